This is an optimization exercise on Yosys and OpenROAD, whose aim is small area and a short achievable clock period, not a production implementation.
RTL that was checked went through simulation tests only; none was proved equivalent to the original.
Order is by start time. A run may have started before the one above it ended, and the first run may already hold edits.
Some runs may be left out. An edit can pass the tests and still lose a function that they never use.
The RTL of runs 1 to 3, 5, 7 and 12 was laid out without a check of its function.

File: constraint.sdc
create_clock -name core_clock -period 5.0 [get_ports {clk}]
set_input_delay 1.0000 -clock core_clock [delete_from_list [all_inputs] [get_ports {clk}]]
set_output_delay 1.0000 -clock core_clock [all_outputs]
set_load 0.01 [all_outputs]
File: config.mk
export PLATFORM = sky130hd
export DESIGN_NAME = stream_minhash_sketcher
export DESIGN_NICKNAME = stream_minhash_sketcher
export VERILOG_FILES = /design/flow/design.v
export SDC_FILE = /design/flow/constraint.sdc
export NUM_CORES = 4
export LEC_CHECK = 0
export CAP_MARGIN = 20
export CORE_MARGIN = 2
export CORE_UTILIZATION = 40
export SLEW_MARGIN = 20
File: run.sh
#!/bin/bash
# synth_recipe.tcl (not shown) runs the flow's synth.tcl, then flattens the netlist and writes it again
# the make line also repeats each setting of config.mk as NAME=value (left out here)
make -C /OpenROAD-flow-scripts/flow DESIGN_CONFIG=/design/flow/config.mk WORK_HOME=/design/flow/orfs CLKGATE_MAP_FILE= SYNTH_SCRIPT=/design/flow/synth_recipe.tcl finish
File: design.v
module stream_minhash_sketcher #(
  parameter int unsigned SKETCH_SIZE         = 16,
  parameter int unsigned H1_WIDTH            = 32,
  parameter int unsigned H2_WIDTH            = 32,
  parameter int unsigned LOG2_NUM_OF_BUCKETS = 8,
  parameter int unsigned DEDUP               = 1,
  parameter int unsigned CNT_WIDTH           = 16
) (
  input  logic                                       clk,
  input  logic                                       reset_n,
  input  logic                                       in_valid,
  output logic                                       in_ready,
  input  logic [H1_WIDTH-1:0]                        in_h1,
  input  logic [H2_WIDTH-1:0]                        in_h2,
  input  logic                                       in_last,
  output logic                                       sketch_valid,
  input  logic                                       sketch_ready,
  output logic [SKETCH_SIZE*LOG2_NUM_OF_BUCKETS-1:0] sketch_bucket,
  output logic [SKETCH_SIZE*H1_WIDTH-1:0]            sketch_h1,
  output logic [$clog2(SKETCH_SIZE+1)-1:0]           sketch_count,
  output logic [CNT_WIDTH-1:0]                       kmer_count
);
  localparam int unsigned S  = SKETCH_SIZE;
  localparam int unsigned W  = H1_WIDTH;
  localparam int unsigned L  = LOG2_NUM_OF_BUCKETS;
  localparam int unsigned CW = $clog2(SKETCH_SIZE + 1);
  logic           started, done_q;
  logic           accept, clear;
  logic [W-1:0]   h1_q  [S];
  logic [L-1:0]   bkt_q [S];
  logic [S-1:0]   v_q;
  logic [W-1:0]   nx_h1;
  logic [L-1:0]   nx_bkt;
  logic           nx_v;
  logic [S-1:0]   lt, gt, eq, sel_new, sel_sh;
  logic           dup;
  logic [CNT_WIDTH-1:0] kmer_q;
  always_ff @(posedge clk or negedge reset_n) begin
    if (!reset_n) started <= 1'b0;
    else          started <= 1'b1;
  end
  always_ff @(posedge clk or negedge reset_n) begin
    if (!reset_n)                     done_q <= 1'b0;
    else if (done_q)                  done_q <= !sketch_ready;
    else if (in_valid && started)     done_q <= in_last;
  end
  assign in_ready     = started & ~done_q;
  assign sketch_valid = done_q;
  assign accept       = in_valid & started & ~done_q;
  assign clear        = (done_q & sketch_ready) | ~started;
  assign nx_h1  = clear ? '1 : in_h1;
  assign nx_bkt = clear ? '0 : in_h2[L-1:0];
  assign nx_v   = ~clear;
  always_comb begin
    for (int unsigned i = 0; i < S; i++) begin
      lt[i] = v_q[i] & (h1_q[i] < in_h1);
      gt[i] = ~v_q[i] | (h1_q[i] > in_h1);
      eq[i] = v_q[i] & (h1_q[i] == in_h1);
    end
    dup = |eq;
    for (int unsigned i = 0; i < S; i++) begin
      if (i == 0) begin
        sel_new[i] = clear | (accept & gt[0]);
        sel_sh[i]  = 1'b0;
      end else begin
        sel_new[i] = clear | (accept & lt[i-1] & gt[i]);
        sel_sh[i]  = accept & ~dup & gt[i-1];
      end
    end
  end
  always_ff @(posedge clk) begin
    for (int unsigned i = 0; i < S; i++) begin
      if (sel_new[i]) begin
        h1_q[i]  <= nx_h1;
        bkt_q[i] <= nx_bkt;
        v_q[i]   <= nx_v;
      end else if (sel_sh[i]) begin
        h1_q[i]  <= h1_q[i-1];
        bkt_q[i] <= bkt_q[i-1];
        v_q[i]   <= v_q[i-1];
      end
    end
  end
  always_ff @(posedge clk) begin
    if (clear)                        kmer_q <= '0;
    else if (accept && kmer_q != '1)  kmer_q <= kmer_q + 1'b1;
  end
  always_comb begin
    sketch_count = '0;
    for (int unsigned i = 0; i < S; i++)
      if (v_q[i]) sketch_count = CW'(i + 1);
  end
  for (genvar g = 0; g < S; g++) begin : g_pack
    assign sketch_h1[g*W +: W]  = h1_q[g];
    assign sketch_bucket[g*L +: L] = bkt_q[g];
  end
  assign kmer_count = kmer_q;
endmodule
==> results of run 1 <==
worst max path at each step:
stage / startpoint / to / slack (ps) / depth (start not counted)
3_5_place_dp: in_h1[29] / h1_q[11][22] / -130 / 15
4_1_cts: v_q[1] / sketch_count[0] / 550 / 9
5_1_grt: in_h1[29] / h1_q[8][29] / 330 / 16
3_3_place_gp: in_h1[5] / h1_q[1][7] / -90 / 14
2_1_floorplan: in_h1[27] / bkt_q[4][0] / -80 / 10
6_report: in_h1[29] / h1_q[8][29] / 470 / 16
layer usage:
layer / GRT usage / share of wire / vias to the layer above
met2: 0.480 / 0.46 / 1367
met1: 0.402 / 0.43 / 17200
met3: 0.0535 / 0.076 / 267
met4: 0.113 / 0.039 / 4
met5: 0 / 0.00016 / -
li1: - / - / 15900
flip-flops by register name (all words and copies together), names as in the netlist:
signal,cells
h1_q,512
bkt_q,128
v_q,16
done_q,1
started,1
kmer_q,16
Yosys cell counts (all sizes together), types with 6 or more instances:
library cell    n  area (sq um)
o211ai         27           218
and3           17           106
nand3          66           335
nand4b          9          78.8
xor2            7          61.3
nand3b          6          45.0
nor3           67           335
a21oi         303          1550
o21ai          81           405
inv           109           409
a31oi          11          68.8
and4            8          70.1
xnor2           6          52.6
a2111oi         8           120
nor4           23           199
a211oi         23           183
nand2b          7          43.8
clkbuf         88           330
nand4         127           801
buf            79           634
o21bai          8          60.1
dfxtp          16           320
mux2i         482          4820
nor2          630          2360
nor2b          44           275
edfxtp        656         19700
ha            513          6420
nand2         202           761
a21o           54           405
cell type report:
class | count | area share
inverter | 109 | 0.00845
multi-input combinational | 2786 | 0.369
clock inverter | 36 | 0.00499
tap | 1380 | 0.0312
antenna | 2 | 0.0000904
sequential | 674 | 0.362
timing repair buffer | 1024 | 0.185
clock buffer | 105 | 0.0398
cells by family (layout without fill, tap and decap cells):
logic type | Yosys count | after routing
muxes | 482 | 482
AOI/OAI and AO/OA | 549 | 549
other | 1 | 3
buffers and inverters | 276 | 1274
xor gates and xnor gates | 13 | 13
and+or+nand+nor | 1228 | 1228
adders and majority gates | 513 | 513
DFF | 674 | 674
critical path: stages:
cell and delay, ps:
clkdlybuf4s50_1 650, clkinvlp_4 170, buf_4 210, ha_1 320, nand4_1 160, nor4_1 110, buf_4 160, a31oi_1 190
buf_4 210, nand3_1 110, a21oi_1 310, nand2_1 220, buf_4 230, or3b_2 460, nand3_2 140, buf_12 190
stage by stage:
stage	cell area, sq um	std cells	hold slack (ps)	TNS (ps)
floorplan	41900	3736	510	-25830
global placement	52900	5972	493	-8940
detailed placement	52900	5973	499	-14540
CTS	55400	6114	467	0
global route	55400	6115	499	0
finish	55400	6116	496	0
==> results.cfg, run 1 <==
[outcome]
outcome = timing/DRC/antenna clean

[drt]
vias = 34700
drcViolationCount = 0
drt_iter0_drc = 2901
drtAntennaViolNets = 0
wirelength_mm = 164
wl_per_cell_microns = 26.9
avgViaCountPerCell = 5.67
drt_pass1_iterations = 5

[synth]
syn_inst = 3736
synth_edf_count = 656
synth_compound_area_frac = 0.0792
synthSimpleGateAreaFrac = 0.134
synth_fa_ha_area_frac = 0.154
syn_nets = 4318
yosys.area_share.xor_xnor = 0.00273
ys_ff_latch = 674
ys_warn_count = 4
synth.distinct_cells = 74
yosysSeqAreaShare = 0.481
async_flop_share = 0.00297
avgSynthCellArea_sq_um = 11.2
synthFlopType = edfxtp_1
synth_comb_area_leader = adder cells
syn_area_sq_um = 41700
muxShareOfSynthArea = 0.116

[finish]
fill_cells = 9167
final_cell_mix = clkdlybuf4s50_1 (707), edfxtp_1 (656), nor2_1 (628)
syn_to_final_growth_pct = 32.8
final_util = 0.535
final_layout_size_suffix_gt1_frac = 0.104
final_common_cell = clkdlybuf4s50_1
seqCellArea_sq_um = 20100
nets = 5259
multi_input_area_sq_um = 20400

[clocking]
ctsHtreeMaxLevel = 3
cts_buffers = 82
cts_root_buf = clkbuf_16
post_cts.repair.setup_buffers = 0
clkSlewWorstSetupHoldPaths_ps = 50
ctsHoldBuffers = 0
cts_sinks = 674
clock_path_buffers = 3
ctsResizeCount = 0
cts_tree = done
clock_latency_ps = 670

[global_routing]
grt_usage = 0.299
first_global_vias = 33800
grt_pass1_wl_mm = 234
antenna_found_initial = 7
overflow = 0
grt_max_degree = 148

[setup_path]
reg2reg_from = h1_q[1][14]
startpoint_type = primary input
crit_required_ps = 5350
worst-setup-path-type = primary input to register
rrSetupSlack_ps = 1050
arrival_ps = 4880
r2r_end = h1_q[1][7]
critPathCaptureType = register
rr_worst_depth = 11
cp_max_fo = 21

[sta]
fin_ws_ps = 474
max_slew_margin = 0.254
fin_crit_sh = 0.905
finalHoldViolations = 0
setup_viol = 0
report.final.slew_viol_count = 0
fmax_mhz = 221
rsz0062_at_grt = false
worstMarginPinSlew_ps = 1120
min_period_ps = 4530
finalClockSkew_ps = 29.9

[floorplan]
rows = 118
core_area_sq_um = 103000
die-width_microns = 327
start_util = 0.403
io_pins = 732
fp.dieH_microns = 327
dieArea_sq_um = 107000

[job]
maxCapViolCount = 0

[place]
numPortBuffers = 707
dp_hpwl_mm = 130
pre_cts_slack_ps = -127
gp_congestion = 0.943

[min_path]
hp-class = primary input to asynchronous set/reset pin
Power of run 1 is not shown: the default activity estimate is doubtful for this run.
==> run 2, diff against run 1 <==
--- a/design.v
+++ b/design.v
@@ -26,12 +26,11 @@
   localparam int unsigned CW = $clog2(SKETCH_SIZE + 1);
+  localparam int unsigned N  = W + L + 1;    
   logic           started, done_q;
-  logic           accept, clear;
-  logic [W-1:0]   h1_q  [S];
-  logic [L-1:0]   bkt_q [S];
-  logic [S-1:0]   v_q;
-  logic [W-1:0]   nx_h1;
-  logic [L-1:0]   nx_bkt;
-  logic           nx_v;
-  logic [S-1:0]   lt, gt, eq, sel_new, sel_sh;
-  logic           dup;
+  logic           accept, clear, dup;
+  logic [N-1:0]   ent_q [S];
+  logic [N-1:0]   ent_d [S];
+  logic [N-1:0]   nx_ent;
+  logic [W-1:0]   xn;
+  logic [S-1:0]   v_q, c_gt, c_ltn, lt, gt, eq;
+  logic [S-1:0]   sel_new, sel_sh, sel_keep;
   logic [CNT_WIDTH-1:0] kmer_q;
@@ -42,5 +41,5 @@
   always_ff @(posedge clk or negedge reset_n) begin
-    if (!reset_n)                     done_q <= 1'b0;
-    else if (done_q)                  done_q <= !sketch_ready;
-    else if (in_valid && started)     done_q <= in_last;
+    if (!reset_n)                 done_q <= 1'b0;
+    else if (done_q)              done_q <= !sketch_ready;
+    else if (in_valid && started) done_q <= in_last;
   end
@@ -50,10 +49,13 @@
   assign clear        = (done_q & sketch_ready) | ~started;
-  assign nx_h1  = clear ? '1 : in_h1;
-  assign nx_bkt = clear ? '0 : in_h2[L-1:0];
-  assign nx_v   = ~clear;
+  assign nx_ent = clear ? {1'b0, {L{1'b0}}, {W{1'b1}}} : {1'b1, in_h2[L-1:0], in_h1};
+  assign xn     = ~in_h1;
+  for (genvar g = 0; g < S; g++) begin : g_cmp
+    assign v_q[g] = ent_q[g][N-1];
+    mh_cmp #(.W(W)) u_cmp (.q(ent_q[g][W-1:0]), .xn(xn), .gt(c_gt[g]), .ltn(c_ltn[g]));
+  end
   always_comb begin
     for (int unsigned i = 0; i < S; i++) begin
-      lt[i] = v_q[i] & (h1_q[i] < in_h1);
-      gt[i] = ~v_q[i] | (h1_q[i] > in_h1);
-      eq[i] = v_q[i] & (h1_q[i] == in_h1);
+      gt[i] = ~v_q[i] | c_gt[i];
+      lt[i] = v_q[i] & ~c_ltn[i];
+      eq[i] = v_q[i] & ~c_gt[i] & c_ltn[i];
     end
@@ -68,14 +70,13 @@
       end
+      sel_keep[i] = ~(sel_new[i] | sel_sh[i]);
     end
   end
-  always_ff @(posedge clk) begin
-    for (int unsigned i = 0; i < S; i++) begin
-      if (sel_new[i]) begin
-        h1_q[i]  <= nx_h1;
-        bkt_q[i] <= nx_bkt;
-        v_q[i]   <= nx_v;
-      end else if (sel_sh[i]) begin
-        h1_q[i]  <= h1_q[i-1];
-        bkt_q[i] <= bkt_q[i-1];
-        v_q[i]   <= v_q[i-1];
+  for (genvar g = 0; g < S; g++) begin : g_slot
+    for (genvar b = 0; b < N; b++) begin : g_bit
+      if (g == 0) begin : g_first
+        mh_mux2 u_mux (.sa(sel_new[g]), .a(nx_ent[b]), .sb(sel_keep[g]), .b(ent_q[g][b]),
+                       .y(ent_d[g][b]));
+      end else begin : g_rest
+        mh_mux3 u_mux (.sa(sel_new[g]), .a(nx_ent[b]), .sb(sel_sh[g]), .b(ent_q[g-1][b]),
+                       .sc(sel_keep[g]), .c(ent_q[g][b]), .y(ent_d[g][b]));
       end
@@ -84,4 +85,7 @@
   always_ff @(posedge clk) begin
-    if (clear)                        kmer_q <= '0;
-    else if (accept && kmer_q != '1)  kmer_q <= kmer_q + 1'b1;
+    for (int unsigned i = 0; i < S; i++) ent_q[i] <= ent_d[i];
+  end
+  always_ff @(posedge clk) begin
+    if (clear)                       kmer_q <= '0;
+    else if (accept && kmer_q != '1) kmer_q <= kmer_q + 1'b1;
   end
@@ -93,4 +97,4 @@
   for (genvar g = 0; g < S; g++) begin : g_pack
-    assign sketch_h1[g*W +: W]  = h1_q[g];
-    assign sketch_bucket[g*L +: L] = bkt_q[g];
+    assign sketch_h1[g*W +: W]     = ent_q[g][W-1:0];
+    assign sketch_bucket[g*L +: L] = ent_q[g][W+L-1:W];
   end
@@ -98 +102,68 @@
 endmodule
+module mh_mux3 (
+  input  logic sa, a, sb, b, sc, c,
+  output logic y
+);
+  assign y = (sa & a) | (sb & b) | (sc & c);
+endmodule
+module mh_mux2 (
+  input  logic sa, a, sb, b,
+  output logic y
+);
+  assign y = (sa & a) | (sb & b);
+endmodule
+module mh_cmp_leaf (
+  input  logic q, xn,
+  output logic gn, l
+);
+  assign gn = ~(q & xn);
+  assign l  = ~(q | xn);
+endmodule
+module mh_cmp_node_a (
+  input  logic gn1, l1, gn0, l0,
+  output logic g, ln
+);
+  assign g  = ~(gn1 & (l1 | gn0));
+  assign ln = ~(l1 | (gn1 & l0));
+endmodule
+module mh_cmp_node_b (
+  input  logic g1, ln1, g0, ln0,
+  output logic gn, l
+);
+  assign gn = ~(g1 | (ln1 & g0));
+  assign l  = ~(ln1 & (g1 | ln0));
+endmodule
+module mh_cmp #(
+  parameter int unsigned W = 32
+) (
+  input  logic [W-1:0] q,
+  input  logic [W-1:0] xn,
+  output logic         gt,
+  output logic         ltn
+);
+  logic [31:0] gn0, l0;       
+  logic [15:0] g1, ln1;       
+  logic [7:0]  gn2, l2;       
+  logic [3:0]  g3, ln3;       
+  logic [1:0]  gn4, l4;       
+  for (genvar k = 0; k < 32; k++) begin : g_l0
+    mh_cmp_leaf u (.q(q[k]), .xn(xn[k]), .gn(gn0[k]), .l(l0[k]));
+  end
+  for (genvar k = 0; k < 16; k++) begin : g_l1
+    mh_cmp_node_a u (.gn1(gn0[2*k+1]), .l1(l0[2*k+1]), .gn0(gn0[2*k]), .l0(l0[2*k]),
+                     .g(g1[k]), .ln(ln1[k]));
+  end
+  for (genvar k = 0; k < 8; k++) begin : g_l2
+    mh_cmp_node_b u (.g1(g1[2*k+1]), .ln1(ln1[2*k+1]), .g0(g1[2*k]), .ln0(ln1[2*k]),
+                     .gn(gn2[k]), .l(l2[k]));
+  end
+  for (genvar k = 0; k < 4; k++) begin : g_l3
+    mh_cmp_node_a u (.gn1(gn2[2*k+1]), .l1(l2[2*k+1]), .gn0(gn2[2*k]), .l0(l2[2*k]),
+                     .g(g3[k]), .ln(ln3[k]));
+  end
+  for (genvar k = 0; k < 2; k++) begin : g_l4
+    mh_cmp_node_b u (.g1(g3[2*k+1]), .ln1(ln3[2*k+1]), .g0(g3[2*k]), .ln0(ln3[2*k]),
+                     .gn(gn4[k]), .l(l4[k]));
+  end
+  mh_cmp_node_a u_root (.gn1(gn4[1]), .l1(l4[1]), .gn0(gn4[0]), .l0(l4[0]), .g(gt), .ln(ltn));
+endmodule
--- a/config.mk
+++ b/config.mk
@@ -11 +11,3 @@
 export SLEW_MARGIN = 20
+export SYNTH_HIERARCHICAL = 1
+export SYNTH_MINIMUM_KEEP_SIZE = 0
==> run 2 against run 1 <==
Against the previous run: setup slack got worse by 320 ps; critical path depth is 3 higher; fmax shrank 6.5%; count of clock-buffer cells in the layout increased by 14; non-clock buffer count rose by 35; flip-flop and latch count unchanged; register-to-register slack got worse by 270 ps; routed wire length rose by 9.2%; via count rose by 18%; cell area down 9.2%; global-route usage grew 4.1 points; critical endpoint is now ent_q[6][4]; highest routed layer is now met4.
==> results.cfg, run 2 <==
[drt]
drt_pass1_iterations = 14
vias = 41000
wl_per_cell_microns = 26.7
wirelength_mm = 179
drtAntennaViolNets = 0
drt_iter0_drc = 7990
avgViaCountPerCell = 6.11
drcViolationCount = 0

[setup_path]
arrival_ps = 5370
startpoint_type = primary input
cp_max_fo = 16
worst-setup-path-type = primary input to register
critPathCaptureType = register
crit_required_ps = 5530

[synth]
avgSynthCellArea_sq_um = 8.07
synth_edf_count = 0
synth_largest_area_cell = dfxtp_1
ys_top_cells_by_count = dfxtp_1 (672), inv_1 (667), a222oi_1 (615)
yosys.area_share.xor_xnor = 0.00202
synth.distinct_cells = 48
synth_comb_area_leader = compound AO/OA/AOI/OAI gates
synth.most_common_cell = dfxtp_1
ys_warn_count = 10
synth_compound_area_frac = 0.354
synthSimpleGateAreaFrac = 0.116
yosysSeqAreaShare = 0.346
yosys-top-cells-area = dfxtp_1 (34%), a222oi_1 (16%), buf_4 (12%)
ys_ff_latch = 674
syn_inst = 4844
async_flop_share = 0.00297
synthFlopType = dfxtp_1
netlist.area_leader.share = 0.344
syn_area_sq_um = 39100
syn_nets = 4914
synth_fa_ha_area_frac = 0.000320
muxShareOfSynthArea = 0.000512

[global_routing]
overflow = 0
grt_max_degree = 48
first_global_vias = 36300
grt_pass1_wl_mm = 252
antenna_found_initial = 2
grt_usage = 0.340

[finish]
fill_cells = 9131
top_register = ent_q
top_regs = ent_q (656), kmer_q (16)
syn_to_final_growth_pct = 28.6
final_common_cell = clkdlybuf4s50_1
final_util = 0.520
final_layout_size_suffix_gt1_frac = 0.189
num_antenna_cells = 0
nets = 5440
largest_register_ffs = 656
final_cell_mix = clkdlybuf4s50_1 (707), dfxtp_1 (672), inv_1 (665)
stdcell_count = 6706

[sta]
min_period_ps = 4840
fin_ws_ps = 157
setup_viol = 0
fmax_mhz = 206
setup_tns_ps = 0
max_slew_margin = 0.436
fin_crit_sh = 0.969
report.final.slew_viol_count = 0
finalClockSkew_ps = 34.8
worstMarginPinSlew_ps = 844
finalHoldViolations = 0
rsz0062_at_grt = false

[floorplan]
core_area_sq_um = 96700
fp.dieH_microns = 317
io_pins = 732
dieArea_sq_um = 100000
start_util = 0.404
rows = 114
die-width_microns = 317

[clocking]
clkSlewWorstSetupHoldPaths_ps = 60
cts_tree = done
post_cts.repair.setup_buffers = 0
cts_root_buf = clkbuf_16
ctsResizeCount = 0
cts_buffers = 80
clock_latency_ps = 660
clock_path_buffers = 3
cts_sinks = 674
ctsHoldBuffers = 0
ctsHtreeMaxLevel = 3

[place]
numPortBuffers = 707
dp_cells = 6564
gp_congestion = 0.949
pre_cts_slack_ps = -427
dp_hpwl_mm = 134

[outcome]
outcome = timing/DRC/antenna clean

[min_path]
hp-class = register to register

[job]
maxCapViolCount = 0
## run 2: cell type report
cell class                 count  area [sq um]  share of cell area
sequential                   674         13500               0.269
clock buffer                 119          2420              0.0482
clock inverter                23           299             0.00595
multi-input combinational   2888         18900               0.376
tap                         1276          1600              0.0318
inverter                     667          2500              0.0498
timing repair buffer        1059         11000               0.219
## run 2: path summary, 6_finish.rpt
check,from,endpoint,slack [ps],cells after the start
max,in_h1[31],ent_q[6][4],160,19
min,ent_q[15][34],ent_q[15][34],480,2
max reg2reg,ent_q[9][31],ent_q[6][4],780,15
min reg2reg,ent_q[15][34],ent_q[15][34],480,2
max in group asynchronous,reset_n,started,4360,1
min in group asynchronous,reset_n,done_q,520,1
## run 2: logic make-up after synthesis
family          after synthesis
other cells                   1
flops                       674
mux                           2
compound gates             1710
buf+inv                    1282
simple gates               1165
fa+ha+maj                     1
xor+xnor                      9
## run 2: modules after synthesis, one instance, submodules excluded, excerpt
| module | cell area [sq um] | copies in the design |
|---|---|---|
| mh_cmp_node_a | 13.8 | 336 |
| mh_cmp_leaf | 7.51 | 512 |
| mh_cmp_node_b | 13.8 | 160 |
| mh_mux3 | 13.8 | 615 |
| mh_mux2 | 8.76 | 41 |
| stream_minhash_sketcher | 19600 | 1 |
## run 2: worst max-delay path, stage by stage
cell and delay [ps]:
clkdlybuf4s50_1 450, inv_1 60, buf_12 150, nor2_1 160, o21ai_1 120, o21ai_1 260
o21ai_1 220, buf_4 190, a21oi_2 290, a21oi_2 140, and3b_1 210, a2111o_1 390
or4_4 430, a21o_1 210, buf_4 180, o21ba_2 230, buf_4 230, a222oi_1 360
inv_1 70
## run 2: per-layer routing
layer,global-route usage,part of all wire
met5,0,0
met4,0.167,0.056
met3,0.0847,0.11
met2,0.528,0.44
met1,0.440,0.39
## run 2: per-stage QoR
stage,area [sq um],hold WS (ps)
finish,50300,484
global route,50300,503
CTS,50300,490
detailed placement,47500,471
global placement,47500,458
floorplan,39300,458
Power of run 2 is not shown: the default activity estimate is doubtful for this run.
==> run 3, diff against run 2 <==
==> flow/run.sh (new file) <==
#!/bin/bash
# The standard layout, with the smallest buffer on every input and output port instead of the
# default delay buffer. Each tool's output goes to the ORFS logs under orfs/logs; make's own
# output goes to flow_make.log here.
set -euo pipefail
export BUFFER_PORTS_ARGS="-buffer_cell sky130_fd_sc_hd__buf_1"
bash standard.sh finish > flow_make.log 2>&1
==> standard.sh (new file) <==
#!/bin/bash
# synth_recipe.tcl (not shown) runs the flow's synth.tcl, then flattens the netlist and writes it again
# the make line also repeats each setting of config.mk as NAME=value (left out here)
make -C /OpenROAD-flow-scripts/flow DESIGN_CONFIG=/design/flow/config.mk WORK_HOME=/design/flow/orfs CLKGATE_MAP_FILE= SYNTH_SCRIPT=/design/flow/synth_recipe.tcl "${@:-finish}"
removed: run.sh
==> run 3 against run 2 <==
Against the previous run: core utilization fell by 5.5 points; cell count is 1.7% lower; setup slack better by 300 ps; clock skew decreased by 8.3 ps; register-to-register slack barely moved; cell area shrank 11%; fmax up 6.6%; synthesized area is the same; die area is the same; critical path type unchanged; hold slack worse by 360 ps; flip-flop and latch count stayed put.
==> results.cfg, run 3 <==
[finish]
nets = 5324
largest_register_ffs = 656
top_register = ent_q
syn_to_final_growth_pct = 15.1
stdcell_count = 6595
top_regs = ent_q (656), kmer_q (16)
final_cell_mix = buf_1 (707), dfxtp_1 (672), inv_1 (665)
final_common_cell = buf_1
final_layout_size_suffix_gt1_frac = 0.172

[clocking]
cts_tree = done
clock_path_buffers = 3
clock_latency_ps = 660
cts_root_buf = clkbuf_16
cts_sinks = 674
cts_buffers = 81
ctsHtreeMaxLevel = 3
ctsHoldBuffers = 0
clkSlewWorstSetupHoldPaths_ps = 60
post_cts.repair.setup_buffers = 0
ctsResizeCount = 0

[drt]
avgViaCountPerCell = 6.12
vias = 40300
drtAntennaViolNets = 0
drcViolationCount = 0
wirelength_mm = 175
drt_pass1_iterations = 13
drt_iter0_drc = 7997
wl_per_cell_microns = 26.6

[synth]
syn_area_sq_um = 39100
synth.most_common_cell = dfxtp_1
synth_edf_count = 0
syn_nets = 4914
avgSynthCellArea_sq_um = 8.07
yosys-top-cells-area = dfxtp_1 (34%), a222oi_1 (16%), buf_4 (12%)
ys_ff_latch = 674
synthFlopType = dfxtp_1
netlist.area_leader.share = 0.344
synth_largest_area_cell = dfxtp_1
yosysSeqAreaShare = 0.346
syn_inst = 4844
synth.distinct_cells = 48
async_flop_share = 0.00297
ys_top_cells_by_count = dfxtp_1 (672), inv_1 (667), a222oi_1 (615)
ys_warn_count = 10

[sta]
min_period_ps = 4540
finalClockSkew_ps = 26.5
fmax_mhz = 220
fin_crit_sh = 0.909
worstMarginPinSlew_ps = 1130
setup_viol = 0
max_slew_margin = 0.246
finalHoldViolations = 0
report.final.slew_viol_count = 0
rsz0062_at_grt = false

[place]
dp_cells = 6447
dp_hpwl_mm = 132
numPortBuffers = 707
gp_congestion = 0.982

[min_path]
hp-class = primary input to asynchronous set/reset pin

[setup_path]
rrSetupSlack_ps = 780
arrival_ps = 5070
r2r_end = ent_q[13][36]
critPathCaptureType = register
critPathSlowestCell = or4_4
startpoint_type = primary input
crit_chain = buf_1 -> inv_1 -> buf_4 -> nand2_1 -> a21oi_2 -> o21ai_1 -> o21ai_1 -> o21ai_1 -> o21ai_1 -> nand3b_1 -> nand4_1 -> or4_4 -> a21o_1 -> buf_12 -> o21ba_2 -> buf_4 -> a222oi_1 -> inv_1
crit_path_frequent_cell = o21ai_1
crit_required_ps = 5530
reg2reg_from = ent_q[9][31]
rr_worst_depth = 15
worst-setup-path-type = primary input to register
cp_max_fo = 23
slowest_delay_ps = 560

[floorplan]
rows = 114
dieArea_sq_um = 100000
core_area_sq_um = 96700
io_pins = 732
start_util = 0.404
fp.dieH_microns = 317
die-width_microns = 317

[global_routing]
antenna_found_initial = 0
grt_max_degree = 42
overflow = 0
grt_pass1_wl_mm = 248
first_global_vias = 35500
grt_usage = 0.333

[job]
maxCapViolCount = 0

[outcome]
outcome = timing/DRC/antenna clean
run 3: changes by cell type in the layout (fill, tap and decap cells not counted), sizes merged:
cell	before	now
inv	669	668
clkbuf	119	113
diode	0	1
clkinvlp	3	7
bufinv	6	11
clkdlybuf4s50	707	0
buf	352	942
clkinv	12	15
run 3: Yosys stat by module (local to each module, per instance), a selection:
module | cell area [sq um] | cells inside
mh_cmp_node_b | 13.8 | 2
mh_mux2 | 8.76 | 1
stream_minhash_sketcher | 19600 | 1557
mh_cmp_node_a | 13.8 | 2
mh_mux3 | 13.8 | 2
mh_cmp_leaf | 7.51 | 2
run 3: cell families after synthesis:
| group | after synthesis | share of synthesized area |
|---|---|---|
| buf+inv | 1282 | 0.181 |
| simple gates | 1165 | 0.116 |
| xor+xnor | 9 | 0.00202 |
| other cells | 1 | 0.0000960 |
| flops | 674 | 0.346 |
| compound gates | 1710 | 0.354 |
| mux | 2 | 0.000512 |
| fa+ha+maj | 1 | 0.000320 |
run 3: final cells by class:
cell class	instances	area, sq um
antenna	1	2.50
clock buffer	113	2360
clock inverter	34	482
fill	9552	51700
inverter	667	2500
multi-input combinational	2888	18900
sequential	674	13500
tap	1276	1600
timing repair buffer	942	5590
run 3: worst max path at each step:
stage	startpoint	end	cells past startpoint
6_report	in_h1[29]	ent_q[13][36]	18
5_1_grt	in_h1[28]	ent_q[6][34]	18
4_1_cts	in_h1[29]	ent_q[13][36]	18
3_5_place_dp	in_h1[29]	ent_q[6][39]	18
3_3_place_gp	in_h1[29]	ent_q[6][18]	18
2_1_floorplan	in_h1[31]	ent_q[3][0]	12
run 3: routing by layer:
layer / up-vias / global-route usage / share of wire
met1: 19400 / 0.434 / 0.39
li1: 18100 / - / -
met3: 385 / 0.0918 / 0.12
met4: 0 / 0.154 / 0.051
met2: 2475 / 0.510 / 0.44
met5: - / 0 / 0
run 3: stage by stage:
| stage | worst slack, ps | setup TNS [ps] | util | hold slack [ps] | instance area (sq um) |
|---|---|---|---|---|---|
| after floorplan | -390 | -92700 | - | 458 | 39300 |
| after global placement | -23.0 | -177 | 0.435 | 460 | 42100 |
| final | 456 | 0 | 0.465 | 122 | 45000 |
| after detailed placement | -61.4 | -2550 | 0.435 | 473 | 42100 |
| after CTS | 588 | 0 | 0.465 | 88.7 | 45000 |
| after global routing | 278 | 0 | 0.465 | 104 | 45000 |
run 3: worst max-delay path, delay by kind of cell:
family          cells  cell delay (ps)
simple gates        4              930
buf+inv             6             1010
compound gates      8             2060
Power of run 3 is not shown: the default activity estimate is doubtful for this run.
==> run 4, diff against run 3 <==
--- a/design.v
+++ b/design.v
@@ -33,3 +33,3 @@
   logic [W-1:0]   xn;
-  logic [S-1:0]   v_q, c_gt, c_ltn, lt, gt, eq;
+  logic [S-1:0]   v_q, c_gt, eq;
   logic [S-1:0]   sel_new, sel_sh, sel_keep;
@@ -51,22 +51,28 @@
   assign xn     = ~in_h1;
+  logic [S-1:0] vn, c_lt, gtn, ltn;
+  logic [3:0]   neq4;
+  logic         acceptn, clearn;
+  assign acceptn = ~accept;
+  assign clearn  = ~clear;
   for (genvar g = 0; g < S; g++) begin : g_cmp
     assign v_q[g] = ent_q[g][N-1];
-    mh_cmp #(.W(W)) u_cmp (.q(ent_q[g][W-1:0]), .xn(xn), .gt(c_gt[g]), .ltn(c_ltn[g]));
-  end
-  always_comb begin
-    for (int unsigned i = 0; i < S; i++) begin
-      gt[i] = ~v_q[i] | c_gt[i];
-      lt[i] = v_q[i] & ~c_ltn[i];
-      eq[i] = v_q[i] & ~c_gt[i] & c_ltn[i];
-    end
-    dup = |eq;
-    for (int unsigned i = 0; i < S; i++) begin
-      if (i == 0) begin
-        sel_new[i] = clear | (accept & gt[0]);
-        sel_sh[i]  = 1'b0;
-      end else begin
-        sel_new[i] = clear | (accept & lt[i-1] & gt[i]);
-        sel_sh[i]  = accept & ~dup & gt[i-1];
-      end
-      sel_keep[i] = ~(sel_new[i] | sel_sh[i]);
+    assign vn[g]  = ~ent_q[g][N-1];
+    mh_cmp #(.W(W)) u_cmp (.q(ent_q[g][W-1:0]), .xn(xn), .gt(c_gt[g]), .lt(c_lt[g]));
+    mh_nor2  u_gtn (.a(vn[g]), .b(c_gt[g]), .y(gtn[g]));
+    mh_nand2 u_ltn (.a(v_q[g]), .b(c_lt[g]), .y(ltn[g]));
+    mh_nor3  u_eq  (.a(vn[g]), .b(c_gt[g]), .c(c_lt[g]), .y(eq[g]));
+  end
+  for (genvar k = 0; k < 4; k++) begin : g_dup
+    mh_nor4 u (.a(eq[4*k]), .b(eq[4*k+1]), .c(eq[4*k+2]), .d(eq[4*k+3]), .y(neq4[k]));
+  end
+  mh_nand4 u_dup (.a(neq4[0]), .b(neq4[1]), .c(neq4[2]), .d(neq4[3]), .y(dup));
+  for (genvar g = 0; g < S; g++) begin : g_sel
+    if (g == 0) begin : g_first
+      mh_o21ai u_new (.a1(acceptn), .a2(gtn[0]), .b1(clearn), .y(sel_new[0]));
+      assign sel_sh[0] = 1'b0;
+      mh_inv   u_keep (.a(sel_new[0]), .y(sel_keep[0]));
+    end else begin : g_rest
+      mh_o31ai u_new (.a1(acceptn), .a2(ltn[g-1]), .a3(gtn[g]), .b1(clearn), .y(sel_new[g]));
+      mh_nor3  u_sh  (.a(acceptn), .b(dup), .c(gtn[g-1]), .y(sel_sh[g]));
+      mh_nor2  u_keep (.a(sel_new[g]), .b(sel_sh[g]), .y(sel_keep[g]));
     end
@@ -135,2 +141,9 @@
 endmodule
+module mh_cmp_node_c (
+  input  logic gn1, l1, gn0, l0,
+  output logic g, l
+);
+  assign g = ~(gn1 & (l1 | gn0));
+  assign l = l1 | (gn1 & l0);
+endmodule
 module mh_cmp #(
@@ -141,3 +154,3 @@
   output logic         gt,
-  output logic         ltn
+  output logic         lt
 );
@@ -167,3 +180,27 @@
   end
-  mh_cmp_node_a u_root (.gn1(gn4[1]), .l1(l4[1]), .gn0(gn4[0]), .l0(l4[0]), .g(gt), .ln(ltn));
-endmodule
+  mh_cmp_node_c u_root (.gn1(gn4[1]), .l1(l4[1]), .gn0(gn4[0]), .l0(l4[0]), .g(gt), .l(lt));
+endmodule
+module mh_inv (input logic a, output logic y);
+  assign y = ~a;
+endmodule
+module mh_nor2 (input logic a, b, output logic y);
+  assign y = ~(a | b);
+endmodule
+module mh_nand2 (input logic a, b, output logic y);
+  assign y = ~(a & b);
+endmodule
+module mh_nor3 (input logic a, b, c, output logic y);
+  assign y = ~(a | b | c);
+endmodule
+module mh_nor4 (input logic a, b, c, d, output logic y);
+  assign y = ~(a | b | c | d);
+endmodule
+module mh_nand4 (input logic a, b, c, d, output logic y);
+  assign y = ~(a & b & c & d);
+endmodule
+module mh_o21ai (input logic a1, a2, b1, output logic y);
+  assign y = ~((a1 | a2) & b1);
+endmodule
+module mh_o31ai (input logic a1, a2, a3, b1, output logic y);
+  assign y = ~((a1 | a2 | a3) & b1);
+endmodule
==> flow/run.sh (replaced) <==
#!/bin/bash
# The standard layout (standard.sh), with these changes:
# - the smallest buffer on every input and output port instead of the default delay buffer;
# - ABC told to expect a light load on each gate output, so that it does not upsize cells before
#   placement (the resizer sizes them later from the real loads);
# - timing repair up to clock tree synthesis aims for a setup slack margin, so that the layout
#   runs faster than the 5 ns clock; repair after global routing aims for a smaller margin.
# Each tool's output goes to the ORFS logs under orfs/logs; make's own output goes to
# flow_make_*.log here.
set -euo pipefail
export BUFFER_PORTS_ARGS="-buffer_cell sky130_fd_sc_hd__buf_1"
bash standard.sh ABC_LOAD_IN_FF=1 SETUP_SLACK_MARGIN=1.2 TNS_END_PERCENT=100 cts \
  > flow_make_cts.log 2>&1
bash standard.sh ABC_LOAD_IN_FF=1 SETUP_SLACK_MARGIN=0.3 TNS_END_PERCENT=20 finish \
  > flow_make_finish.log 2>&1
--- a/config.mk
+++ b/config.mk
@@ -10,2 +10,3 @@
 export CORE_UTILIZATION = 40
+export CTS_BUF_LIST = sky130_fd_sc_hd__clkbuf_4 sky130_fd_sc_hd__clkbuf_8
 export SLEW_MARGIN = 20
==> run 4 against run 3 <==
Against the previous run: cell count about the same; core utilization fell by 0.38 points; routed wire length fell by 12%; sequential share of layout area rose by 1.8 points; highest routed layer unchanged.
==> results.cfg, run 4 <==
[setup_path]
rrSetupSlack_ps = 1190
arrival_ps = 4660
critPathCaptureType = register
cp_max_fo = 33
worst-setup-path-type = primary input to register
crit_required_ps = 5660
startpoint_type = primary input
rr_worst_depth = 17
reg2reg_from = ent_q[8][14]
r2r_end = ent_q[7][30]

[min_path]
hp-class = primary input to register
hold_depth = 3
whs_endpoint = done_q
min_from = in_last

[synth]
synth_fa_ha_area_frac = 0.000336
ys_warn_count = 10
yosys-top-cells-area = dfxtp_1 (36%), a222oi_1 (17%), buf_4 (12%)
synth_largest_area_cell = dfxtp_1
netlist.area_leader.share = 0.361
synthSimpleGateAreaFrac = 0.128
yosys.area_share.xor_xnor = 0
synth.most_common_cell = dfxtp_1
synth.distinct_cells = 47
syn_nets = 4934
syn_inst = 4864
async_flop_share = 0.00297
synth_comb_area_leader = compound AO/OA/AOI/OAI gates
avgSynthCellArea_sq_um = 7.66
ys_ff_latch = 674
ys_top_cells_by_count = dfxtp_1 (672), inv_1 (671), a222oi_1 (615)
muxShareOfSynthArea = 0.00134
yosysSeqAreaShare = 0.362
syn_area_sq_um = 37300
synthFlopType = dfxtp_1
synth_compound_area_frac = 0.318
synth_edf_count = 0

[clocking]
clkSlewWorstSetupHoldPaths_ps = 60
cts_tree = done
cts_sinks = 674
clock_latency_ps = 790
cts_root_buf = clkbuf_8
cts_buffers = 121
ctsHtreeMaxLevel = 3
clock_path_buffers = 3

[place]
dp_hpwl_mm = 114
numPortBuffers = 707
gp_congestion = 0.924

[floorplan]
die-width_microns = 309
start_util = 0.405
fp.dieH_microns = 309
dieArea_sq_um = 95600
rows = 111
core_area_sq_um = 91900
io_pins = 732

[drt]
top_layer = met4
drtAntennaViolNets = 0
wl_per_cell_microns = 23.4
route.layer.met1.wl_mm = 59.9
drt_pass1_iterations = 14
drcViolationCount = 0
vias = 39100
drt_iter0_drc = 6828
wirelength_mm = 154
dr_wl_met2_mm = 70.6
route.met3.wl_mm = 14.9
avgViaCountPerCell = 5.93

[sta]
rsz0062_at_grt = false
fmax_mhz = 250
worstMarginPinSlew_ps = 1020
fin_crit_sh = 0.800
finalClockSkew_ps = 29.1
setup_viol = 0
setup_tns_ps = 0
finalHoldViolations = 0
report.final.slew_viol_count = 0
max_slew_margin = 0.310
min_period_ps = 4000
whs_ps = 439

[global_routing]
grt_pass1_wl_mm = 220
grt_max_degree = 57
grt_usage = 0.304
first_global_vias = 33600
antenna_found_initial = 1
overflow = 0

[finish]
nets = 5333
final_cell_mix = buf_1 (706), dfxtp_1 (671), inv_1 (638)
top_register = ent_q
top_regs = ent_q (656), kmer_q (16)
final_common_cell = buf_1
final_layout_size_suffix_gt1_frac = 0.0993
syn_to_final_growth_pct = 13.7
largest_register_ffs = 656

[outcome]
outcome = timing/DRC/antenna clean

[job]
maxCapViolCount = 0
-- run 4: cell types whose count changed after synthesis, sizes merged, moves of 9 or more --
cell and delta:
nor3 +28, nand2 +19, o31ai +19, a21o +16
a21oi -16, o41ai -14, o21ba -13, nand3b -12
and3 -9
-- run 4: critical path, cell delays in order --
cell	delay (ps)
buf_1	120
clkinvlp_4	120
buf_12	180
nor2_1	150
o21ai_0	110
o21ai_0	290
o21ai_1	140
o21ai_2	240
a21o_1	170
nor3_1	60
nor4_1	370
buf_4	200
nand4_1	140
buf_6	200
nor3_4	260
buf_4	160
buf_4	110
nor2_4	40
buf_4	170
a222oi_1	310
inv_1	70
-- run 4: modules after synthesis, one instance, submodules excluded, a selection --
module                   times used  flip-flops and latches
mh_inv                            1                       0
mh_o21ai                          1                       0
mh_nor3                          31                       0
mh_nor4                           4                       0
mh_cmp_node_a                   320                       0
mh_cmp_leaf                     512                       0
mh_cmp_node_c                    16                       0
mh_mux2                          41                       0
stream_minhash_sketcher           1                     674
mh_nand4                          1                       0
mh_mux3                         615                       0
mh_o31ai                         15                       0
mh_cmp_node_b                   160                       0
-- run 4: kinds of logic (layout without fill, tap and decap cells) --
| kind of cell | after synthesis | count (layout) |
|---|---|---|
| AOI/OAI and AO/OA | 1698 | 1698 |
| buffers and inverters | 1280 | 1760 |
| and+or+nand+nor | 1205 | 1217 |
| DFF | 674 | 674 |
| muxes | 5 | 5 |
| adders and majority gates | 1 | 1 |
| other | 1 | 2 |
-- run 4: layout make-up --
cell class,instances,area (sq um)
Antenna cell,1,2.50
Clock buffer,194,2390
Clock inverter,22,156
Fill cell,9395,49500
Inverter,672,2650
Multi-Input combinational cell,2922,17500
Sequential cell,674,13500
Tap cell,1243,1560
Timing Repair Buffer,872,4630
-- run 4: metrics by stage --
stage | utilization | cell area [sq um] | std cells | setup slack, ps
2_1_floorplan | - | 37600 | 4864 | -1220
3_3_place_gp | 0.426 | 39100 | 6335 | -57.8
3_5_place_dp | 0.426 | 39200 | 6338 | -129
4_1_cts | 0.461 | 42400 | 6599 | 1190
5_1_grt | 0.461 | 42400 | 6600 | 754
6_report | 0.461 | 42400 | 6600 | 999
-- run 4: worst max-delay path by stage --
stage | slack [ps] | from | endpoint | cells past startpoint
6_report | 1000 | in_h1[15] | ent_q[7][30] | 21
5_1_grt | 750 | in_h1[14] | ent_q[2][35] | 20
4_1_cts | 1190 | in_h1[23] | ent_q[7][30] | 21
3_5_place_dp | -130 | in_h1[31] | ent_q[3][31] | 18
3_3_place_gp | -60 | in_h1[23] | ent_q[10][28] | 18
2_1_floorplan | -1220 | in_h1[31] | ent_q[13][0] | 14
-- run 4: timing repair --
item | CTS | global route
hold buffers | 1 | 0
endpoints found under the hold margin | 2 | 0
setup buffers | 32 | 0
gates resized for setup | 145 | 0
endpoints found under the setup margin | 617 | 0
-- run 4: per-layer routing --
metal  up-vias  GRT usage
met3       354     0.0581
met2      2037      0.495
li1      18200          -
met4         0      0.164
met1     18600      0.380
met5         -          0
Power of run 4 is not shown: the default activity estimate is doubtful for this run.
==> run 5, diff against run 4 <==
--- a/design.v
+++ b/design.v
@@ -28,3 +28,3 @@
   logic           started, done_q;
-  logic           accept, clear, dup;
+  logic           accept, clear;
   logic [N-1:0]   ent_q [S];
@@ -33,3 +33,3 @@
   logic [W-1:0]   xn;
-  logic [S-1:0]   v_q, c_gt, eq;
+  logic [S-1:0]   v_q, c_gt;
   logic [S-1:0]   sel_new, sel_sh, sel_keep;
@@ -51,4 +51,4 @@
   assign xn     = ~in_h1;
-  logic [S-1:0] vn, c_lt, gtn, ltn;
-  logic [3:0]   neq4;
+  logic [S-1:0] vn, c_lt, gtn, ltn, ins;
+  logic [S-1:0] nor_pre;              
   logic         acceptn, clearn;
@@ -62,19 +62,48 @@
     mh_nand2 u_ltn (.a(v_q[g]), .b(c_lt[g]), .y(ltn[g]));
-    mh_nor3  u_eq  (.a(vn[g]), .b(c_gt[g]), .c(c_lt[g]), .y(eq[g]));
-  end
-  for (genvar k = 0; k < 4; k++) begin : g_dup
-    mh_nor4 u (.a(eq[4*k]), .b(eq[4*k+1]), .c(eq[4*k+2]), .d(eq[4*k+3]), .y(neq4[k]));
-  end
-  mh_nand4 u_dup (.a(neq4[0]), .b(neq4[1]), .c(neq4[2]), .d(neq4[3]), .y(dup));
+    if (g == 0) begin : g_ins0
+      mh_nor2 u_ins (.a(acceptn), .b(gtn[0]), .y(ins[0]));
+    end else begin : g_ins
+      mh_nor3 u_ins (.a(acceptn), .b(ltn[g-1]), .c(gtn[g]), .y(ins[g]));
+    end
+  end
+  for (genvar q = 0; q < S / 4; q++) begin : g_grp
+    mh_inv  u_p0 (.a(ins[4*q]), .y(nor_pre[4*q]));
+    mh_nor2 u_p1 (.a(ins[4*q]), .b(ins[4*q+1]), .y(nor_pre[4*q+1]));
+    mh_nor3 u_p2 (.a(ins[4*q]), .b(ins[4*q+1]), .c(ins[4*q+2]), .y(nor_pre[4*q+2]));
+    mh_nor4 u_p3 (.a(ins[4*q]), .b(ins[4*q+1]), .c(ins[4*q+2]), .d(ins[4*q+3]),
+                  .y(nor_pre[4*q+3]));
+  end
+  logic [S-1:0] none, insn, sel_keep_b;
+  logic [3:0]   t [S];
   for (genvar g = 0; g < S; g++) begin : g_sel
-    if (g == 0) begin : g_first
-      mh_o21ai u_new (.a1(acceptn), .a2(gtn[0]), .b1(clearn), .y(sel_new[0]));
+    for (genvar k = 0; k < 4; k++) begin : g_t
+      if (k < g / 4)       assign t[g][k] = nor_pre[4*k+3];
+      else if (k == g / 4) assign t[g][k] = nor_pre[g];
+      else                 assign t[g][k] = 1'b1;
+    end
+    if (g < 4) begin : g_n1
+      assign none[g] = t[g][0];
+    end else if (g < 8) begin : g_n2
+      mh_and2 u_none (.a(t[g][0]), .b(t[g][1]), .y(none[g]));
+    end else if (g < 12) begin : g_n3
+      mh_and3 u_none (.a(t[g][0]), .b(t[g][1]), .c(t[g][2]), .y(none[g]));
+    end else begin : g_n4
+      mh_and4 u_none (.a(t[g][0]), .b(t[g][1]), .c(t[g][2]), .d(t[g][3]), .y(none[g]));
+    end
+    mh_inv   u_insn (.a(ins[g]), .y(insn[g]));
+    mh_nand2 u_new  (.a(clearn), .b(insn[g]), .y(sel_new[g]));
+    mh_and2  u_keepb (.a(none[g]), .b(clearn), .y(sel_keep_b[g]));
+    if (g == 0) begin : g_sh0
       assign sel_sh[0] = 1'b0;
-      mh_inv   u_keep (.a(sel_new[0]), .y(sel_keep[0]));
-    end else begin : g_rest
-      mh_o31ai u_new (.a1(acceptn), .a2(ltn[g-1]), .a3(gtn[g]), .b1(clearn), .y(sel_new[g]));
-      mh_nor3  u_sh  (.a(acceptn), .b(dup), .c(gtn[g-1]), .y(sel_sh[g]));
-      mh_nor2  u_keep (.a(sel_new[g]), .b(sel_sh[g]), .y(sel_keep[g]));
-    end
-  end
+    end else if (g - 1 < 4) begin : g_sh1
+      mh_inv u_sh (.a(t[g-1][0]), .y(sel_sh[g]));
+    end else if (g - 1 < 8) begin : g_sh2
+      mh_nand2 u_sh (.a(t[g-1][0]), .b(t[g-1][1]), .y(sel_sh[g]));
+    end else if (g - 1 < 12) begin : g_sh3
+      mh_nand3 u_sh (.a(t[g-1][0]), .b(t[g-1][1]), .c(t[g-1][2]), .y(sel_sh[g]));
+    end else begin : g_sh4
+      mh_nand4 u_sh (.a(t[g-1][0]), .b(t[g-1][1]), .c(t[g-1][2]), .d(t[g-1][3]), .y(sel_sh[g]));
+    end
+  end
+  assign sel_keep = none;
   for (genvar g = 0; g < S; g++) begin : g_slot
@@ -82,3 +111,3 @@
       if (g == 0) begin : g_first
-        mh_mux2 u_mux (.sa(sel_new[g]), .a(nx_ent[b]), .sb(sel_keep[g]), .b(ent_q[g][b]),
+        mh_mux2 u_mux (.sa(sel_new[g]), .a(nx_ent[b]), .sb(b < W ? sel_keep[g] : sel_keep_b[g]), .b(ent_q[g][b]),
                        .y(ent_d[g][b]));
@@ -86,3 +115,3 @@
         mh_mux3 u_mux (.sa(sel_new[g]), .a(nx_ent[b]), .sb(sel_sh[g]), .b(ent_q[g-1][b]),
-                       .sc(sel_keep[g]), .c(ent_q[g][b]), .y(ent_d[g][b]));
+                       .sc(b < W ? sel_keep[g] : sel_keep_b[g]), .c(ent_q[g][b]), .y(ent_d[g][b]));
       end
@@ -197,2 +226,14 @@
 endmodule
+module mh_and2 (input logic a, b, output logic y);
+  assign y = a & b;
+endmodule
+module mh_and3 (input logic a, b, c, output logic y);
+  assign y = a & b & c;
+endmodule
+module mh_nand3 (input logic a, b, c, output logic y);
+  assign y = ~(a & b & c);
+endmodule
+module mh_and4 (input logic a, b, c, d, output logic y);
+  assign y = a & b & c & d;
+endmodule
 module mh_nand4 (input logic a, b, c, d, output logic y);
--- a/flow/run.sh
+++ b/flow/run.sh
@@ -6,3 +6,3 @@
 # - timing repair up to clock tree synthesis aims for a setup slack margin, so that the layout
-#   runs faster than the 5 ns clock; repair after global routing aims for a smaller margin.
+#   runs faster than the 5 ns clock; repair after global routing aims for the same margin.
 # Each tool's output goes to the ORFS logs under orfs/logs; make's own output goes to
@@ -11,5 +11,5 @@
 export BUFFER_PORTS_ARGS="-buffer_cell sky130_fd_sc_hd__buf_1"
-bash standard.sh ABC_LOAD_IN_FF=1 SETUP_SLACK_MARGIN=1.2 TNS_END_PERCENT=100 cts \
+bash standard.sh ABC_LOAD_IN_FF=1 SETUP_SLACK_MARGIN=1.5 TNS_END_PERCENT=100 cts \
   > flow_make_cts.log 2>&1
-bash standard.sh ABC_LOAD_IN_FF=1 SETUP_SLACK_MARGIN=0.3 TNS_END_PERCENT=20 finish \
+bash standard.sh ABC_LOAD_IN_FF=1 SETUP_SLACK_MARGIN=1.5 TNS_END_PERCENT=50 finish \
   > flow_make_finish.log 2>&1
==> run 5 against run 4 <==
Against the previous run: routed wire length up 20%; cell area up 11%; clock skew up 42 ps; critical path depth down 2; register-to-register slack better by 430 ps; synthesized cell count up 0.68%; first-iteration DRC count up 23%; still clean.
==> results.cfg, run 5 <==
[sta]
finalHoldViolations = 0
report.final.slew_viol_count = 0
fmax_mhz = 277
setup_viol = 0
min_period_ps = 3610
finalClockSkew_ps = 70.7
rsz0062_at_grt = true
whs_ps = 445
max_slew_margin = 0.259
fin_crit_sh = 0.722
worstMarginPinSlew_ps = 1110

[synth]
syn_nets = 4967
syn_inst = 4897
syn_area_sq_um = 37400
ys_warn_count = 12
avgSynthCellArea_sq_um = 7.64

[clocking]
cts_buffers = 121
ctsHtreeMaxLevel = 3
cts_sinks = 674
cts_tree = done
cts_root_buf = clkbuf_8
clkSlewWorstSetupHoldPaths_ps = 60
clock_path_buffers = 3
clock_latency_ps = 840

[global_routing]
grt_pass1_wl_mm = 248
antenna_found_initial = 2
first_global_vias = 36300
grtUsageMet2 = 0.548
overflow = 0
grt_usage = 0.349
busiest_layer = met2
met1_usage = 0.417
grt_use_met3 = 0.104
grt_max_degree = 80

[min_path]
min_from = in_last
hp-class = primary input to register

[place]
dp_hpwl_mm = 128
gp_congestion = 0.975
placed_area_sq_um = 39200
numPortBuffers = 707

[floorplan]
core_area_sq_um = 93000
die-width_microns = 310
start_util = 0.402
io_pins = 732
fp.dieH_microns = 310
rows = 112
dieArea_sq_um = 96000

[finish]
nets = 5589
design_area_sq_um = 46900
top_regs = ent_q (656), kmer_q (16)
final_cell_mix = buf_1 (685), dfxtp_1 (672), inv_1 (657)
syn_to_final_growth_pct = 25.3
largest_register_ffs = 656
top_register = ent_q
final_common_cell = buf_1
final_layout_size_suffix_gt1_frac = 0.197

[drt]
wl_per_cell_microns = 26.9
drtAntennaViolNets = 0
vias = 42400
drcViolationCount = 0
avgViaCountPerCell = 6.17
wirelength_mm = 185
drt_pass1_iterations = 14
drt_iter0_drc = 8402

[setup_path]
startpoint_type = primary input
critPathCaptureType = register
crit_required_ps = 5730
crit_path_frequent_cell = buf_4
crit_family = buffers and inverters
slowest_delay_ps = 330
crit_chain = buf_12 -> clkinvlp_4 -> buf_6 -> buf_8 -> nor2_2 -> o21ai_0 -> a21oi_1 -> o21ai_2 -> a21oi_2 -> buf_4 -> o21ai_2 -> nor2_2 -> nor3_4 -> nor4_4 -> buf_4 -> and4_4 -> buf_4 -> a222oi_1 -> inv_1
critPathSlowestCell = buf_4
worst-setup-path-type = primary input to register
cp_max_fo = 16
cp_num_buf_inv = 8
reg2reg_from = ent_q[4][30]
arrival_ps = 4340
crit_path_start = in_h1[7]

[job]
maxCapViolCount = 0

[outcome]
outcome = timing/DRC/antenna clean
-- run 5: cell count changes in the layout (fill, tap and decap cells not counted), moves of 45 or more --
cell and delta:
o21ai_2 +66, buf_4 +116, buf_6 +47, nor2_2 +51, o21ai_0 -172, a21oi_1 -113
a21oi_4 +45, o21ai_1 +71, nor2_1 -69, a21oi_2 +66
-- run 5: through the flow --
step / instances / util / setup TNS [ps] / setup slack (ps)
CTS: 6786 / 0.476 / 0 / 1430
finish: 6871 / 0.504 / 0 / 1390
detailed placement: 6436 / 0.421 / -33110 / -529
global route: 6871 / 0.504 / 0 / 1320
floorplan: 4897 / - / -154600 / -537
global placement: 6436 / 0.421 / -28400 / -461
-- run 5: metal layers --
metal / vias to the layer above / share of wire / routed length, microns
met1: 20300 / 0.36 / 65600
met4: 2 / 0.081 / 14900
met2: 2842 / 0.44 / 80800
li1: 18600 / - / -
met3: 585 / 0.13 / 23300
met5: - / 0.000070 / 13
-- run 5: what timing repair did --
item,4_1_cts,5_1_grt
hold endpoints to repair,2,0
gates cloned,26,27
hold buffers,1,0
resized for setup,428,495
pin swaps,57,280
setup buffers,104,55
setup endpoints to repair,626,521
-- run 5: path summary, 6_finish.rpt --
path	slack, ps	endpoint	depth (start not counted)
setup / recovery	1390	ent_q[14][11]	19
hold / removal	440	done_q	3
setup reg to reg	1620	ent_q[9][2]	17
hold reg to reg	490	ent_q[15][36]	2
max in group asynchronous	4350	started	2
min in group asynchronous	530	done_q	2
-- run 5: cell type report --
cell class	count	area, sq um
multi-input cells	2921	19000
repair buffers	1085	7240
repair inverters	21	153
diodes	2	5.00
fillers	9126	46200
clock buffers	188	2340
well taps	1254	1570
flip-flops and latches	674	13500
clock inverters	31	298
inverters	695	2730
-- run 5: worst reg2reg max path: cells and delay by family (launching register included) --
kind | cells | cell delay [ps]
AO/OA/AOI/OAI | 6 | 1230
flip-flops | 1 | 490
AND/OR/NAND/NOR | 5 | 700
buffers and inverters | 6 | 820
Power of run 5 is not shown: the default activity estimate is doubtful for this run.
==> run 6, diff against run 5 <==
==> design.v: back to that of run 4 <==
==> flow/run.sh (replaced) <==
#!/bin/bash
# The standard layout (standard.sh), with two changes: the smallest buffer on every input and
# output port instead of the default delay buffer, and ABC told to expect a light load on each
# gate output so that it does not upsize cells before placement (the resizer sizes them later
# from the real loads). Each tool's output goes to the ORFS logs under orfs/logs; make's own
# output goes to flow_make.log here.
set -euo pipefail
export BUFFER_PORTS_ARGS="-buffer_cell sky130_fd_sc_hd__buf_1"
bash standard.sh ABC_LOAD_IN_FF=1 finish > flow_make.log 2>&1
--- a/config.mk
+++ b/config.mk
@@ -11,2 +11,3 @@
 export CTS_BUF_LIST = sky130_fd_sc_hd__clkbuf_4 sky130_fd_sc_hd__clkbuf_8
+export SETUP_SLACK_MARGIN = 1.0
 export SLEW_MARGIN = 20
==> run 6 against run 5 <==
Against the previous run: synthesized cell count fell by 0.67%; clock skew shrank 34 ps; flip-flop and latch count unchanged; via count is 7.4% lower; global-route usage shrank 5.0 points; core utilization down 4.3 points; sequential share of layout area rose by 3.1 points; critical path type is now register to primary output; critical endpoint is now sketch_count[1]; highest routed layer is now met4.
==> results.cfg, run 6 <==
[finish]
nets = 5322
syn_to_final_growth_pct = 13.6
final_common_cell = buf_1
final_layout_size_suffix_gt1_frac = 0.0969
stdcell_count = 6591
final_util = 0.461
top_regs = ent_q (656), kmer_q (16)
final_cell_mix = buf_1 (706), dfxtp_1 (671), inv_1 (638)
top_register = ent_q
design_area_sq_um = 42400
largest_register_ffs = 656
fill_cells = 9384

[sta]
min_period_ps = 3920
worstMarginPinSlew_ps = 1070
finalHoldViolations = 0
fin_crit_sh = 0.783
rsz0062_at_grt = true
finalClockSkew_ps = 37.0
report.final.slew_viol_count = 0
fmax_mhz = 255
setup_viol = 0
max_slew_margin = 0.274

[min_path]
whs_endpoint = done_q
min_from = in_last
hp-class = primary input to register
hold_depth = 3

[setup_path]
reg2reg_from = ent_q[2][30]
critPathCaptureType = primary output
arrival_ps = 2920
crit_required_ps = 4000
rrSetupSlack_ps = 1310
startpoint_type = register
worst-setup-path-type = register to primary output
crit_chain = nor2_1 -> o311ai_0 -> a311oi_1 -> o22ai_1 -> buf_1
r2r_end = ent_q[14][6]
critPathSlowestCell = o311ai_0
rr_worst_depth = 16
slowest_delay_ps = 810
cp_max_fo = 6

[global_routing]
met1_usage = 0.375
grt_max_degree = 57
overflow = 0
antenna_found_initial = 1
first_global_vias = 33300
grtUsageMet2 = 0.481
grt_pass1_wl_mm = 217
grt_usage = 0.298
busiest_layer = met2
grt_use_met3 = 0.0598

[place]
dp_cells = 6338
numPortBuffers = 707
dp_hpwl_mm = 114
placed_area_sq_um = 39200
gp_congestion = 0.924

[drt]
wl_per_cell_microns = 23.6
drcViolationCount = 0
drt_iter0_drc = 7007
drtAntennaViolNets = 0
avgViaCountPerCell = 5.95
wirelength_mm = 156
drt_pass1_iterations = 16
vias = 39200

[synth]
async_flop_share = 0.00297
synthSimpleGateAreaFrac = 0.128
syn_inst = 4864
muxShareOfSynthArea = 0.00134
netlist.area_leader.share = 0.361
synthFlopType = dfxtp_1
yosysSeqAreaShare = 0.362
avgSynthCellArea_sq_um = 7.66
synth_comb_area_leader = compound AO/OA/AOI/OAI gates
syn_area_sq_um = 37300
synth_fa_ha_area_frac = 0.000336
yosys.area_share.xor_xnor = 0
synth.most_common_cell = dfxtp_1
yosys-top-cells-area = dfxtp_1 (36%), a222oi_1 (17%), buf_4 (12%)
synth.distinct_cells = 47
synth_largest_area_cell = dfxtp_1
ys_ff_latch = 674
synth_compound_area_frac = 0.318
ys_top_cells_by_count = dfxtp_1 (672), inv_1 (671), a222oi_1 (615)
syn_nets = 4934
synth_edf_count = 0
ys_warn_count = 10

[floorplan]
start_util = 0.405
rows = 111
dieArea_sq_um = 95600
core_area_sq_um = 91900
die-width_microns = 309
fp.dieH_microns = 309
io_pins = 732

[clocking]
cts_sinks = 674
cts_tree = done
ctsHtreeMaxLevel = 3
clkSlewWorstSetupHoldPaths_ps = 60
clock_latency_ps = 790
clock_path_buffers = 3
cts_root_buf = clkbuf_8
cts_buffers = 121

[outcome]
outcome = timing/DRC/antenna clean

[job]
maxCapViolCount = 0
-- run 6: cell families after synthesis --
| group | count (synthesis) |
|---|---|
| AOI/OAI and AO/OA | 1698 |
| buffers and inverters | 1280 |
| other | 1 |
| DFF | 674 |
| muxes | 5 |
| and+or+nand+nor | 1205 |
| adders and majority gates | 1 |
-- run 6: how the worst max path moves through the flow --
stage | startpoint | endpoint | slack (ps)
after CTS | in_h1[23] | ent_q[6][24] | 970
after global routing | in_h1[7] | ent_q[14][32] | 970
final | ent_q[1][40] | sketch_count[1] | 1080
after global placement | in_h1[23] | ent_q[10][28] | -60
after floorplan | in_h1[31] | ent_q[13][0] | -1220
after detailed placement | in_h1[31] | ent_q[3][31] | -130
-- run 6: Yosys stat by module, one instance, submodules excluded, a selection --
module / times used / flip-flops and latches / cell area (sq um) / cells
stream_minhash_sketcher: 1 / 674 / 19100 / 1478
mh_mux3: 615 / 0 / 13.8 / 2
mh_cmp_node_c: 16 / 0 / 12.5 / 2
mh_cmp_node_a: 320 / 0 / 10.0 / 2
mh_cmp_node_b: 160 / 0 / 10.0 / 2
mh_mux2: 41 / 0 / 8.76 / 1
mh_cmp_leaf: 512 / 0 / 7.51 / 2
mh_o31ai: 15 / 0 / 7.51 / 1
mh_nand4: 1 / 0 / 6.26 / 1
mh_nor4: 4 / 0 / 6.26 / 1
mh_nor3: 31 / 0 / 5.00 / 1
mh_o21ai: 1 / 0 / 5.00 / 1
mh_inv: 1 / 0 / 3.75 / 1
mh_nand2: 15 / 0 / 3.75 / 1
mh_nor2: 31 / 0 / 3.75 / 1
-- run 6: timing repair --
item | in CTS | in global routing
pin swaps | 6 | 37
cloned | 6 | 13
hold buffers | 1 | 0
endpoints found under the setup margin | 319 | 616
gates resized for setup | 15 | 159
endpoints found under the hold margin | 2 | 0
setup buffers | 0 | 14
-- run 6: final cells by class --
| class | count | area [sq um] | area share |
|---|---|---|---|
| multi-input cells | 2929 | 17600 | 0.415 |
| flip-flops and latches | 674 | 13500 | 0.319 |
| repair buffers | 854 | 4520 | 0.107 |
| inverters | 672 | 2650 | 0.0625 |
| clock buffers | 194 | 2390 | 0.0564 |
| well taps | 1243 | 1560 | 0.0367 |
| clock inverters | 22 | 156 | 0.00369 |
| diodes | 3 | 7.51 | 0.000177 |
-- run 6: layer usage --
| layer | part of all wire | wire length (microns) | up-vias |
|---|---|---|---|
| met5 | 0 | 0 | - |
| met4 | 0.060 | 9350 | 0 |
| met3 | 0.098 | 15200 | 369 |
| met2 | 0.46 | 71100 | 2125 |
| met1 | 0.39 | 60100 | 18600 |
| li1 | - | - | 18200 |
-- run 6: critical path: cells and delay by family, from the launching register on --
kind	cells	cell delay (ps)
compound gates	3	1300
simple gates	1	110
buf+inv	1	290
flops	1	460
-- run 6: through the flow --
stage	setup slack, ps	setup TNS [ps]	hold slack, ps
2_1_floorplan	-1220	-731230	458
3_3_place_gp	-57.8	-5930	459
3_5_place_dp	-129	-18630	469
4_1_cts	968	0	367
5_1_grt	970	0	436
6_report	1080	0	433
Power of run 6 is not shown: the default activity estimate is doubtful for this run.
==> run 7, diff against run 6 <==
==> design.v: back to that of run 5 <==
==> run 7 against run 6 <==
Against the previous run: flip-flop and latch count stayed put; critical path type is now primary input to register; routed wire length is 12% higher; setup slack worse by 10 ps; count of clock-buffer cells in the layout is 6 lower; fmax is 0.26% lower; synthesized cell count is 0.68% higher; non-clock buffer count is 134 higher; first-iteration DRC count is 7.2% higher; cell count is 2.7% higher; die area is 0.35% higher; register-to-register slack hardly changed.
==> results.cfg, run 7 <==
[outcome]
outcome = timing/DRC/antenna clean

[floorplan]
dieArea_sq_um = 96000
fp.dieH_microns = 310
rows = 112
start_util = 0.402
io_pins = 732
core_area_sq_um = 93000
die-width_microns = 310

[finish]
nets = 5487
top_register = ent_q
final_layout_size_suffix_gt1_frac = 0.126
top_regs = ent_q (656), kmer_q (16)
fill_cells = 9572
largest_register_ffs = 656
final_common_cell = buf_1
final_util = 0.464
final_cell_mix = buf_1 (693), dfxtp_1 (672), inv_1 (657)
syn_to_final_growth_pct = 15.5
seqCellArea_sq_um = 13500
multi_input_area_sq_um = 17200

[setup_path]
critPathSlowestCell = nor4_4
cp_max_fo = 25
worst-setup-path-type = primary input to register
crit_family = buffers and inverters
rrSetupSlack_ps = 1300
startpoint_type = primary input
cp_num_buf_inv = 9
crit_chain = clkbuf_2 -> clkinvlp_4 -> buf_4 -> buf_4 -> nor2_1 -> o21ai_0 -> a21oi_1 -> o21ai_1 -> o21ai_1 -> o21ai_0 -> nor2_1 -> nor3_4 -> nor4_4 -> buf_12 -> buf_16 -> nand3_4 -> buf_12 -> buf_4 -> a222oi_1 -> inv_1
crit_required_ps = 5680
slowest_delay_ps = 370
critPathCaptureType = register
r2r_end = ent_q[9][33]
reg2reg_from = ent_q[6][31]
crit_path_frequent_cell = buf_4
rr_worst_depth = 15
arrival_ps = 4600

[synth]
ys_warn_count = 12
avgSynthCellArea_sq_um = 7.64
syn_nets = 4967
syn_area_sq_um = 37400
syn_inst = 4897

[place]
dp_hpwl_mm = 128
gp_congestion = 0.975
numPortBuffers = 707
pre_cts_slack_ps = -529

[sta]
report.final.slew_viol_count = 0
max_slew_margin = 0.261
fin_ws_ps = 1070
fmax_mhz = 255
whs_ps = 451
worstMarginPinSlew_ps = 1110
finalHoldViolations = 0
finalClockSkew_ps = 63.4
setup_tns_ps = 0
min_period_ps = 3930
rsz0062_at_grt = true
setup_viol = 0
fin_crit_sh = 0.785

[clocking]
cts_root_buf = clkbuf_8
clock_latency_ps = 830
clock_path_buffers = 3
cts_buffers = 121
ctsHtreeMaxLevel = 3
cts_sinks = 674
cts_tree = done
clkSlewWorstSetupHoldPaths_ps = 60

[drt]
drtAntennaViolNets = 0
wirelength_mm = 175
drcViolationCount = 0
drt_pass1_iterations = 11
avgViaCountPerCell = 6.06
vias = 41000
wl_per_cell_microns = 25.9
drt_iter0_drc = 7512

[global_routing]
grt_usage = 0.337
first_global_vias = 35200
antenna_found_initial = 2
overflow = 0
grt_pass1_wl_mm = 240
grt_max_degree = 80

[min_path]
min_from = in_last
whs_endpoint = done_q
hp-class = primary input to register
hold_depth = 3

[job]
maxCapViolCount = 0
## run 7: worst register-to-register path, delay by kind of cell (launching register included)
family / cells / cell delay, ps
AO/OA/AOI/OAI: 6 / 1730
buffers and inverters: 3 / 400
flip-flops: 1 / 440
AND/OR/NAND/NOR: 6 / 970
## run 7: layout make-up
cell class / instances / area share
repair buffers: 988 / 0.127
diodes: 2 / 0.000116
inverters: 695 / 0.0632
repair inverters: 16 / 0.00266
clock buffers: 188 / 0.0541
flip-flops and latches: 674 / 0.312
clock inverters: 31 / 0.00689
multi-input cells: 2921 / 0.398
well taps: 1254 / 0.0363
## run 7: worst max-delay path by stage
stage,startpoint,end,slack (ps),depth (start not counted)
detailed placement,in_h1[6],ent_q[2][37],-530,16
global placement,in_h1[1],ent_q[2][27],-460,15
CTS,in_h1[3],ent_q[11][2],1000,19
floorplan,in_h1[31],ent_q[14][0],-540,13
finish,in_h1[29],ent_q[11][1],1070,20
global route,in_h1[7],ent_q[12][32],930,20
## run 7: metrics by stage
stage / instances / cell area [sq um]
after detailed placement: 6436 / 39200
after CTS: 6684 / 42200
after global routing: 6769 / 43200
after global placement: 6436 / 39200
after floorplan: 4897 / 37600
final: 6769 / 43200
## run 7: repair_timing
action / 4_1_cts / 5_1_grt
endpoints found under the setup margin: 482 / 578
endpoints found under the hold margin: 2 / 0
hold buffers: 1 / 0
gates cloned: 6 / 15
gates resized for setup: 31 / 145
setup buffers: 22 / 67
pin swaps: 2 / 13
## run 7: routing by layer
| metal | vias up | wire length (microns) | global-route usage |
|---|---|---|---|
| li1 | 18400 | - | - |
| met1 | 19500 | 63600 | 0.407 |
| met2 | 2608 | 76800 | 0.529 |
| met3 | 495 | 22000 | 0.0952 |
| met4 | 0 | 12900 | 0.212 |
| met5 | - | 0 | 0 |
Power of run 7 is not shown: the default activity estimate is doubtful for this run.
==> run 8, diff against run 7 <==
--- a/design.v
+++ b/design.v
@@ -26,5 +26,5 @@
   localparam int unsigned CW = $clog2(SKETCH_SIZE + 1);
-  localparam int unsigned N  = W + L + 1;    
+  localparam int unsigned N  = W + L;        
   logic           started, done_q;
-  logic           accept, clear;
+  logic           accept, clear, dup;
   logic [N-1:0]   ent_q [S];
@@ -33,5 +33,6 @@
   logic [W-1:0]   xn;
-  logic [S-1:0]   v_q, c_gt;
+  logic [S-1:0]   v_q, c_gt, eq;
   logic [S-1:0]   sel_new, sel_sh, sel_keep;
   logic [CNT_WIDTH-1:0] kmer_q;
+  logic [CW-1:0]  count_q;
   always_ff @(posedge clk or negedge reset_n) begin
@@ -49,6 +50,6 @@
   assign clear        = (done_q & sketch_ready) | ~started;
-  assign nx_ent = clear ? {1'b0, {L{1'b0}}, {W{1'b1}}} : {1'b1, in_h2[L-1:0], in_h1};
+  assign nx_ent = clear ? {{L{1'b0}}, {W{1'b1}}} : {in_h2[L-1:0], in_h1};
   assign xn     = ~in_h1;
-  logic [S-1:0] vn, c_lt, gtn, ltn, ins;
-  logic [S-1:0] nor_pre;              
+  logic [S-1:0] vn, c_lt, gtn, ltn;
+  logic [3:0]   neq4;
   logic         acceptn, clearn;
@@ -57,4 +58,4 @@
   for (genvar g = 0; g < S; g++) begin : g_cmp
-    assign v_q[g] = ent_q[g][N-1];
-    assign vn[g]  = ~ent_q[g][N-1];
+    assign v_q[g] = (count_q > CW'(g));
+    assign vn[g]  = ~v_q[g];
     mh_cmp #(.W(W)) u_cmp (.q(ent_q[g][W-1:0]), .xn(xn), .gt(c_gt[g]), .lt(c_lt[g]));
@@ -62,48 +63,19 @@
     mh_nand2 u_ltn (.a(v_q[g]), .b(c_lt[g]), .y(ltn[g]));
-    if (g == 0) begin : g_ins0
-      mh_nor2 u_ins (.a(acceptn), .b(gtn[0]), .y(ins[0]));
-    end else begin : g_ins
-      mh_nor3 u_ins (.a(acceptn), .b(ltn[g-1]), .c(gtn[g]), .y(ins[g]));
+    mh_nor3  u_eq  (.a(vn[g]), .b(c_gt[g]), .c(c_lt[g]), .y(eq[g]));
+  end
+  for (genvar k = 0; k < 4; k++) begin : g_dup
+    mh_nor4 u (.a(eq[4*k]), .b(eq[4*k+1]), .c(eq[4*k+2]), .d(eq[4*k+3]), .y(neq4[k]));
+  end
+  mh_nand4 u_dup (.a(neq4[0]), .b(neq4[1]), .c(neq4[2]), .d(neq4[3]), .y(dup));
+  for (genvar g = 0; g < S; g++) begin : g_sel
+    if (g == 0) begin : g_first
+      mh_o21ai u_new (.a1(acceptn), .a2(gtn[0]), .b1(clearn), .y(sel_new[0]));
+      assign sel_sh[0] = 1'b0;
+      mh_inv   u_keep (.a(sel_new[0]), .y(sel_keep[0]));
+    end else begin : g_rest
+      mh_o31ai u_new (.a1(acceptn), .a2(ltn[g-1]), .a3(gtn[g]), .b1(clearn), .y(sel_new[g]));
+      mh_nor3  u_sh  (.a(acceptn), .b(dup), .c(gtn[g-1]), .y(sel_sh[g]));
+      mh_nor2  u_keep (.a(sel_new[g]), .b(sel_sh[g]), .y(sel_keep[g]));
     end
   end
-  for (genvar q = 0; q < S / 4; q++) begin : g_grp
-    mh_inv  u_p0 (.a(ins[4*q]), .y(nor_pre[4*q]));
-    mh_nor2 u_p1 (.a(ins[4*q]), .b(ins[4*q+1]), .y(nor_pre[4*q+1]));
-    mh_nor3 u_p2 (.a(ins[4*q]), .b(ins[4*q+1]), .c(ins[4*q+2]), .y(nor_pre[4*q+2]));
-    mh_nor4 u_p3 (.a(ins[4*q]), .b(ins[4*q+1]), .c(ins[4*q+2]), .d(ins[4*q+3]),
-                  .y(nor_pre[4*q+3]));
-  end
-  logic [S-1:0] none, insn, sel_keep_b;
-  logic [3:0]   t [S];
-  for (genvar g = 0; g < S; g++) begin : g_sel
-    for (genvar k = 0; k < 4; k++) begin : g_t
-      if (k < g / 4)       assign t[g][k] = nor_pre[4*k+3];
-      else if (k == g / 4) assign t[g][k] = nor_pre[g];
-      else                 assign t[g][k] = 1'b1;
-    end
-    if (g < 4) begin : g_n1
-      assign none[g] = t[g][0];
-    end else if (g < 8) begin : g_n2
-      mh_and2 u_none (.a(t[g][0]), .b(t[g][1]), .y(none[g]));
-    end else if (g < 12) begin : g_n3
-      mh_and3 u_none (.a(t[g][0]), .b(t[g][1]), .c(t[g][2]), .y(none[g]));
-    end else begin : g_n4
-      mh_and4 u_none (.a(t[g][0]), .b(t[g][1]), .c(t[g][2]), .d(t[g][3]), .y(none[g]));
-    end
-    mh_inv   u_insn (.a(ins[g]), .y(insn[g]));
-    mh_nand2 u_new  (.a(clearn), .b(insn[g]), .y(sel_new[g]));
-    mh_and2  u_keepb (.a(none[g]), .b(clearn), .y(sel_keep_b[g]));
-    if (g == 0) begin : g_sh0
-      assign sel_sh[0] = 1'b0;
-    end else if (g - 1 < 4) begin : g_sh1
-      mh_inv u_sh (.a(t[g-1][0]), .y(sel_sh[g]));
-    end else if (g - 1 < 8) begin : g_sh2
-      mh_nand2 u_sh (.a(t[g-1][0]), .b(t[g-1][1]), .y(sel_sh[g]));
-    end else if (g - 1 < 12) begin : g_sh3
-      mh_nand3 u_sh (.a(t[g-1][0]), .b(t[g-1][1]), .c(t[g-1][2]), .y(sel_sh[g]));
-    end else begin : g_sh4
-      mh_nand4 u_sh (.a(t[g-1][0]), .b(t[g-1][1]), .c(t[g-1][2]), .d(t[g-1][3]), .y(sel_sh[g]));
-    end
-  end
-  assign sel_keep = none;
   for (genvar g = 0; g < S; g++) begin : g_slot
@@ -111,3 +83,3 @@
       if (g == 0) begin : g_first
-        mh_mux2 u_mux (.sa(sel_new[g]), .a(nx_ent[b]), .sb(b < W ? sel_keep[g] : sel_keep_b[g]), .b(ent_q[g][b]),
+        mh_mux2 u_mux (.sa(sel_new[g]), .a(nx_ent[b]), .sb(sel_keep[g]), .b(ent_q[g][b]),
                        .y(ent_d[g][b]));
@@ -115,3 +87,3 @@
         mh_mux3 u_mux (.sa(sel_new[g]), .a(nx_ent[b]), .sb(sel_sh[g]), .b(ent_q[g-1][b]),
-                       .sc(b < W ? sel_keep[g] : sel_keep_b[g]), .c(ent_q[g][b]), .y(ent_d[g][b]));
+                       .sc(sel_keep[g]), .c(ent_q[g][b]), .y(ent_d[g][b]));
       end
@@ -126,7 +98,7 @@
   end
-  always_comb begin
-    sketch_count = '0;
-    for (int unsigned i = 0; i < S; i++)
-      if (v_q[i]) sketch_count = CW'(i + 1);
-  end
+  always_ff @(posedge clk) begin
+    if (clear)                             count_q <= '0;
+    else if (accept && !dup && !v_q[S-1]) count_q <= count_q + 1'b1;
+  end
+  assign sketch_count = count_q;
   for (genvar g = 0; g < S; g++) begin : g_pack
@@ -226,14 +198,2 @@
 endmodule
-module mh_and2 (input logic a, b, output logic y);
-  assign y = a & b;
-endmodule
-module mh_and3 (input logic a, b, c, output logic y);
-  assign y = a & b & c;
-endmodule
-module mh_nand3 (input logic a, b, c, output logic y);
-  assign y = ~(a & b & c);
-endmodule
-module mh_and4 (input logic a, b, c, d, output logic y);
-  assign y = a & b & c & d;
-endmodule
 module mh_nand4 (input logic a, b, c, d, output logic y);
--- a/config.mk
+++ b/config.mk
@@ -9,4 +9,7 @@
 export CORE_MARGIN = 2
-export CORE_UTILIZATION = 40
+export CORE_UTILIZATION = 60
 export CTS_BUF_LIST = sky130_fd_sc_hd__clkbuf_4 sky130_fd_sc_hd__clkbuf_8
+export CTS_CLUSTER_DIAMETER = 60
+export CTS_CLUSTER_SIZE = 14
+export PLACE_DENSITY = 0.72
 export SETUP_SLACK_MARGIN = 1.0
==> run 8 against run 7 <==
Against the previous run: still clean; fmax decreased by 4.0%; flip-flop and latch count decreased by 11; non-clock buffer count decreased by 108; via count decreased by 1.9%; synthesized area decreased by 13%; cell count decreased by 13%; synthesized cell count decreased by 13%; hold slack got worse by 430 ps; sequential share of layout area increased by 1.9 points; die area decreased by 42%; global-route usage increased by 15 points; largest cell class unchanged.
==> results.cfg, run 8 <==
[outcome]
outcome = timing/DRC/antenna clean

[place]
dp_hpwl_mm = 106
gp_congestion = 1.03
numPortBuffers = 707

[finish]
final_common_cell = buf_1
final_cell_mix = buf_1 (705), dfxtp_1 (661), inv_1 (619)
final_layout_size_suffix_gt1_frac = 0.0888
top_regs = ent_q (640), kmer_q (16), count_q (5)
nets = 5259
top_register = ent_q
syn_to_final_growth_pct = 23.6
largest_register_ffs = 640
final_util = 0.748

[setup_path]
critPathSlowestCell = a222oi_1
startpoint_type = primary input
worst-setup-path-type = primary input to register
endpoint = ent_q[11][4]
crit_required_ps = 5620
cp_max_fo = 16
crit_family = compound AO/OA/AOI/OAI gates
crit_chain = clkbuf_4 -> clkinvlp_4 -> buf_8 -> nor2_1 -> a21oi_1 -> o21ai_2 -> o21ai_2 -> a21oi_1 -> o21ai_1 -> nor3_1 -> nor4_2 -> nand4_1 -> buf_6 -> nor3_4 -> nor2_4 -> buf_12 -> a222oi_1 -> inv_1
r2r_end = ent_q[11][4]
rrSetupSlack_ps = 1110
critPathCaptureType = register
slowest_delay_ps = 450
rr_worst_depth = 16
arrival_ps = 4710
cp_num_cells = 18
reg2reg_from = ent_q[13][7]
cp_num_buf_inv = 6
crit_path_start = in_h1[7]

[sta]
rsz0062_at_grt = true
worstMarginPinSlew_ps = 1040
whs_ps = 19.0
finalClockSkew_ps = 48.2
fmax_mhz = 245
fin_crit_sh = 0.818
setup_tns_ps = 0
setup_viol = 0
finalHoldViolations = 0
report.final.slew_viol_count = 0
max_slew_margin = 0.307
min_period_ps = 4090

[synth]
synth.distinct_cells = 46
syn_nets = 4330
syn_area_sq_um = 32400
synth.most_common_cell = dfxtp_1
ys_warn_count = 10
ys_ff_latch = 663
async_flop_share = 0.00302
netlist.area_leader.share = 0.408
synth_edf_count = 0
avgSynthCellArea_sq_um = 7.63
synthFlopType = dfxtp_1
yosys-top-cells-area = dfxtp_1 (41%), a222oi_1 (19%), o21ai_0 (7.8%)
syn_inst = 4255
ys_top_cells_by_count = dfxtp_1 (661), inv_1 (653), a222oi_1 (600)
yosysSeqAreaShare = 0.409
synth_largest_area_cell = dfxtp_1

[floorplan]
dieArea_sq_um = 56000
start_util = 0.605
core_area_sq_um = 53600
io_pins = 732
fp.dieH_microns = 237
rows = 85
die-width_microns = 237

[drt]
drt_iter0_drc = 7585
vias = 40200
wl_per_cell_microns = 24.7
avgViaCountPerCell = 6.81
drt_pass1_iterations = 17
wirelength_mm = 146
drtAntennaViolNets = 0
drcViolationCount = 0

[global_routing]
antenna_found_initial = 7
grt_usage = 0.485
grt_pass1_wl_mm = 210
first_global_vias = 35500
grt_max_degree = 41
overflow = 0

[clocking]
clock_path_buffers = 3
clkSlewWorstSetupHoldPaths_ps = 90
clock_latency_ps = 750
cts_sinks = 663
cts_tree = done
cts_root_buf = clkbuf_8
cts_buffers = 56
ctsHtreeMaxLevel = 2

[min_path]
hp-class = primary input to asynchronous set/reset pin

[job]
maxCapViolCount = 0
-- run 8: final cells by class --
class / count / area (sq um)
antenna: 3 / 7.51
timing repair inverter: 2 / 12.5
clock buffer: 65 / 863
tap: 696 / 871
multi-input combinational: 2927 / 17700
sequential: 663 / 13300
clock inverter: 11 / 82.6
timing repair buffer: 880 / 4710
fill: 4448 / 13500
inverter: 654 / 2580
-- run 8: worst min-delay path by stage --
| stage | start | end | slack, ps |
|---|---|---|---|
| finish | reset_n | started | 20 |
| global route | reset_n | done_q | 30 |
| CTS | reset_n | done_q | 20 |
| detailed placement | ent_q[15][36] | ent_q[15][36] | 470 |
| global placement | ent_q[15][36] | ent_q[15][36] | 470 |
| floorplan | kmer_q[11] | kmer_q[11] | 510 |
-- run 8: cells by family after synthesis --
family / share of synthesized area
AOI/OAI and AO/OA: 0.361
other: 0.000116
xor gates and xnor gates: 0.000540
buffers and inverters: 0.0774
muxes: 0.00185
and+or+nand+nor: 0.147
DFF: 0.409
adders and majority gates: 0.00231
-- run 8: per-layer routing --
layer | global-route usage | share of wire | vias to the layer above
li1 | - | - | 17800
met1 | 0.515 | 0.31 | 18500
met2 | 0.770 | 0.43 | 3019
met3 | 0.176 | 0.15 | 873
met4 | 0.406 | 0.11 | 2
met5 | 0.0147 | 0.00034 | -
-- run 8: per-stage QoR --
| stage | worst slack, ps | area [sq um] | std cells |
|---|---|---|---|
| after global placement | -87.8 | 38000 | 5770 |
| final | 910 | 40100 | 5901 |
| after floorplan | -1210 | 32700 | 4255 |
| after global routing | 881 | 40100 | 5901 |
| after CTS | 993 | 39400 | 5874 |
| after detailed placement | -275 | 38100 | 5776 |
-- run 8: what timing repair did --
action	CTS	global route
cloned	3	6
hold buffers	0	0
pin swaps	14	67
setup buffers	19	18
setup endpoints to repair	605	605
gates resized for setup	63	243
-- run 8: modules after synthesis (local to each module, per instance), excerpt --
module	flip-flops and latches	times used	cells inside	area, sq um
mh_cmp_node_b	0	160	2	10.0
mh_nor2	0	31	1	3.75
mh_nand4	0	1	1	6.26
mh_nand2	0	15	1	3.75
mh_mux3	0	600	2	13.8
mh_cmp_leaf	0	512	2	7.51
mh_inv	0	1	1	3.75
mh_cmp_node_a	0	320	2	10.0
mh_cmp_node_c	0	16	2	12.5
mh_o21ai	0	1	1	5.00
mh_nor3	0	31	1	5.00
mh_o31ai	0	15	1	7.51
-- run 8: worst reg2reg max path, cell delays in order, from the launching register on --
cell and delay [ps]:
dfxtp_1 540, nand2_1 160, a21oi_2 240, o21ai_2 120, o21ai_4 260, a21oi_1 170
o21ai_1 210, nor3_1 100, nor4_2 340, buf_4 180, nand4_1 180, buf_6 240
nor3_4 220, nor2_4 100, buf_12 190, a222oi_1 470, inv_1 90
Power of run 8 is not shown: the default activity estimate is doubtful for this run.
==> run 9, diff against run 8 <==
--- a/config.mk
+++ b/config.mk
@@ -9,3 +9,3 @@
 export CORE_MARGIN = 2
-export CORE_UTILIZATION = 60
+export CORE_UTILIZATION = 40
 export CTS_BUF_LIST = sky130_fd_sc_hd__clkbuf_4 sky130_fd_sc_hd__clkbuf_8
@@ -13,3 +13,2 @@
 export CTS_CLUSTER_SIZE = 14
-export PLACE_DENSITY = 0.72
 export SETUP_SLACK_MARGIN = 1.0
==> run 9 against run 8 <==
Against the previous run: still clean on timing, DRC and antenna; via count is 2.0% lower; cell count grew 7.4%; setup slack improved by 160 ps; core utilization down 23 points; count of clock-buffer cells in the layout rose by 17; critical path depth increased by 1; critical path type unchanged.
==> results.cfg, run 9 <==
[drt]
wl_per_cell_microns = 24.9
avgViaCountPerCell = 6.22
drt_pass1_iterations = 14
drtAntennaViolNets = 0
drcViolationCount = 0
wirelength_mm = 158
vias = 39400
drt_iter0_drc = 6438

[synth]
avgSynthCellArea_sq_um = 7.63
ys_top_cells_by_count = dfxtp_1 (661), inv_1 (653), a222oi_1 (600)
synth.most_common_cell = dfxtp_1
ys_ff_latch = 663
async_flop_share = 0.00302
syn_inst = 4255
synth.distinct_cells = 46
syn_nets = 4330
synth_edf_count = 0
yosysSeqAreaShare = 0.409
yosys-top-cells-area = dfxtp_1 (41%), a222oi_1 (19%), o21ai_0 (7.8%)
ys_warn_count = 10
synthFlopType = dfxtp_1
synth_largest_area_cell = dfxtp_1
syn_area_sq_um = 32400
netlist.area_leader.share = 0.408

[sta]
worstMarginPinSlew_ps = 1060
fin_crit_sh = 0.787
finalHoldViolations = 0
rsz0062_at_grt = true
finalClockSkew_ps = 53.0
min_period_ps = 3930
fmax_mhz = 254
whs_ps = 106
max_slew_margin = 0.294
report.final.slew_viol_count = 0
setup_viol = 0

[global_routing]
grt_pass1_wl_mm = 224
first_global_vias = 34000
antenna_found_initial = 3
overflow = 0
grt_max_degree = 41
grt_usage = 0.357

[clocking]
cts_root_buf = clkbuf_8
clkSlewWorstSetupHoldPaths_ps = 100
ctsHtreeMaxLevel = 3
cts_tree = done
ctsHoldBuffers = 0
clock_latency_ps = 710
cts_buffers = 66
clock_path_buffers = 3
cts_sinks = 663

[floorplan]
fp.dieH_microns = 289
die-width_microns = 289
core_area_sq_um = 80400
start_util = 0.403
dieArea_sq_um = 83400
io_pins = 732
rows = 104

[job]
maxCapViolCount = 0

[setup_path]
critPathCaptureType = register
crit_required_ps = 5570
worst-setup-path-type = primary input to register
arrival_ps = 4500
startpoint_type = primary input
cp_max_fo = 33

[finish]
top_regs = ent_q (640), kmer_q (16), count_q (5)
largest_register_ffs = 640
seqCellArea_sq_um = 13300
final_cell_mix = buf_1 (700), dfxtp_1 (661), inv_1 (620)
final_layout_size_suffix_gt1_frac = 0.0991
nets = 5312
final_common_cell = buf_1
top_register = ent_q
design_area_sq_um = 41300
fill_cells = 8069
syn_to_final_growth_pct = 27.4
multi_input_area_sq_um = 17600

[min_path]
hp-class = primary input to asynchronous set/reset pin

[outcome]
outcome = timing/DRC/antenna clean

[place]
dp_hpwl_mm = 118
placed_area_sq_um = 39000
gp_congestion = 0.913
numPortBuffers = 707
[run 9: cell counts after synthesis]
Identical to the previous run, type by type.
[run 9: worst max-delay path: stages]
cell and delay (ps):
buf_1 120, clkinvlp_4 110, buf_12 180, nor2_1 150, o21ai_0 110, a21oi_2 290
a21oi_1 250, o21ai_0 210, buf_4 150, a21o_1 120, nor3_1 60, nor4_2 320
nand4_1 210, buf_6 220, nor3_4 210, nor2_4 110, buf_12 200, a222oi_1 350
inv_1 80
[run 9: metal layers]
| metal | routed length [microns] | up-vias | GRT usage | share of wire |
|---|---|---|---|---|
| met2 | 69600 | 2172 | 0.563 | 0.44 |
| met4 | 9110 | 2 | 0.172 | 0.058 |
| met5 | 16 | - | 0 | 0.00010 |
| met1 | 60500 | 18900 | 0.449 | 0.38 |
| li1 | - | 17900 | - | - |
| met3 | 18800 | 378 | 0.100 | 0.12 |
[run 9: modules after synthesis, one instance, submodules excluded, a selection]
module         copies in the design  cells  flip-flops and latches  area (sq um)
mh_cmp_node_c                    16      2                       0          12.5
mh_nand2                         15      1                       0          3.75
mh_nor3                          31      1                       0          5.00
mh_mux3                         600      2                       0          13.8
mh_o21ai                          1      1                       0          5.00
mh_cmp_leaf                     512      2                       0          7.51
mh_o31ai                         15      1                       0          7.51
mh_inv                            1      1                       0          3.75
mh_nand4                          1      1                       0          6.26
mh_nor4                           4      1                       0          6.26
[run 9: kinds of logic (layout without fill, tap and decap cells)]
family,count (synthesis),after routing,synth area share
muxes,6,6,0.00185
AOI/OAI and AO/OA,1688,1688,0.361
DFF,663,663,0.409
xor gates and xnor gates,2,2,0.000540
adders and majority gates,6,6,0.00231
other,1,2,0.000116
and+or+nand+nor,1221,1221,0.147
buffers and inverters,668,1690,0.0774
[run 9: what timing repair did]
action / in CTS / in global routing
pin swaps: 0 / 34
cloned: 6 / 1
setup buffers: 21 / 22
endpoints found under the setup margin: 601 / 604
gates resized for setup: 61 / 209
[run 9: path summary, 6_finish.rpt]
| check | depth (start not counted) | slack [ps] | to | start |
|---|---|---|---|---|
| worst max register to register | 17 | 1270 | ent_q[11][13] | ent_q[12][7] |
| worst max-delay path | 19 | 1070 | ent_q[11][13] | in_h1[5] |
| worst min-delay path | 1 | 110 | done_q | reset_n |
| min in group core_clock | 2 | 490 | ent_q[15][34] | ent_q[15][34] |
| worst min register to register | 2 | 490 | ent_q[15][34] | ent_q[15][34] |
| max in group asynchronous | 1 | 4750 | started | reset_n |
[run 9: cell type report]
class / count / area share
diodes: 1 / 0.0000606
flip-flops and latches: 663 / 0.321
multi-input cells: 2924 / 0.425
repair inverters: 7 / 0.00121
well taps: 1060 / 0.0321
clock buffers: 82 / 0.0260
repair buffers: 921 / 0.124
clock inverters: 26 / 0.00781
inverters: 654 / 0.0624
[run 9: per-stage QoR]
stage          TNS, ps   util  instances  worst slack (ps)
2_1_floorplan  -702400      -       4255             -1210
3_3_place_gp         0  0.485       6179              24.3
3_5_place_dp     -8340  0.485       6179             -73.5
4_1_cts              0  0.506       6314              1000
5_1_grt              0  0.514       6338               970
6_report             0  0.514       6338              1070
Power of run 9 is not shown: the default activity estimate is doubtful for this run.
==> run 10, diff against run 9 <==
--- a/config.mk
+++ b/config.mk
@@ -13,3 +13,3 @@
 export CTS_CLUSTER_SIZE = 14
-export SETUP_SLACK_MARGIN = 1.0
+export SETUP_SLACK_MARGIN = 1.3
 export SLEW_MARGIN = 20
==> run 10 against run 9 <==
Against the previous run: clock skew rose by 4.6 ps; still clean on timing, DRC and antenna; setup slack lost 28 ps; critical path depth increased by 1; via count rose by 1.2%; synthesized area did not move; hold slack worse by 4.2 ps; non-clock buffer count grew 33; critical path type unchanged; global-route usage rose by 0.16 points.
==> results.cfg, run 10 <==
[synth]
synth.distinct_cells = 46
ys_warn_count = 10
yosysSeqAreaShare = 0.409
netlist.area_leader.share = 0.408
yosys.area_share.xor_xnor = 0.000540
synth.most_common_cell = dfxtp_1
synth_fa_ha_area_frac = 0.00231
syn_nets = 4330
syn_inst = 4255
synth_largest_area_cell = dfxtp_1
synth_comb_area_leader = compound AO/OA/AOI/OAI gates
async_flop_share = 0.00302
synthFlopType = dfxtp_1
ys_ff_latch = 663
synth_compound_area_frac = 0.361
ys_top_cells_by_count = dfxtp_1 (661), inv_1 (653), a222oi_1 (600)
synth_edf_count = 0
yosys-top-cells-area = dfxtp_1 (41%), a222oi_1 (19%), o21ai_0 (7.8%)
avgSynthCellArea_sq_um = 7.63
synthSimpleGateAreaFrac = 0.147
syn_area_sq_um = 32400
muxShareOfSynthArea = 0.00185

[global_routing]
grt_use_met3 = 0.0976
grt_usage = 0.358
grt_max_degree = 41
grtUsageMet2 = 0.566
grt_pass1_wl_mm = 225
overflow = 0
busiest_layer = met2
antenna_found_initial = 4
first_global_vias = 34200
met1_usage = 0.452

[floorplan]
start_util = 0.403
dieArea_sq_um = 83400
io_pins = 732
rows = 104
core_area_sq_um = 80400
fp.dieH_microns = 289
die-width_microns = 289

[finish]
seqCellArea_sq_um = 13300
fill_cells = 7953
final_util = 0.530
final_layout_size_suffix_gt1_frac = 0.138
nets = 5344
final_cell_mix = buf_1 (696), dfxtp_1 (661), inv_1 (620)
top_register = ent_q
largest_register_ffs = 640
final_common_cell = buf_1
syn_to_final_growth_pct = 31.3
multi_input_area_sq_um = 18400
top_regs = ent_q (640), kmer_q (16), count_q (5)

[drt]
vias = 39900
wirelength_mm = 162
drtAntennaViolNets = 0
wl_per_cell_microns = 25.5
avgViaCountPerCell = 6.26
drt_iter0_drc = 6659
drt_pass1_iterations = 12
drcViolationCount = 0

[clocking]
clock_path_buffers = 3
cts_buffers = 66
cts_root_buf = clkbuf_8
clkSlewWorstSetupHoldPaths_ps = 100
cts_tree = done
ctsHtreeMaxLevel = 3
cts_sinks = 663
ctsHoldBuffers = 0
clock_latency_ps = 710

[setup_path]
startpoint_type = primary input
crit_required_ps = 5580
reg2reg_from = ent_q[13][7]
r2r_end = ent_q[11][2]
rrSetupSlack_ps = 1260
critPathCaptureType = register
rr_worst_depth = 18
worst-setup-path-type = primary input to register
cp_max_fo = 16
arrival_ps = 4540

[sta]
min_period_ps = 3960
worstMarginPinSlew_ps = 1030
rsz0062_at_grt = true
finalHoldViolations = 0
finalClockSkew_ps = 57.6
fin_crit_sh = 0.792
setup_viol = 0
report.final.slew_viol_count = 0
max_slew_margin = 0.311
fmax_mhz = 252

[place]
numPortBuffers = 707
dp_hpwl_mm = 118
gp_congestion = 0.913

[job]
maxCapViolCount = 0

[min_path]
hp-class = primary input to asynchronous set/reset pin

[outcome]
outcome = timing/DRC/antenna clean
-- run 10: area by class of cell --
type,count,share of cell area
antenna,2,0.000117
clock buffer,82,0.0252
clock inverter,26,0.00758
inverter,654,0.0605
multi-input combinational,2924,0.431
sequential,663,0.312
tap,1060,0.0311
timing repair buffer,954,0.131
timing repair inverter,6,0.00106
-- run 10: through the flow --
step | setup WS [ps] | instance area (sq um) | hold slack [ps] | setup TNS [ps] | instances
global placement | 24.3 | 39000 | 462 | 0 | 6179
CTS | 1270 | 41200 | 58.6 | 0 | 6332
detailed placement | -73.5 | 39000 | 467 | -8340 | 6179
global route | 1020 | 42600 | 72.7 | 0 | 6371
floorplan | -1210 | 32700 | 506 | -702400 | 4255
finish | 1040 | 42600 | 102 | 0 | 6371
-- run 10: logic make-up (layout without fill, tap and decap cells) --
kind of cell | after synthesis | count (layout)
and+or+nand+nor | 1221 | 1221
muxes | 6 | 6
DFF | 663 | 663
adders and majority gates | 6 | 6
buffers and inverters | 668 | 1722
xor gates and xnor gates | 2 | 2
AOI/OAI and AO/OA | 1688 | 1688
other | 1 | 3
-- run 10: worst max-delay path by stage --
stage | cells past startpoint | end | slack [ps] | from
finish | 20 | ent_q[11][2] | 1040 | in_h1[5]
global route | 19 | ent_q[11][21] | 1020 | in_h1[3]
CTS | 20 | ent_q[7][6] | 1270 | in_h1[5]
detailed placement | 18 | ent_q[10][19] | -70 | in_h1[7]
global placement | 18 | ent_q[15][7] | 20 | in_h1[7]
floorplan | 14 | ent_q[10][0] | -1210 | in_h1[31]
-- run 10: layer usage --
layer / share of wire / wire, microns / vias to the layer above
met3: 0.12 / 19900 / 406
met5: 0.000099 / 16 / -
met2: 0.44 / 72000 / 2305
li1: - / - / 18000
met1: 0.38 / 60900 / 19200
met4: 0.058 / 9470 / 2
-- run 10: timing repair --
item,in CTS,in global routing
setup buffers,39,29
pin swaps,29,533
endpoints found under the setup margin,605,605
cloned,6,8
resized for setup,250,363
-- run 10: per-module statistics from Yosys (local to each module, per instance), a selection --
module	copies in the design	cells	area, sq um	flops+latches
mh_nand2	15	1	3.75	0
mh_nor2	31	1	3.75	0
mh_nand4	1	1	6.26	0
mh_nor3	31	1	5.00	0
mh_inv	1	1	3.75	0
mh_o21ai	1	1	5.00	0
mh_cmp_node_a	320	2	10.0	0
mh_nor4	4	1	6.26	0
stream_minhash_sketcher	1	900	14500	663
-- run 10: worst max-delay path, cell delays in order --
cell and delay [ps]:
clkbuf_2 100, clkinvlp_4 120, buf_12 170, buf_8 150, nor2_4 110, o21ai_1 80, a21oi_2 300, a21oi_2 150
o21ai_1 160, buf_4 150, a21o_1 120, nor3_1 50, nor4_2 390, nand4_1 220, buf_6 220, nor3_4 270
nor2_4 130, clkbuf_16 240, a222oi_1 310, inv_1 70
Power of run 10 is not shown: the default activity estimate is doubtful for this run.
==> run 11, diff against run 10 <==
--- a/config.mk
+++ b/config.mk
@@ -13,3 +13,3 @@
 export CTS_CLUSTER_SIZE = 14
-export SETUP_SLACK_MARGIN = 1.3
+export SETUP_SLACK_MARGIN = 0.7
 export SLEW_MARGIN = 20
==> run 11 against run 10 <==
Against the previous run: routed wire length shrank 2.8%; highest routed layer unchanged; non-clock buffer count down 37; cell area fell by 4.0%; sequential share of layout area increased by 1.3 points; via count is 1.6% lower; largest cell class unchanged; clock skew is 7.8 ps lower; critical endpoint is now ent_q[2][8].
==> results.cfg, run 11 <==
[setup_path]
critPathCaptureType = register
rr_worst_depth = 15
worst-setup-path-type = primary input to register
rrSetupSlack_ps = 1110
crit_path_start = in_h1[7]
arrival_ps = 4750
r2r_end = ent_q[1][39]
crit_required_ps = 5550
endpoint = ent_q[2][8]
reg2reg_from = ent_q[12][31]
cp_max_fo = 40
startpoint_type = primary input

[global_routing]
overflow = 0
grt_pass1_wl_mm = 221
grt_max_degree = 41
antenna_found_initial = 6
grt_usage = 0.352
first_global_vias = 33800

[sta]
finalHoldViolations = 0
finalClockSkew_ps = 49.9
setup_viol = 0
fmax_mhz = 238
report.final.slew_viol_count = 0
rsz0062_at_grt = false
setup_tns_ps = 0
fin_crit_sh = 0.840
min_period_ps = 4200
max_slew_margin = 0.273
worstMarginPinSlew_ps = 1090

[synth]
async_flop_share = 0.00302
netlist.area_leader.share = 0.408
ys_ff_latch = 663
syn_area_sq_um = 32400
yosysSeqAreaShare = 0.409
syn_nets = 4330
synthFlopType = dfxtp_1
syn_inst = 4255
synth.distinct_cells = 46
yosys-top-cells-area = dfxtp_1 (41%), a222oi_1 (19%), o21ai_0 (7.8%)
avgSynthCellArea_sq_um = 7.63
ys_warn_count = 10
synth_largest_area_cell = dfxtp_1
synth_edf_count = 0
ys_top_cells_by_count = dfxtp_1 (661), inv_1 (653), a222oi_1 (600)
synth.most_common_cell = dfxtp_1

[finish]
final_cell_mix = buf_1 (701), dfxtp_1 (661), inv_1 (620)
final_util = 0.509
design_area_sq_um = 40900
syn_to_final_growth_pct = 26.0
top_register = ent_q
top_regs = ent_q (640), kmer_q (16), count_q (5)
largest_register_ffs = 640
seqCellArea_sq_um = 13300
final_common_cell = buf_1
final_layout_size_suffix_gt1_frac = 0.0829
stdcell_count = 6335
fill_cells = 8074
nets = 5309
multi_input_area_sq_um = 17200

[place]
gp_congestion = 0.913
placed_area_sq_um = 39000
numPortBuffers = 707
dp_cells = 6179
dp_hpwl_mm = 118

[clocking]
clock_latency_ps = 700
clkSlewWorstSetupHoldPaths_ps = 100
ctsHtreeMaxLevel = 3
cts_tree = done
cts_root_buf = clkbuf_8
clock_path_buffers = 3
cts_sinks = 663
cts_buffers = 66

[drt]
drcViolationCount = 0
drtAntennaViolNets = 0
avgViaCountPerCell = 6.20
wl_per_cell_microns = 24.9
wirelength_mm = 158
drt_pass1_iterations = 13
vias = 39300
drt_iter0_drc = 6469

[floorplan]
fp.dieH_microns = 289
io_pins = 732
core_area_sq_um = 80400
die-width_microns = 289
dieArea_sq_um = 83400
start_util = 0.403
rows = 104

[job]
maxCapViolCount = 0

[min_path]
hp-class = primary input to asynchronous set/reset pin

[outcome]
outcome = timing/DRC/antenna clean
-- run 11: changes by cell type in the layout (fill, tap and decap cells not counted), sizes merged --
cell	change
diode	-1
clkbuf	-7
clkinvlp	+2
buf	-30
-- run 11: cell type report --
| type | instances | area share |
|---|---|---|
| flip-flops and latches | 663 | 0.325 |
| repair buffers | 917 | 0.122 |
| well taps | 1060 | 0.0324 |
| inverters | 654 | 0.0630 |
| multi-input cells | 2924 | 0.422 |
| repair inverters | 8 | 0.00141 |
| diodes | 1 | 0.0000612 |
| clock buffers | 82 | 0.0262 |
| clock inverters | 26 | 0.00789 |
-- run 11: critical path: stages --
cell and delay (ps):
clkbuf_2 170, clkinvlp_4 100, buf_4 190, nor2_1 140, o21ai_0 120, a21oi_1 390
o21ai_0 270, buf_4 210, a21oi_1 310, o21ai_0 190, nor3_1 300, nor4_2 110
nand4_1 120, buf_4 280, nor3_4 70, buf_4 340, a222oi_1 370, inv_1 60
-- run 11: cell families (layout without fill, tap and decap cells) --
kind of cell,count (synthesis),in the layout,share of synthesized area
AND/OR/NAND/NOR,1221,1221,0.147
adder cells (fa/ha/maj),6,6,0.00231
other,1,2,0.000116
flip-flops,663,663,0.409
buffers and inverters,668,1687,0.0774
AO/OA/AOI/OAI,1688,1688,0.361
XOR/XNOR,2,2,0.000540
multiplexers,6,6,0.00185
-- run 11: worst min-delay path by stage --
stage / slack, ps / end
floorplan: 510 / kmer_q[11]
global placement: 460 / ent_q[15][32]
detailed placement: 470 / ent_q[15][34]
CTS: 60 / done_q
global route: 70 / done_q
finish: 100 / done_q
-- run 11: per-stage QoR --
step / hold slack (ps) / setup WS (ps)
2_1_floorplan: 506 / -1210
3_3_place_gp: 462 / 24.3
3_5_place_dp: 467 / -73.5
4_1_cts: 58.6 / 737
5_1_grt: 72.2 / 694
6_report: 102 / 800
-- run 11: routing by layer --
metal	routed length (microns)	track usage	vias up
li1	-	-	18000
met1	60600	0.443	18700
met2	69900	0.559	2239
met3	18600	0.0935	368
met4	8650	0.168	6
met5	39	0	-
-- run 11: repair_timing --
action / CTS / global route
hold buffers: 0 / 0
setup buffers: 0 / 39
pin swaps: 0 / 1
setup endpoints to repair: 61 / 602
hold endpoints to repair: 0 / 0
gates resized for setup: 1 / 93
cloned: 0 / 8
-- run 11: Yosys stat by module (local to each module, per instance), a selection --
module                   times used  area (sq um)
mh_cmp_leaf                     512          7.51
mh_nand2                         15          3.75
mh_nor3                          31          5.00
mh_mux3                         600          13.8
stream_minhash_sketcher           1         14500
mh_o31ai                         15          7.51
mh_cmp_node_a                   320          10.0
mh_o21ai                          1          5.00
mh_cmp_node_b                   160          10.0
Power of run 11 is not shown: the default activity estimate is doubtful for this run.
==> run 12, diff against run 11 <==
--- a/design.v
+++ b/design.v
@@ -54,2 +54,4 @@
   logic [3:0]   neq4;
+  logic [S-1:0] gtp;
+  logic         ndup;
   logic         acceptn, clearn;
@@ -62,2 +64,3 @@
     mh_nor2  u_gtn (.a(vn[g]), .b(c_gt[g]), .y(gtn[g]));
+    mh_or2   u_gtp (.a(vn[g]), .b(c_gt[g]), .y(gtp[g]));
     mh_nand2 u_ltn (.a(v_q[g]), .b(c_lt[g]), .y(ltn[g]));
@@ -68,3 +71,4 @@
   end
-  mh_nand4 u_dup (.a(neq4[0]), .b(neq4[1]), .c(neq4[2]), .d(neq4[3]), .y(dup));
+  mh_nand4 u_dup  (.a(neq4[0]), .b(neq4[1]), .c(neq4[2]), .d(neq4[3]), .y(dup));
+  mh_and4  u_ndup (.a(neq4[0]), .b(neq4[1]), .c(neq4[2]), .d(neq4[3]), .y(ndup));
   for (genvar g = 0; g < S; g++) begin : g_sel
@@ -77,3 +81,3 @@
       mh_nor3  u_sh  (.a(acceptn), .b(dup), .c(gtn[g-1]), .y(sel_sh[g]));
-      mh_nor2  u_keep (.a(sel_new[g]), .b(sel_sh[g]), .y(sel_keep[g]));
+      mh_a31oi u_keep (.a1(accept), .a2(gtp[g]), .a3(ndup), .b1(clear), .y(sel_keep[g]));
     end
@@ -198,2 +202,11 @@
 endmodule
+module mh_or2 (input logic a, b, output logic y);
+  assign y = a | b;
+endmodule
+module mh_and4 (input logic a, b, c, d, output logic y);
+  assign y = a & b & c & d;
+endmodule
+module mh_a31oi (input logic a1, a2, a3, b1, output logic y);
+  assign y = ~((a1 & a2 & a3) | b1);
+endmodule
 module mh_nand4 (input logic a, b, c, d, output logic y);
--- a/config.mk
+++ b/config.mk
@@ -13,3 +13,3 @@
 export CTS_CLUSTER_SIZE = 14
-export SETUP_SLACK_MARGIN = 0.7
+export SETUP_SLACK_MARGIN = 1.0
 export SLEW_MARGIN = 20
==> run 12 against run 11 <==
Against the previous run: highest routed layer is now met4; global-route usage down 3.1 points; synthesized area up 0.66%; flip-flop and latch count stayed put; synthesized cell count rose by 0.21%; die area grew 0.65%; largest cell class unchanged; routed wire length decreased by 8.0%.
==> results.cfg, run 12 <==
[outcome]
outcome = timing/DRC/antenna clean

[synth]
yosys-top-cells-area = dfxtp_1 (41%), a222oi_1 (18%), o21ai_0 (7.7%)
ys_top_cells_by_count = dfxtp_1 (661), inv_1 (654), a222oi_1 (600)
ys_warn_count = 10
yosys.area_share.xor_xnor = 0.000805
syn_area_sq_um = 32700
synth_comb_area_leader = compound AO/OA/AOI/OAI gates
async_flop_share = 0.00302
synthSimpleGateAreaFrac = 0.148
ys_ff_latch = 663
syn_nets = 4339
synth_largest_area_cell = dfxtp_1
synth.most_common_cell = dfxtp_1
synthFlopType = dfxtp_1
synth.distinct_cells = 50
netlist.area_leader.share = 0.405
synth_fa_ha_area_frac = 0.00230
muxShareOfSynthArea = 0.00153
synth_edf_count = 0
yosysSeqAreaShare = 0.407
avgSynthCellArea_sq_um = 7.66
synth_compound_area_frac = 0.364
syn_inst = 4264

[place]
pre_cts_slack_ps = -508
gp_congestion = 0.933
dp_cells = 6145
numPortBuffers = 707
dp_hpwl_mm = 110

[clocking]
ctsHoldBuffers = 0
cts_tree = done
cts_buffers = 67
cts_sinks = 663
clock_latency_ps = 710
clkSlewWorstSetupHoldPaths_ps = 90
cts_root_buf = clkbuf_8
clock_path_buffers = 3
ctsHtreeMaxLevel = 3

[floorplan]
dieArea_sq_um = 83900
io_pins = 732
start_util = 0.405
core_area_sq_um = 80700
rows = 104
fp.dieH_microns = 290
die-width_microns = 290

[drt]
avgViaCountPerCell = 6.12
drt_pass1_iterations = 11
vias = 38500
drtAntennaViolNets = 0
wl_per_cell_microns = 23.1
drcViolationCount = 0
wirelength_mm = 145
drt_iter0_drc = 6207

[sta]
setup_viol = 0
min_period_ps = 4040
finalHoldViolations = 0
max_slew_margin = 0.379
rsz0062_at_grt = false
whs_ps = 64.7
fin_crit_sh = 0.809
worstMarginPinSlew_ps = 929
report.final.slew_viol_count = 0
fmax_mhz = 247
fin_ws_ps = 956
setup_tns_ps = 0
finalClockSkew_ps = 42.3

[setup_path]
worst-setup-path-type = primary input to register
crit_path_frequent_cell = buf_4
slowest_delay_ps = 430
startpoint_type = primary input
critPathSlowestCell = nor4bb_4
crit_chain = buf_1 -> clkinvlp_4 -> buf_12 -> nor2_1 -> o21ai_0 -> a21oi_1 -> a21oi_1 -> buf_4 -> o21ai_2 -> a21o_1 -> nor3_1 -> nor4_2 -> buf_4 -> nand4_1 -> buf_4 -> nor4bb_4 -> buf_4 -> o21a_4 -> mux2i_1 -> nor2_1
arrival_ps = 4580
critPathCaptureType = register
cp_max_fo = 33
crit_required_ps = 5530

[global_routing]
grt_max_degree = 41
met1_usage = 0.420
antenna_found_initial = 3
grt_usage = 0.321
grt_pass1_wl_mm = 207
busiest_layer = met2
first_global_vias = 32300
overflow = 0
grt_use_met3 = 0.0582
grtUsageMet2 = 0.518

[finish]
stdcell_count = 6286
top_register = ent_q
top_regs = ent_q (640), kmer_q (16), count_q (5)
fill_cells = 7954
nets = 5256
final_cell_mix = buf_1 (705), dfxtp_1 (661), inv_1 (621)
largest_register_ffs = 640
syn_to_final_growth_pct = 26.2
final_common_cell = buf_1
final_layout_size_suffix_gt1_frac = 0.0871

[job]
maxCapViolCount = 0

[min_path]
hp-class = primary input to asynchronous set/reset pin
run 12: cell count changes after synthesis, sizes merged, moves of 3 or more:
cell,before,now
nand2,577,572
a41o,0,3
nor2,555,541
o21ai,509,506
a31oi,1,18
nor4,7,4
o211ai,0,4
or2,2,16
run 12: logic make-up (layout without fill, tap and decap cells):
| group | after synthesis | after routing |
|---|---|---|
| AO/OA/AOI/OAI | 1707 | 1707 |
| XOR/XNOR | 3 | 3 |
| adder cells (fa/ha/maj) | 6 | 6 |
| buffers and inverters | 668 | 1629 |
| flip-flops | 663 | 663 |
| multiplexers | 5 | 5 |
| other | 1 | 2 |
| AND/OR/NAND/NOR | 1211 | 1211 |
run 12: through the flow:
| stage | util | area, sq um |
|---|---|---|
| 3_5_place_dp | 0.484 | 39000 |
| 5_1_grt | 0.511 | 41200 |
| 2_1_floorplan | - | 32900 |
| 6_report | 0.511 | 41200 |
| 4_1_cts | 0.505 | 40700 |
| 3_3_place_gp | 0.484 | 39000 |
run 12: worst paths after layout:
path                       depth (start not counted)     startpoint       endpoint  slack (ps)
max in group asynchronous                          1        reset_n         done_q        4810
min reg2reg                                        2  ent_q[15][35]  ent_q[15][35]         490
max reg2reg                                       16   ent_q[2][15]     count_q[1]        1240
max                                               20      in_h1[13]     count_q[1]         960
min                                                1        reset_n        started          60
min in group core_clock                            2  ent_q[15][35]  ent_q[15][35]         490
run 12: what timing repair did:
item / 4_1_cts / 5_1_grt
cloned: 2 / 2
gates resized for setup: 97 / 156
setup buffers: 7 / 16
endpoints found under the hold margin: 0 / 0
pin swaps: 1 / 26
endpoints found under the setup margin: 605 / 605
run 12: worst max-delay path, delay by kind of cell:
family                 cells  cell delay, ps
AO/OA/AOI/OAI              6             940
buffers and inverters      7            1190
AND/OR/NAND/NOR            6            1210
multiplexers               1             180
run 12: modules after synthesis (local to each module, per instance), excerpt:
module | flip-flops and latches | cell area [sq um] | cells | times used
mh_a31oi | 0 | 6.26 | 1 | 15
mh_and4 | 0 | 8.76 | 1 | 1
mh_cmp_node_a | 0 | 10.0 | 2 | 320
mh_cmp_node_b | 0 | 10.0 | 2 | 160
mh_inv | 0 | 3.75 | 1 | 1
mh_mux2 | 0 | 8.76 | 1 | 40
mh_mux3 | 0 | 13.8 | 2 | 600
mh_nand2 | 0 | 3.75 | 1 | 15
mh_nor4 | 0 | 6.26 | 1 | 4
mh_o21ai | 0 | 5.00 | 1 | 1
mh_or2 | 0 | 6.26 | 1 | 15
run 12: layout make-up:
class / count / area, sq um / area share
clock inverters: 26 / 309 / 0.00750
well taps: 1060 / 1330 / 0.0322
flip-flops and latches: 663 / 13300 / 0.322
repair inverters: 2 / 15.0 / 0.000364
clock buffers: 87 / 1150 / 0.0278
inverters: 655 / 2580 / 0.0626
repair buffers: 859 / 4710 / 0.114
diodes: 1 / 2.50 / 0.0000607
multi-input cells: 2933 / 17900 / 0.433
run 12: per-layer routing:
layer / routed length (microns) / share of wire
met5: 0 / 0
met4: 7040 / 0.048
met1: 58000 / 0.40
met3: 14600 / 0.10
met2: 65500 / 0.45
Power of run 12 is not shown: the default activity estimate is doubtful for this run.
==> run 13, diff against run 12 <==
--- a/design.v
+++ b/design.v
@@ -102,6 +102,11 @@
   end
-  always_ff @(posedge clk) begin
-    if (clear)                             count_q <= '0;
-    else if (accept && !dup && !v_q[S-1]) count_q <= count_q + 1'b1;
-  end
+  logic          cnt_en, cnt_hold;
+  logic [CW-1:0] cnt_inc, cnt_d;
+  assign cnt_inc = count_q + 1'b1;
+  mh_nor3 u_cnt_en   (.a(acceptn), .b(dup), .c(v_q[S-1]), .y(cnt_en));
+  mh_nor2 u_cnt_hold (.a(cnt_en), .b(clear), .y(cnt_hold));
+  for (genvar b = 0; b < CW; b++) begin : g_cnt
+    mh_mux2 u_mux (.sa(cnt_en), .a(cnt_inc[b]), .sb(cnt_hold), .b(count_q[b]), .y(cnt_d[b]));
+  end
+  always_ff @(posedge clk) count_q <= cnt_d;
   assign sketch_count = count_q;
--- a/config.mk
+++ b/config.mk
@@ -13,3 +13,3 @@
 export CTS_CLUSTER_SIZE = 14
-export SETUP_SLACK_MARGIN = 1.0
+export SETUP_SLACK_MARGIN = 1.3
 export SLEW_MARGIN = 20
==> run 13 against run 12 <==
Against the previous run: non-clock buffer count increased by 17; die area about the same; global-route usage increased by 0.44 points.
==> results.cfg, run 13 <==
[outcome]
outcome = timing/DRC/antenna clean

[drt]
wirelength_mm = 149
avgViaCountPerCell = 6.15
wl_per_cell_microns = 23.5
drcViolationCount = 0
drt_iter0_drc = 6670
vias = 38900
drtAntennaViolNets = 0
drt_pass1_iterations = 14

[global_routing]
grt_pass1_wl_mm = 210
met1_usage = 0.412
grt_max_degree = 41
grtUsageMet2 = 0.527
first_global_vias = 33100
busiest_layer = met2
antenna_found_initial = 3
overflow = 0
grt_use_met3 = 0.0677
grt_usage = 0.325

[finish]
final_util = 0.524
largest_register_ffs = 640
final_layout_size_suffix_gt1_frac = 0.120
final_common_cell = buf_1
final_cell_mix = buf_1 (695), dfxtp_1 (661), inv_1 (620)
top_register = ent_q
fill_cells = 7902
syn_to_final_growth_pct = 29.6
multi_input_area_sq_um = 18400
seqCellArea_sq_um = 13300
nets = 5296
top_regs = ent_q (640), kmer_q (16), count_q (5)

[clocking]
cts_buffers = 71
clock_latency_ps = 720
cts_tree = done
clkSlewWorstSetupHoldPaths_ps = 100
cts_sinks = 663
ctsHtreeMaxLevel = 3
cts_root_buf = clkbuf_8
clock_path_buffers = 3

[setup_path]
cp_max_fo = 20
crit_chain = clkbuf_4 -> clkinvlp_4 -> buf_12 -> buf_12 -> nor2_1 -> o21ai_0 -> o21ai_0 -> a21oi_1 -> o21ai_1 -> a21o_1 -> nor3_1 -> nor4_2 -> and4_4 -> buf_12 -> a31oi_4 -> clkbuf_16 -> a222oi_1 -> inv_1
critPathCaptureType = register
critPathSlowestCell = nor4_2
cp_num_buf_inv = 7
crit_required_ps = 5580
crit_family = compound AO/OA/AOI/OAI gates
slowest_delay_ps = 390
startpoint_type = primary input
worst-setup-path-type = primary input to register
crit_path_frequent_cell = buf_12
arrival_ps = 4370

[sta]
fmax_mhz = 264
finalHoldViolations = 0
report.final.slew_viol_count = 0
fin_crit_sh = 0.758
max_slew_margin = 0.352
worstMarginPinSlew_ps = 970
finalClockSkew_ps = 49.8
setup_viol = 0
min_period_ps = 3790
rsz0062_at_grt = true
whs_ps = 87.5
fin_ws_ps = 1210

[synth]
syn_nets = 4350
avgSynthCellArea_sq_um = 7.64
synthFlopType = dfxtp_1
synth.distinct_cells = 46
yosysSeqAreaShare = 0.407
syn_area_sq_um = 32600
syn_inst = 4275
yosys-top-cells-area = dfxtp_1 (41%), a222oi_1 (18%), o21ai_0 (7.8%)
synth_edf_count = 0
synth.most_common_cell = dfxtp_1
ys_warn_count = 10
netlist.area_leader.share = 0.405
ys_top_cells_by_count = dfxtp_1 (661), inv_1 (653), a222oi_1 (600)
ys_ff_latch = 663
synth_largest_area_cell = dfxtp_1
async_flop_share = 0.00302

[floorplan]
start_util = 0.405
rows = 104
core_area_sq_um = 80700
die-width_microns = 290
dieArea_sq_um = 83900
io_pins = 732
fp.dieH_microns = 290

[place]
gp_congestion = 0.950
numPortBuffers = 707
dp_hpwl_mm = 110
pre_cts_slack_ps = -82.7

[job]
maxCapViolCount = 0

[min_path]
hp-class = primary input to asynchronous set/reset pin
## run 13: changes by cell type in the layout (fill, tap and decap cells not counted), sizes merged, moves of 4 or more
cell and change:
bufinv +4, a22o +5, o21ai +6, inv +6, buf +5, o31ai -5, clkbuf +9, nand2b +4
nand2 +13, mux2i +4, clkinvlp +4
## run 13: kinds of logic after synthesis
family,after synthesis,synth area share
compound gates,1704,0.363
xor+xnor,2,0.000537
fa+ha+maj,6,0.00230
buf+inv,665,0.0767
flops,663,0.407
mux,9,0.00276
other cells,1,0.000115
simple gates,1225,0.148
## run 13: per-stage QoR
step	TNS (ps)	instances	instance area, sq um
floorplan	-60330	4275	33000
global placement	-2170	6159	39000
detailed placement	-11410	6159	39000
CTS	0	6308	41300
global route	0	6329	42300
finish	0	6329	42300
## run 13: worst paths after layout
path	startpoint	slack, ps	to	depth (start not counted)
max	in_h1[3]	1210	ent_q[14][20]	18
min reg2reg	ent_q[13][34]	490	ent_q[14][34]	2
max reg2reg	ent_q[13][10]	1500	ent_q[14][20]	15
min	reset_n	90	started	1
min in group core_clock	ent_q[13][34]	490	ent_q[14][34]	2
max in group asynchronous	reset_n	4770	done_q	1
## run 13: cell type report
type / instances / area share
Clock buffer: 84 / 0.0269
Timing Repair Buffer: 876 / 0.119
Multi-Input combinational cell: 2947 / 0.435
Tap cell: 1060 / 0.0313
Clock inverter: 34 / 0.0111
Antenna cell: 3 / 0.000177
Inverter: 654 / 0.0609
Sequential cell: 663 / 0.314
Timing Repair inverter: 8 / 0.00142
## run 13: routing by layer
layer  up-vias  part of all wire
met5         -                 0
met4         0             0.058
met3       364              0.10
met2      2108              0.45
met1     18400              0.39
li1      18100                 -
## run 13: modules after synthesis, one instance, submodules excluded, a selection
module | flops+latches | area, sq um
mh_cmp_node_a | 0 | 10.0
mh_mux2 | 0 | 8.76
mh_or2 | 0 | 6.26
mh_inv | 0 | 3.75
mh_nor4 | 0 | 6.26
mh_a31oi | 0 | 6.26
stream_minhash_sketcher | 663 | 14500
mh_o21ai | 0 | 5.00
## run 13: what timing repair did
| action | CTS | global route |
|---|---|---|
| gates cloned | 7 | 7 |
| pin swaps | 10 | 81 |
| setup endpoints to repair | 605 | 605 |
| setup buffers | 24 | 11 |
| hold buffers | 0 | 0 |
| gates resized for setup | 167 | 341 |
## run 13: worst register-to-register path: cells and delay by family, from the launching register on
| family | cells | cell delay [ps] |
|---|---|---|
| AOI/OAI and AO/OA | 7 | 1430 |
| and+or+nand+nor | 4 | 730 |
| DFF | 1 | 500 |
| buffers and inverters | 4 | 710 |
Power of run 13 is not shown: the default activity estimate is doubtful for this run.
==> run 14, diff against run 13 <==
--- a/config.mk
+++ b/config.mk
@@ -13,3 +13,3 @@
 export CTS_CLUSTER_SIZE = 14
-export SETUP_SLACK_MARGIN = 1.3
+export SETUP_SLACK_MARGIN = 1.0
 export SLEW_MARGIN = 20
==> run 14 against run 13 <==
Against the previous run: still clean; clock skew rose by 2.8 ps; setup slack got worse by 84 ps; sequential share of layout area rose by 0.79 points; cell count fell by 0.24%; cell area fell by 2.4%; via count fell by 0.83%; hold slack improved by 7.3 ps; count of clock-buffer cells in the layout did not move; global-route usage fell by 0.057 points; first-iteration DRC count fell by 4.3%; non-clock buffer count fell by 15; critical path type unchanged; largest cell class unchanged; highest routed layer unchanged.
==> results.cfg, run 14 <==
[outcome]
outcome = timing/DRC/antenna clean

[global_routing]
grt_max_degree = 41
grt_use_met3 = 0.0689
antenna_found_initial = 3
overflow = 0
met1_usage = 0.412
grtUsageMet2 = 0.526
first_global_vias = 32900
grt_pass1_wl_mm = 209
busiest_layer = met2
grt_usage = 0.325

[setup_path]
critPathSlowestCell = a222oi_1
cp_num_buf_inv = 8
arrival_ps = 4440
rr_worst_depth = 14
r2r_end = ent_q[2][10]
reg2reg_from = ent_q[9][31]
crit_chain = buf_2 -> clkinvlp_4 -> buf_4 -> buf_4 -> nor2_1 -> a21oi_1 -> o21ai_1 -> o21ai_2 -> o21ai_2 -> o21ai_2 -> nor3_1 -> nor4_2 -> buf_4 -> and4_4 -> buf_12 -> a31oi_4 -> buf_12 -> a222oi_1 -> inv_1
rrSetupSlack_ps = 1460
critPathCaptureType = register
startpoint_type = primary input
cp_max_fo = 23
slowest_delay_ps = 330
worst-setup-path-type = primary input to register
crit_family = compound AO/OA/AOI/OAI gates
crit_required_ps = 5560

[sta]
finalHoldViolations = 0
setup_viol = 0
finalClockSkew_ps = 52.6
worstMarginPinSlew_ps = 960
min_period_ps = 3880
max_slew_margin = 0.359
report.final.slew_viol_count = 0
fin_crit_sh = 0.775
setup_tns_ps = 0
fin_ws_ps = 1120
fmax_mhz = 258
rsz0062_at_grt = false
whs_ps = 94.8

[drt]
drtAntennaViolNets = 0
drt_pass1_iterations = 13
vias = 38600
wl_per_cell_microns = 23.1
wirelength_mm = 146
drt_iter0_drc = 6382
avgViaCountPerCell = 6.11
drcViolationCount = 0

[synth]
ys_ff_latch = 663
synth.distinct_cells = 46
async_flop_share = 0.00302
ys_top_cells_by_count = dfxtp_1 (661), inv_1 (653), a222oi_1 (600)
yosysSeqAreaShare = 0.407
syn_area_sq_um = 32600
yosys-top-cells-area = dfxtp_1 (41%), a222oi_1 (18%), o21ai_0 (7.8%)
syn_inst = 4275
synth_edf_count = 0
syn_nets = 4350
netlist.area_leader.share = 0.405
ys_warn_count = 10
synth.most_common_cell = dfxtp_1
synthFlopType = dfxtp_1
synth_largest_area_cell = dfxtp_1
avgSynthCellArea_sq_um = 7.64

[clocking]
clkSlewWorstSetupHoldPaths_ps = 90
clock_path_buffers = 3
clock_latency_ps = 720
cts_sinks = 663
cts_root_buf = clkbuf_8
cts_tree = done
ctsHtreeMaxLevel = 3
cts_buffers = 71

[finish]
largest_register_ffs = 640
top_regs = ent_q (640), kmer_q (16), count_q (5)
final_common_cell = buf_1
final_layout_size_suffix_gt1_frac = 0.0819
final_cell_mix = buf_1 (701), dfxtp_1 (661), inv_1 (620)
syn_to_final_growth_pct = 26.4
top_register = ent_q
fill_cells = 7980
nets = 5280

[place]
gp_congestion = 0.950
pre_cts_slack_ps = -82.7
numPortBuffers = 707
dp_hpwl_mm = 110

[floorplan]
rows = 104
dieArea_sq_um = 83900
core_area_sq_um = 80700
fp.dieH_microns = 290
die-width_microns = 290
io_pins = 732
start_util = 0.405

[min_path]
hp-class = primary input to asynchronous set/reset pin

[job]
maxCapViolCount = 0
[run 14: cell counts after synthesis]
Identical to the previous run, type by type.
[run 14: routing by layer]
metal	part of all wire	up-vias
li1	-	18000
met1	0.39	18200
met2	0.45	2067
met3	0.10	313
met4	0.055	0
met5	0	-
[run 14: worst max-delay path by stage]
| stage | from | endpoint | slack (ps) | cells after the start |
|---|---|---|---|---|
| floorplan | in_h1[31] | ent_q[11][0] | -100 | 13 |
| global placement | in_h1[30] | ent_q[10][28] | -40 | 18 |
| detailed placement | in_h1[30] | ent_q[15][39] | -80 | 17 |
| CTS | in_h1[30] | ent_q[15][39] | 1010 | 19 |
| global route | in_h1[30] | ent_q[3][23] | 990 | 19 |
| finish | in_h1[30] | ent_q[2][10] | 1120 | 19 |
[run 14: what timing repair did]
item,in CTS,in global routing
setup buffers,19,7
gates resized for setup,45,120
pin swaps,0,6
gates cloned,7,0
setup endpoints to repair,605,605
hold buffers,0,0
[run 14: Yosys stat by module, one instance, submodules excluded, excerpt]
module / times used / cell area, sq um / cells inside / flops+latches
stream_minhash_sketcher: 1 / 14500 / 897 / 663
mh_cmp_node_c: 16 / 12.5 / 2 / 0
mh_mux2: 45 / 8.76 / 1 / 0
mh_cmp_leaf: 512 / 7.51 / 2 / 0
mh_o21ai: 1 / 5.00 / 1 / 0
mh_nor2: 17 / 3.75 / 1 / 0
[run 14: cell type report]
cell class                 count  area (sq um)  area share
antenna                        4          10.0    0.000242
clock buffer                  84          1140      0.0276
clock inverter                34           470      0.0114
inverter                     654          2580      0.0624
multi-input combinational   2947         17700       0.429
sequential                   663         13300       0.322
tap                         1060          1330      0.0321
timing repair buffer         861          4720       0.114
timing repair inverter         7          52.6     0.00127
[run 14: kinds of logic (layout without fill, tap and decap cells)]
| family | after synthesis | after routing | share of synthesized area |
|---|---|---|---|
| AO/OA/AOI/OAI | 1704 | 1704 | 0.363 |
| AND/OR/NAND/NOR | 1225 | 1225 | 0.148 |
| buffers and inverters | 665 | 1640 | 0.0767 |
| flip-flops | 663 | 663 | 0.407 |
| multiplexers | 9 | 9 | 0.00276 |
| adder cells (fa/ha/maj) | 6 | 6 | 0.00230 |
| XOR/XNOR | 2 | 2 | 0.000537 |
| other | 1 | 5 | 0.000115 |
[run 14: stage by stage]
stage / instances / util / cell area, sq um
floorplan: 4275 / - / 33000
global placement: 6159 / 0.484 / 39000
detailed placement: 6159 / 0.484 / 39000
CTS: 6303 / 0.508 / 41000
global route: 6313 / 0.512 / 41300
finish: 6314 / 0.512 / 41300
Power of run 14 is not shown: the default activity estimate is doubtful for this run.

[re-timing with driven ports]
How much do the figures lean on ideal ports? The routed layouts below were timed once more, with nothing changed but the port constraints. Step 1: set_driving_cell puts a clkbuf_16 on clk and a buf_2 on each other input, an assumption about the parent block. Step 2, shift: input delay + t, output delay - t, t = (earliest + latest rising clock arrival at the registers) / 2. This alone moves slack from input paths to output paths. a / b / c = ideal / step 1 / step 2; a / b = the first two.
| run | t, ns | slack for setup (ns) | worst setup path at the end | clock arrival spread, ns | cell pins on the clock port's net |
|---|---|---|---|---|---|
| run 1 | 0.733 | 0.474 / 0.439 / -0.235 | input to register | 0.030 / 0.030 | 1 |
| run 2 | 0.718 | 0.157 / 0.195 / -0.523 | input to register | 0.035 / 0.035 | 1 |
| run 3 | 0.720 | 0.456 / 0.504 / -0.216 | input to register | 0.027 / 0.026 | 1 |
| run 4 | 0.837 | 0.999 / 1.039 / 0.202 | input to register | 0.029 / 0.029 | 1 |
| run 5 | 0.877 | 1.390 / 1.395 / 0.519 | input to register | 0.071 / 0.071 | 1 |
| run 6 | 0.833 | 1.083 / 1.023 / 0.318 | input to register | 0.037 / 0.037 | 1 |
| run 7 | 0.865 | 1.073 / 1.114 / 0.250 | input to register | 0.064 / 0.063 | 1 |
| run 8 | 0.790 | 0.910 / 0.952 / 0.162 | input to register | 0.048 / 0.048 | 1 |
| run 9 | 0.748 | 1.067 / 1.111 / 0.363 | input to register | 0.053 / 0.053 | 1 |
| run 10 | 0.749 | 1.038 / 1.084 / 0.335 | input to register | 0.058 / 0.058 | 1 |
| run 11 | 0.746 | 0.800 / 0.844 / 0.098 | input to register | 0.050 / 0.050 | 1 |
| run 12 | 0.751 | 0.956 / 0.990 / 0.239 | input to register | 0.042 / 0.042 | 1 |
| run 13 | 0.761 | 1.208 / 1.241 / 0.480 | input to register | 0.050 / 0.050 | 1 |
| run 14 | 0.761 | 1.124 / 1.162 / 0.401 | input to register | 0.052 / 0.052 | 1 |
With both steps, setup timing fails in run 1, run 2 and run 3, where it was met with ideal ports. The setup slack of run 5, which loses most, moves by +0.005 ns with the drivers and by -0.871 ns with both steps.
